From an optimization exercise on the open Yosys and OpenROAD flow, aimed at small area, a short achievable clock period and few clock cycles per item; shortcuts taken in it are not production practice. At most, simulation tests tie the RTL to the original design; equivalence was not proved. The runs stand in the order in which they began. Some may have run side by side, so a run need not build on the results above it, and the first need not be the original design. Some runs may be left out. An edit can pass the tests and still lose a function that they never use. Only the layout flow was run in runs 5 to 7; the RTL was not checked for function there.

==> flow/design.v <==
module ghash_tag_engine #(
  parameter int unsigned DIGIT_W = 8,
  parameter int unsigned CNT_W   = 64
) (
  input  logic         clk,
  input  logic         rst,
  input  logic [127:0] h_key,
  input  logic         h_load,
  input  logic [127:0] ek_y0,
  input  logic         ek_load,
  input  logic         start,
  input  logic         blk_valid,
  output logic         blk_ready,
  input  logic [127:0] blk_data,
  input  logic [4:0]   blk_bytes,
  input  logic         blk_type,
  input  logic         blk_last,
  output logic [127:0] tag,
  output logic [127:0] ghash_out,
  output logic         tag_valid,
  input  logic         tag_ready,
  output logic         busy,
  output logic         err
);
  localparam int unsigned NCYC = 128 / DIGIT_W;
  localparam logic [127:0] R_POLY = {8'he1, 120'd0};
  localparam logic [2:0] S_IDLE  = 3'd0;
  localparam logic [2:0] S_ACCUM = 3'd1;
  localparam logic [2:0] S_MULT  = 3'd2;
  localparam logic [2:0] S_LEN   = 3'd3;
  localparam logic [2:0] S_DONE  = 3'd4;
  if (DIGIT_W != 1 && DIGIT_W != 2 && DIGIT_W != 4 && DIGIT_W != 8 && DIGIT_W != 16 &&
      DIGIT_W != 32 && DIGIT_W != 64 && DIGIT_W != 128) begin : g_bad_digit
    $fatal(1, "ghash_tag_engine: DIGIT_W must be a power of two from 1 to 128");
  end
  if (CNT_W < 1 || CNT_W > 64) begin : g_bad_cnt
    $fatal(1, "ghash_tag_engine: CNT_W must be 1..64");
  end
  logic [2:0]       state;
  logic [127:0]     y, h, ek, x, z, v;
  logic [CNT_W-1:0] aad_bits, data_bits;
  logic [7:0]       cnt;
  logic             len_phase, last_blk, seen_ct, aad_part, data_part;
  logic [127:0] z_nxt, v_nxt, mask, lens, ek_eff;
  logic [7:0]   pad_bits, blk_bits;
  logic         viol, mult_done;
  always_comb begin
    z_nxt = z;
    v_nxt = v;
    for (int i = 0; i < DIGIT_W; i++) begin
      if (x[127-i]) z_nxt = z_nxt ^ v_nxt;
      v_nxt = (v_nxt >> 1) ^ ({128{v_nxt[0]}} & R_POLY);
    end
  end
  always_comb begin
    blk_bits  = {blk_bytes, 3'b000};
    pad_bits  = 8'd128 - blk_bits;
    mask      = {128{1'b1}} << pad_bits;
    lens      = {64'(aad_bits), 64'(data_bits)};
    viol      = (!blk_type && seen_ct) || (blk_type ? data_part : aad_part) ||
                (blk_bytes == 5'd0 && !blk_last) || (blk_bytes > 5'd16);
    mult_done = (state == S_MULT) && (cnt == 8'(NCYC - 1));
    ek_eff    = ek_load ? ek_y0 : ek;
  end
  assign blk_ready = (state == S_ACCUM);
  assign tag_valid = (state == S_DONE);
  assign busy      = (state != S_IDLE);
  always_ff @(posedge clk) begin
    if (rst) begin
      state     <= S_IDLE;
      y         <= '0;
      h         <= '0;
      ek        <= '0;
      x         <= '0;
      z         <= '0;
      v         <= '0;
      aad_bits  <= '0;
      data_bits <= '0;
      cnt       <= '0;
      len_phase <= 1'b0;
      last_blk  <= 1'b0;
      seen_ct   <= 1'b0;
      aad_part  <= 1'b0;
      data_part <= 1'b0;
      tag       <= '0;
      ghash_out <= '0;
      err       <= 1'b0;
    end else begin
      err <= 1'b0;
      if (h_load && (state == S_IDLE || state == S_DONE)) h <= h_key;
      if (ek_load && state != S_DONE) ek <= ek_y0;
      if (start) begin
        state     <= S_ACCUM;
        y         <= '0;
        aad_bits  <= '0;
        data_bits <= '0;
        len_phase <= 1'b0;
        last_blk  <= 1'b0;
        seen_ct   <= 1'b0;
        aad_part  <= 1'b0;
        data_part <= 1'b0;
      end else begin
        case (state)
          S_ACCUM: begin
            if (blk_valid) begin
              if (viol) begin
                err <= 1'b1;
              end else begin
                if (blk_type) begin
                  data_bits <= data_bits + CNT_W'(blk_bits);
                  data_part <= (blk_bytes < 5'd16);
                  seen_ct   <= 1'b1;
                end else begin
                  aad_bits <= aad_bits + CNT_W'(blk_bits);
                  aad_part <= (blk_bytes < 5'd16);
                end
                x         <= y ^ (blk_data & mask);
                z         <= '0;
                v         <= h;
                cnt       <= '0;
                last_blk  <= blk_last;
                len_phase <= 1'b0;
                state     <= (blk_bytes == 5'd0) ? S_LEN : S_MULT;
              end
            end
          end
          S_MULT: begin
            z   <= z_nxt;
            v   <= v_nxt;
            x   <= x << DIGIT_W;
            cnt <= cnt + 8'd1;
            if (mult_done) begin
              y <= z_nxt;
              if (len_phase) begin
                state     <= S_DONE;
                ghash_out <= z_nxt;
                tag       <= z_nxt ^ ek_eff;
              end else begin
                state <= last_blk ? S_LEN : S_ACCUM;
              end
            end
          end
          S_LEN: begin
            x         <= y ^ lens;
            z         <= '0;
            v         <= h;
            cnt       <= '0;
            len_phase <= 1'b1;
            state     <= S_MULT;
          end
          S_DONE: begin
            if (tag_ready) state <= S_IDLE;
          end
          S_IDLE: ;
          default: state <= S_IDLE;
        endcase
      end
    end
  end
endmodule
==> flow/run.sh <==
#!/bin/bash
# synth_recipe.tcl (not shown) runs the flow's synth.tcl, then flattens the netlist and writes it again
# the make line also repeats each setting of config.mk as NAME=value (left out here)
make -C /OpenROAD-flow-scripts/flow DESIGN_CONFIG=/design/flow/config.mk WORK_HOME=/design/flow/orfs CLKGATE_MAP_FILE= SYNTH_SCRIPT=/design/flow/synth_recipe.tcl finish
==> flow/config.mk <==
export PLATFORM = sky130hd
export DESIGN_NAME = ghash_tag_engine
export DESIGN_NICKNAME = ghash_tag_engine
export VERILOG_FILES = /design/flow/design.v
export SDC_FILE = /design/flow/constraint.sdc
export NUM_CORES = 4
export LEC_CHECK = 0
export CAP_MARGIN = 20
export CORE_MARGIN = 2
export CORE_UTILIZATION = 40
export SLEW_MARGIN = 20
==> flow/constraint.sdc <==
create_clock -name core_clock -period 8.0 [get_ports {clk}]
set_input_delay 1.6000 -clock core_clock [delete_from_list [all_inputs] [get_ports {clk}]]
set_output_delay 1.6000 -clock core_clock [all_outputs]
set_load 0.01 [all_outputs]
==> flow_summary.toml, run 1 <==
[synthesis]
synthTopCellsByArea = "dfxtp_1, nand2_1, xnor2_1, xor2_1, a21oi_1"
syn_nets = 8086
async_flop_share_pct = 0
yosysTopAreaCellShare_pct = 38.4
yosysMostFrequentCell = "nand2_1"
seq_area_frac_synth_pct = 38.4
syn_inst = 7669
synth_top_cells_by_count = "nand2_1, dfxtp_1, xnor2_1"
synth.lib_cells_used.distinct = 73
ys_ff_latch = 1163
synthFlopType = "dfxtp_1"
yosysWarnings = 1
synth-edff-count = 0
syn_avg_cell_area_um2 = 7.92
netlist_area_mm2 = 0.0607
synth_top_area_cell = "dfxtp_1"

[die]
initial_core_util_pct = 40.4
io_pins = 658
core_area_mm2 = 0.150
rows = 142
dieArea_mm2 = 0.155
die_h_um = 394
die_width_um = 394

[sta]
finalSetupViolations = 0
skew_ps = 44.4
tightest_slew_ps = 1300
relSlewSlack_pct = 12.9
setup_tns_ps = 0
rsz0062_at_grt = "false"
fmax_mhz = 187
period_minus_slack_ps = 5350
holdWs_ps = 447
hold_violations = 0
maxSlewViolCount = 0
finalCritPeriodShare_pct = 66.8

[place]
gp_congestion = 0.906
dpl_cell_area_mm2 = 0.0680
hpwl_um = 154000
port-buffer-count = 657

[job]
cap_violations = 0

[layout]
postLayoutCoreUtil_pct = 48.4
fin_nets = 8292
syn_to_final_growth_pct = 19.8
drive_gt1_share_pct = 4.57
finalInstanceArea_mm2 = 0.0727

[clocking]
cts_max_level = 4
cts_setup_buffers = 0
cts_resized = 0
root_buffer = "clkbuf_16"
worstSkewPairLatency_ps = 790
ctsHoldBuffers = 0
numCtsBuffers = 137
cts.clk_slew.worst_paths_ps = 60
cts_tree = "done"
clkSinkCount = 1163
cts_buffer_depth = 3

[global_route]
grt_pass1_vias = 51500
met3_usage_pct = 6.02
busiest_layer = "met2"
grt_antenna_before_repair = 40
grtUsageTotal_pct = 28.0
grt_pass1_wl_um = 336000
grt_use_met1_pct = 38.2
overflow = 0
grt_max_degree = 190
grtUsageMet2_pct = 42.6

[routing]
num_vias = 55600
ant_nets = 0
drt_iter0_markers = 6346
wl_per_cell_um = 22.6
routed_via_density = 5.55
drt_wl_total_um = 227000
drc_errors = 0
dr.pass1.iters = 13

[critical_path]
worst_ep_arrival_time_ps = 6040
r2r-start = "x[125]"
cp.required_ps = 8690
worstSetupStartpoint = "blk_bytes[1]"
end_kind = "flip-flop"
cp_max_fo = 113
worst-setup-path-type = "input pin to flip-flop"
cp-start-kind = "input pin"

[worst_hold_path]
hold_start = "ghash_out[111]"
hold_path_class = "flip-flop to flip-flop"

[run_status]
status = "timing/DRC/antenna clean"
state kept, by name, indices dropped and copies added (netlist names):
name	cells
z	128
ek	128
data_part	1
seen_ct	1
aad_part	1
last_blk	1
cnt	8
err	1
state	3
tag	128
y	128
aad_bits	61
len_phase	1
v	128
data_bits	61
h	128
ghash_out	128
x	128
area by class of cell:
class,count,area [um^2]
fillers,14700,77600
clock buffers,186,3920
inverters,31,121
diodes,21,52.6
clock inverters,60,716
repair buffers,741,7300
flip-flops and latches,1163,23300
multi-input cells,5801,34800
well taps,2016,2520
metal layers:
metal / part of all wire (%) / wire length (um) / vias up
met5: 0.12 / 276 / -
met4: 4.2 / 9490 / 46
met3: 8.7 / 19800 / 393
met2: 44 / 99800 / 2303
met1: 43 / 97500 / 26900
li1: - / - / 25900
through the flow:
stage / std cells / worst slack (ps)
global route: 10000 / 2420
detailed placement: 9751 / 1970
finish: 10000 / 2650
global placement: 9750 / 2140
CTS: 9997 / 2780
floorplan: 7669 / 3630
kinds of logic after synthesis:
| kind of cell | synth area share (%) |
|---|---|
| and+or+nand+nor | 19.9 |
| xor gates and xnor gates | 20.8 |
| AOI/OAI and AO/OA | 13.7 |
| DFF | 38.4 |
| buffers and inverters | 4.64 |
| muxes | 2.25 |
| adders and majority gates | 0.416 |
critical path: stages:
cell             delay [ps]
clkdlybuf4s50_1         480
inv_1                   220
ha_1                    220
inv_1                    60
or3_1                   340
ha_1                    240
a2111oi_4               650
a21oi_1                 230
nor3_2                  270
buf_12                  490
buf_4                   740
a222oi_1                200
nor2_1                  140
cell usage in the layout, fill, tap and decap left out, types with 8 or more instances in the layout:
cell type        Yosys  final
and3_1              35     34
nor3_1              32     31
nor4_1              24     24
nor2_1             512    511
xor2_1             481    481
nand2_1           2109   2105
ha_1                17     17
buf_4                4     77
diode_2              0     21
nand3_1            164    163
nor2b_1              9      8
clkbuf_1           432     22
a22oi_1            279    279
clkbuf_8             0     24
inv_1               31     30
o22ai_1             32     32
clkdlybuf4s50_1      0    655
clkbuf_16            0    140
clkinv_2             0     21
xnor2_1            877    865
o21ai_0            117    117
bufinv_16            0     10
mux2i_1            133    133
xnor3_1             27     27
dfxtp_4              0      8
xnor2_2              0     12
clkinvlp_4           0     10
nand4_1             46     46
a21oi_1            569    567
dfxtp_1           1163   1155
a222oi_1           214    214
and4_1               9      9
worst paths after layout:
check | cells after the start | end | slack [ps]
setup / recovery | 13 | v[18] | 2650
hold / removal | 2 | ghash_out[111] | 450
setup reg to reg | 8 | tag[51] | 4160
hold reg to reg | 2 | ghash_out[111] | 450
Testbench counts, summed over its fixed seeds: cycles 34,421, items 1,821.
Power of run 1 is not shown: the default activity estimate is doubtful for this run.
--- run 2: outline of the changes from run 1 ---
flow/design.v: 160 -> 14691 lines; modules unchanged: 0
  ghash_tag_engine: edited, 160 -> 130 lines
  gf128_mul: new, 14561 lines, shown in part
==> module ghash_tag_engine as of run 2 <==
module ghash_tag_engine (
  input  logic         clk,
  input  logic         rst,
  input  logic [127:0] h_key,
  input  logic         h_load,
  input  logic [127:0] ek_y0,
  input  logic         ek_load,
  input  logic         start,
  input  logic         blk_valid,
  output logic         blk_ready,
  input  logic [127:0] blk_data,
  input  logic [4:0]   blk_bytes,
  input  logic         blk_type,
  input  logic         blk_last,
  output logic [127:0] tag,
  output logic [127:0] ghash_out,
  output logic         tag_valid,
  input  logic         tag_ready,
  output logic         busy,
  output logic         err
);
  logic         run;         
  logic         acc;         
  logic         lenp;        
  logic         fin;         
  logic         done;        
  logic         mv;          
  logic         fresh;       
  logic         hl;          
  logic         seen_ct, aad_part, data_part;
  logic [127:0] o, h, ek;
  logic [56:0]  aad_blk, data_blk;
  logic [3:0]   aad_byt, data_byt;
  logic [127:0] a_p, b_p, t_p, r_p, mask, xm, lens, t;
  logic         viol, take, ok;
  always_comb begin
    for (int i = 0; i < 128; i++) begin
      a_p[i] = o[127-i];
      b_p[i] = h[127-i] & mv & hl;
    end
  end
  gf128_mul u_mul (.a(a_p), .b(b_p), .r(r_p));
  always_comb begin
    for (int i = 0; i < 16; i++) mask[127-8*i -: 8] = {8{5'(i) < blk_bytes}};
    xm   = blk_data & mask;
    lens = {aad_blk, aad_byt, 3'b000, data_blk, data_byt, 3'b000};
    viol = (!blk_type && seen_ct) || (blk_type ? data_part : aad_part) ||
           (blk_bytes == 5'd0 && !blk_last) || (blk_bytes > 5'd16);
    take = blk_valid && acc && !start;
    ok   = take && !viol;
    t    = ok ? xm : (lenp ? lens : '0);
    if (!mv && !fresh) t = t ^ o;
  end
  assign blk_ready = acc;
  assign tag_valid = done;
  assign busy      = run;
  assign ghash_out = o;
  assign tag       = o ^ ek;
  always_ff @(posedge clk) begin
    for (int i = 0; i < 128; i++) o[127-i] <= r_p[i] ^ t[127-i];
  end
  always_ff @(posedge clk) begin
    if (rst) begin
      run   <= 1'b0;
      acc   <= 1'b0;
      lenp  <= 1'b0;
      fin   <= 1'b0;
      done  <= 1'b0;
      mv    <= 1'b0;
      fresh <= 1'b0;
      hl    <= 1'b0;
      err   <= 1'b0;
      ek    <= '0;
    end else begin
      err   <= take && viol;
      fresh <= start;
      if (h_load && (!run || done)) begin
        h  <= h_key;
        hl <= 1'b1;
      end
      if (ek_load && !done) ek <= ek_y0;
      if (start) begin
        run       <= 1'b1;
        acc       <= 1'b1;
        lenp      <= 1'b0;
        fin       <= 1'b0;
        done      <= 1'b0;
        mv        <= 1'b0;
        seen_ct   <= 1'b0;
        aad_part  <= 1'b0;
        data_part <= 1'b0;
        aad_blk   <= '0;
        aad_byt   <= '0;
        data_blk  <= '0;
        data_byt  <= '0;
      end else begin
        lenp <= 1'b0;
        fin  <= lenp;
        if (fin) begin
          mv   <= 1'b0;
          done <= 1'b1;
        end else if (lenp) begin
          mv <= 1'b1;
        end else if (ok) begin
          mv <= (blk_bytes != 5'd0);
          if (blk_type) begin
            if (blk_bytes[4]) data_blk <= data_blk + 57'd1;
            else              data_byt <= blk_bytes[3:0];
            data_part <= !blk_bytes[4];
            seen_ct   <= 1'b1;
          end else begin
            if (blk_bytes[4]) aad_blk <= aad_blk + 57'd1;
            else              aad_byt <= blk_bytes[3:0];
            aad_part <= !blk_bytes[4];
          end
          if (blk_last) begin
            acc  <= 1'b0;
            lenp <= 1'b1;
          end
        end else begin
          mv <= 1'b0;
        end
        if (done && tag_ready) begin
          done <= 1'b0;
          run  <= 1'b0;
        end
      end
    end
  end
endmodule
==> module gf128_mul as of run 2, first 22 of 14561 lines <==
module gf128_mul (
  input  logic [127:0] a,
  input  logic [127:0] b,
  output logic [127:0] r
);
  logic m1, m2, m3, m4, m5, m6, m7, m8, m9, m10, m11, m12, m13, m14, m15, m16;
  logic m17, m18, m19, m20, m21, m22, m23, m24, m25, m26, m27, m28, m29, m30, m31, m32;
  logic m33, m34, m35, m36, m37, m38, m39, m40, m41, m42, m43, m44, m45, m46, m47, m48;
  logic m49, m50, m51, m52, m53, m54, m55, m56, m57, m58, m59, m60, m61, m62, m63, m64;
  logic m65, m66, m67, m68, m69, m70, m71, m72, m73, m74, m75, m76, m77, m78, m79, m80;
  logic m81, m82, m83, m84, m85, m86, m87, m88, m89, m90, m91, m92, m93, m94, m95, m96;
  logic m97, m98, m99, m100, m101, m102, m103, m104, m105, m106, m107, m108, m109, m110, m111, m112;
  logic m113, m114, m115, m116, m117, m118, m119, m120, m121, m122, m123, m124, m125, m126, m127, m128;
  logic m129, m130, m131, m132, m133, m134, m135, m136, m137, m138, m139, m140, m141, m142, m143, m144;
  logic m145, m146, m147, m148, m149, m150, m151, m152, m153, m154, m155, m156, m157, m158, m159, m160;
  logic m161, m162, m163, m164, m165, m166, m167, m168, m169, m170, m171, m172, m173, m174, m175, m176;
  logic m177, m178, m179, m180, m181, m182, m183, m184, m185, m186, m187, m188, m189, m190, m191, m192;
  logic m193, m194, m195, m196, m197, m198, m199, m200, m201, m202, m203, m204, m205, m206, m207, m208;
  logic m209, m210, m211, m212, m213, m214, m215, m216, m217, m218, m219, m220, m221, m222, m223, m224;
  logic m225, m226, m227, m228, m229, m230, m231, m232, m233, m234, m235, m236, m237, m238, m239, m240;
  logic m241, m242, m243, m244, m245, m246, m247, m248, m249, m250, m251, m252, m253, m254, m255, m256;
  logic m257, m258, m259, m260, m261, m262, m263, m264, m265, m266, m267, m268, m269, m270, m271, m272;
==> run 2 against run 1 <==
Against the previous run: clock-buffer cell count decreased by 83; flip-flop and latch count shrank 645; cell area rose by 100%; core utilization down 1.7 points; via count up 150%; register-to-register slack worse by 3700 ps; non-clock buffer count up 1194; worst setup slack got worse by 2200 ps.
==> flow_summary.toml, run 2 <==
[die]
dieArea_mm2 = 0.324
rows = 207
core_area_mm2 = 0.318
initial_core_util_pct = 40.2
die_width_um = 569
io_pins = 658
die_h_um = 569

[critical_path]
cp_slowest_cell = "edfxtp_1"
end_kind = "flip-flop"
reg2reg_to = "o[85]"
r2r-start = "h[69]"
cp-start-kind = "flip-flop"
cp.required_ps = 8570
worst_ep_arrival_time_ps = 8060
reg2reg_depth = 16
cp_max_fo = 9
r2r_setup_slack_ps = 500
max_stage_delay_ps = 1180
cp_common_cell = "xor2_1"
worst-setup-path-type = "flip-flop to flip-flop"
path_cells = "buf_4 > nand2_1 > xor2_1 > xnor2_1 > xnor2_1 > nor2_1 > xnor3_1 > xor2_1 > xnor2_2 > xor2_1 > xnor2_1 > buf_4 > xor2_1 > xor2_1 > xnor2_1 > xor2_1"

[synthesis]
muxShareOfSynthArea_pct = 0.271
syn_avg_cell_area_um2 = 7.72
synth-simple-area-share_pct = 21.8
synth_xor_area_share_pct = 59.0
synth.lib_cells_used.distinct = 69
synthFlopType = "dfxtp_1"
synth_comb_area_leader = "XOR/XNOR gates"
synth-compound-area-share_pct = 4.37
synthTopCellsByArea = "xnor2_1, xor2_1, nor3_1, xnor3_1, edfxtp_1"
seq_area_frac_synth_pct = 10.1
yosys.area_share.adder_pct = 0.0196
async_flop_share_pct = 0
yosysTopAreaCellShare_pct = 37.0
synth-edff-count = 253
ys_ff_latch = 518
synth_top_cells_by_count = "xnor2_1, nor3_1, nand2_1"
syn_nets = 16900
yosysMostFrequentCell = "xnor2_1"
syn_inst = 16500
synth_top_area_cell = "xnor2_1"
netlist_area_mm2 = 0.128
yosysWarnings = 1

[clocking]
root_buffer = "clkbuf_16"
clkSinkCount = 518
cts.clk_slew.worst_paths_ps = 100
ctsHoldBuffers = 0
cts_setup_buffers = 0
numCtsBuffers = 70
cts_tree = "done"
cts_max_level = 3
cts_buffer_depth = 3
worstSkewPairLatency_ps = 800
cts_resized = 0

[worst_hold_path]
hold_path_class = "flip-flop to flip-flop"
whs_path_depth = 2
worstHoldEndpoint = "ek[63]"
hold_start = "ek[63]"

[layout]
syn_to_final_growth_pct = 16.3
fin_nets = 17900
multi_input_area_mm2 = 0.111
top_regs = "ek: 128 flops, h: 128 flops, o: 128 flops"
layout_common_cells = "xnor2_1, nor3_1, nand2_1"
regArea_mm2 = 0.0130
layout_commonest_cell = "xnor2_1"
fillers = 32000
drive_gt1_share_pct = 11.5

[routing]
ant_nets = 0
drt_wl_total_um = 899000
wl_per_cell_um = 41.3
routed.top_layer = "met5"
dr.pass1.iters = 7
drt_iter0_markers = 25500
drc_errors = 0
drt-met1-wl_um = 321000
met2WireLength_um = 331000
wl_met3_um = 148000
num_vias = 137000
routed_via_density = 6.28

[sta]
maxSlewViolCount = 0
fmax_mhz = 133
relSlewSlack_pct = 1.71
tightest_slew_ps = 1470
finalCritPeriodShare_pct = 93.7
finalSetupViolations = 0
period_minus_slack_ps = 7500
hold_violations = 0
skew_ps = 80.1
rsz0062_at_grt = "false"
setup_tns_ps = 0
setup_ws_ps = 501

[global_route]
grt_max_degree = 155
grtUsageTotal_pct = 53.3
grt_antenna_before_repair = 64
grt_pass1_wl_um = 1160000
overflow = 0
grt_pass1_vias = 120000

[place]
pre_cts_ws_ps = 1190
gp_congestion = 1.21
hpwl_um = 726000
port-buffer-count = 657

[run_status]
status = "timing/DRC/antenna clean"

[job]
cap_violations = 0
## run 2: cell types whose count changed after synthesis, moves of 260 or more
cell	previous run	this run
xnor3_1	27	372
xor2_1	481	1665
nor2_1	512	1519
a22oi_1	279	19
xnor2_2	0	272
dfxtp_1	1163	265
a21oi_1	569	277
buf_2	102	387
xnor2_1	877	5388
nor3_1	32	2277
## run 2: worst max-delay path: cells and delay by family (launching register included)
kind / cells / cell delay [ps]
flops: 1 / 1180
xor+xnor: 12 / 5060
buf+inv: 2 / 610
simple gates: 2 / 410
## run 2: per-stage QoR
stage	std cells	utilization [%]	instance area (um^2)	hold slack (ps)
global route	21700	46.7	148000	481
finish	21800	46.7	149000	464
global placement	21600	45.7	145000	453
detailed placement	21600	45.9	146000	458
CTS	21700	46.6	148000	466
floorplan	16500	-	128000	440
## run 2: cell type report
cell class,count,area share [%]
clock buffer,103,1.33
multi-input combinational,14900,74.8
clock inverter,26,0.237
timing repair buffer,1935,11.2
sequential,518,8.76
inverter,19,0.0480
tap,4180,3.52
antenna,57,0.0960
## run 2: layer usage
metal  GRT usage (%)  vias to the layer above
met4            46.3                       28
met5            1.34                        -
met1            63.6                    66000
met3            26.8                     3184
met2            69.3                    12000
li1                -                    55600
## run 2: worst max path at each step
| stage | slack (ps) | from | endpoint | cells after the start |
|---|---|---|---|---|
| after CTS | 1160 | h[36] | o[68] | 15 |
| final | 500 | h[69] | o[85] | 16 |
| after floorplan | 1240 | blk_bytes[1] | aad_blk[0] | 14 |
| after global placement | 470 | o[1] | o[72] | 15 |
| after global routing | 810 | o[50] | o[72] | 16 |
| after detailed placement | 1190 | h[36] | o[68] | 15 |
## run 2: cells by family (layout without fill, tap and decap cells)
| group | Yosys count | count (layout) |
|---|---|---|
| flops | 518 | 518 |
| buf+inv | 1090 | 2083 |
| compound gates | 919 | 919 |
| mux | 32 | 32 |
| other cells | 0 | 57 |
| fa+ha+maj | 2 | 2 |
| xor+xnor | 7733 | 7733 |
| simple gates | 6251 | 6251 |
Testbench counts for the RTL of run 2, summed over its fixed seeds: cycles 2,405, items 1,821.
Power of run 2 is not shown: the default activity estimate is doubtful for this run.
==> run 3: too many edits to list; what changed since run 2 <==
flow/design.v: 14691 -> 15058 lines; modules unchanged: 0
  ghash_tag_engine: edited, 130 -> 176 lines
  gf_s1: new, 12942 lines, shown in part
  gf_s2: new, 1940 lines, not shown
  removed: gf128_mul
==> module ghash_tag_engine as of run 3 <==
module ghash_tag_engine (
  input  logic         clk,
  input  logic         rst,
  input  logic [127:0] h_key,
  input  logic         h_load,
  input  logic [127:0] ek_y0,
  input  logic         ek_load,
  input  logic         start,
  input  logic         blk_valid,
  output logic         blk_ready,
  input  logic [127:0] blk_data,
  input  logic [4:0]   blk_bytes,
  input  logic         blk_type,
  input  logic         blk_last,
  output logic [127:0] tag,
  output logic [127:0] ghash_out,
  output logic         tag_valid,
  input  logic         tag_ready,
  output logic         busy,
  output logic         err
);
  localparam int unsigned QW = 717;
  logic         run;         
  logic         acc;         
  logic         rdy;         
  logic         wl;          
  logic         wz;          
  logic         cmb;         
  logic         done;        
  logic         ph;          
  logic         np;          
  logic         fz;          
  logic         hl;          
  logic         ck;          
  logic         seen_ct, aad_part, data_part;
  logic [127:0] o, h, ek;
  logic [127:0] hb;           
  logic [QW-1:0] q;
  logic [56:0]  aad_blk, data_blk;
  logic [3:0]   aad_byt, data_byt;
  logic [127:0] a_p, r_p, h_p, h2_p, mask, xm, lens, t, r, hb_n;
  logic [QW-1:0] p;
  logic         viol, take, ok, mul, inj, n_acc, n_ph, n_np, n_rdy, n_s2, n_s1, n_s0;
  function automatic logic [127:0] gf_sq(input logic [127:0] a);
    logic [254:0] c;
    c = '0;
    for (int i = 0; i < 128; i++) c[2*i] = a[i];
    for (int k = 254; k >= 128; k--) begin
      c[k-128] = c[k-128] ^ c[k];
      c[k-127] = c[k-127] ^ c[k];
      c[k-126] = c[k-126] ^ c[k];
      c[k-121] = c[k-121] ^ c[k];
    end
    gf_sq = c[127:0];
  endfunction
  always_comb begin
    for (int i = 0; i < 128; i++) begin
      a_p[i] = o[127-i];
      h_p[i] = h[127-i];
    end
  end
  gf_s1 u_s1 (.a(a_p), .b(hb), .p(p));
  gf_s2 u_s2 (.q(q), .r(r_p));
  always_comb begin
    for (int i = 0; i < 128; i++) begin
      r[127-i] = r_p[i];
    end
    h2_p = gf_sq(h_p);
    for (int i = 0; i < 16; i++) mask[127-8*i -: 8] = {8{5'(i) < blk_bytes}};
    xm   = blk_data & mask;
    lens = {aad_blk, aad_byt, 3'b000, data_blk, data_byt, 3'b000};
    viol = (!blk_type && seen_ct) || (blk_type ? data_part : aad_part) ||
           (blk_bytes == 5'd0 && !blk_last) || (blk_bytes > 5'd16);
    take = blk_valid && rdy && !start;
    ok   = take && !viol;
    mul  = ok && (blk_bytes != 5'd0);
    inj  = wl && (ph == np);
    t    = (mul ? xm : '0) ^ (inj ? lens : '0) ^ ((cmb || done) ? o : '0);
  end
  assign blk_ready = rdy;
  assign tag_valid = done;
  assign busy      = run;
  assign ghash_out = o;
  assign tag       = o ^ ek;
  always_ff @(posedge clk) begin
    q  <= p;
    o  <= r ^ t;
    hb <= hb_n;
  end
  always_comb begin
    n_acc = acc;
    n_np  = np;
    n_ph  = !ph;
    if (ok) begin
      if (blk_last) n_acc = 1'b0;
      if (mul) n_np = !np;
    end
    n_rdy = n_acc && (n_ph == n_np);
    n_s2 = !rst && !start && mul && hl;
    n_s1 = !rst && !start && inj && hl;
    n_s0 = !rst && !start && run && !mul && !inj && !fz && !wz && !cmb && !done;
    for (int i = 0; i < 128; i++) hb_n[i] = (h2_p[i] & n_s2) | (h_p[i] & n_s1);
    hb_n[0] = hb_n[0] | n_s0;
  end
  always_ff @(posedge clk) begin
    if (rst) begin
      run   <= 1'b0;
      acc   <= 1'b0;
      rdy   <= 1'b0;
      wl    <= 1'b0;
      wz    <= 1'b0;
      cmb   <= 1'b0;
      done  <= 1'b0;
      fz    <= 1'b0;
      hl    <= 1'b0;
      ck    <= 1'b1;
      err   <= 1'b0;
      ek    <= '0;
    end else begin
      err <= take && viol;
      if (h_load && (!run || done)) begin
        h  <= h_key;
        hl <= 1'b1;
      end
      if (ek_load && !done) ek <= ek_y0;
      if (start) begin
        run       <= 1'b1;
        acc       <= 1'b1;
        wl        <= 1'b0;
        wz        <= 1'b0;
        cmb       <= 1'b0;
        done      <= 1'b0;
        ph        <= 1'b0;
        np        <= !ck;
        rdy       <= ck;
        fz        <= !ck;
        ck        <= 1'b1;
        seen_ct   <= 1'b0;
        aad_part  <= 1'b0;
        data_part <= 1'b0;
        aad_blk   <= '0;
        aad_byt   <= '0;
        data_blk  <= '0;
        data_byt  <= '0;
      end else begin
        ph  <= n_ph;
        np  <= n_np;
        acc <= n_acc;
        rdy <= n_rdy;
        fz  <= 1'b0;
        ck  <= !n_s2 && !n_s1 && !n_s0;
        if (ok) begin
          if (blk_type) begin
            if (blk_bytes[4]) data_blk <= data_blk + 57'd1;
            else              data_byt <= blk_bytes[3:0];
            data_part <= !blk_bytes[4];
            seen_ct   <= 1'b1;
          end else begin
            if (blk_bytes[4]) aad_blk <= aad_blk + 57'd1;
            else              aad_byt <= blk_bytes[3:0];
            aad_part <= !blk_bytes[4];
          end
          if (blk_last) wl <= 1'b1;
        end
        if (inj) wl <= 1'b0;
        wz  <= inj;
        cmb <= wz;
        if (cmb) done <= 1'b1;
        if (done && tag_ready) begin
          done <= 1'b0;
          run  <= 1'b0;
        end
      end
    end
  end
endmodule
==> module gf_s1 as of run 3, first 22 of 12942 lines <==
module gf_s1 (
  input  logic [127:0] a,
  input  logic [127:0] b,
  output logic [716:0] p
);
  logic m1, m2, m3, m4, m5, m6, m7, m8, m9, m10, m11, m12, m13, m14, m15, m16;
  logic m17, m18, m19, m20, m21, m22, m23, m24, m25, m26, m27, m28, m29, m30, m31, m32;
  logic m33, m34, m35, m36, m37, m38, m39, m40, m41, m42, m43, m44, m45, m46, m47, m48;
  logic m49, m50, m51, m52, m53, m54, m55, m56, m57, m58, m59, m60, m61, m62, m63, m64;
  logic m65, m66, m67, m68, m69, m70, m71, m72, m73, m74, m75, m76, m77, m78, m79, m80;
  logic m81, m82, m83, m84, m85, m86, m87, m88, m89, m90, m91, m92, m93, m94, m95, m96;
  logic m97, m98, m99, m100, m101, m102, m103, m104, m105, m106, m107, m108, m109, m110, m111, m112;
  logic m113, m114, m115, m116, m117, m118, m119, m120, m121, m122, m123, m124, m125, m126, m127, m128;
  logic m129, m130, m131, m132, m133, m134, m135, m136, m137, m138, m139, m140, m141, m142, m143, m144;
  logic m145, m146, m147, m148, m149, m150, m151, m152, m153, m154, m155, m156, m157, m158, m159, m160;
  logic m161, m162, m163, m164, m165, m166, m167, m168, m169, m170, m171, m172, m173, m174, m175, m176;
  logic m177, m178, m179, m180, m181, m182, m183, m184, m185, m186, m187, m188, m189, m190, m191, m192;
  logic m193, m194, m195, m196, m197, m198, m199, m200, m201, m202, m203, m204, m205, m206, m207, m208;
  logic m209, m210, m211, m212, m213, m214, m215, m216, m217, m218, m219, m220, m221, m222, m223, m224;
  logic m225, m226, m227, m228, m229, m230, m231, m232, m233, m234, m235, m236, m237, m238, m239, m240;
  logic m241, m242, m243, m244, m245, m246, m247, m248, m249, m250, m251, m252, m253, m254, m255, m256;
  logic m257, m258, m259, m260, m261, m262, m263, m264, m265, m266, m267, m268, m269, m270, m271, m272;
==> run 3 against run 2 <==
Against the previous run: clock skew up 42 ps; still clean on timing, DRC and antenna; highest routed layer unchanged; clock-buffer cell count up 143; sequential share of layout area up 10 points; core utilization down 0.093 points; worst hold slack worse by 6.3 ps; die area up 7.9%; first-iteration DRC count down 24%; synthesized cell count up 6.2%.
==> flow_summary.toml, run 3 <==
[run_status]
status = "timing/DRC/antenna clean"

[die]
dieArea_mm2 = 0.349
core_area_mm2 = 0.343
io_pins = 658
die_width_um = 591
initial_core_util_pct = 40.2
rows = 215
die_h_um = 591

[sta]
finalSetupViolations = 0
maxSlewViolCount = 0
skew_ps = 122
fmax_mhz = 207
period_minus_slack_ps = 4830
rsz0062_at_grt = "false"
hold_violations = 0
finalCritPeriodShare_pct = 60.4
relSlewSlack_pct = 8.53
tightest_slew_ps = 1360
setup_tns_ps = 0

[place]
dpl_cell_area_mm2 = 0.153
gp_congestion = 1.11
port-buffer-count = 657
hpwl_um = 611000

[critical_path]
worstSetupStartpoint = "blk_bytes[3]"
critPathTopFamily = "simple AND/OR/NAND/NOR gates"
cp-start-kind = "input pin"
cp_max_fo = 73
cp.required_ps = 8910
cp_slowest_cell = "a21oi_2"
cp.buffers_inverters = 2
worst-setup-path-type = "input pin to flip-flop"
end_kind = "flip-flop"
worst_ep_arrival_time_ps = 5740
r2r-start = "q[319]"
max_stage_delay_ps = 790
path_cells = "clkdlybuf4s50_1 > nor4_1 > o22ai_1 > or2_2 > a21oi_2 > nand3_4 > buf_4 > o21bai_1 > nand2_1 > o21ai_0"

[layout]
largest_reg_flops = 717
finalInstanceArea_mm2 = 0.160
fillers = 34300
regArea_mm2 = 0.0300
fin_nets = 18800
layout_common_cells = "xnor2_1, nor2_1, nand2_1"
drive_gt1_share_pct = 8.34
regMostFlops = "q"
syn_to_final_growth_pct = 16.1
multi_input_area_mm2 = 0.105
layout_commonest_cell = "xnor2_1"

[routing]
drt_wl_total_um = 784000
ant_nets = 0
dr.pass1.iters = 7
wl_per_cell_um = 33.8
num_vias = 127000
drt_iter0_markers = 19300
drc_errors = 0
routed_via_density = 5.50

[clocking]
cts_resized = 0
cts_tree = "done"
cts.clk_slew.worst_paths_ps = 70
worstSkewPairLatency_ps = 1030
cts_setup_buffers = 0
cts_max_level = 4
cts_buffer_depth = 4
clkSinkCount = 1367
numCtsBuffers = 184
root_buffer = "clkbuf_16"
ctsHoldBuffers = 0

[global_route]
grt_pass1_vias = 117000
grt_antenna_before_repair = 54
grtUsageTotal_pct = 43.3
grt_pass1_wl_um = 1030000
overflow = 0
grt_max_degree = 107

[synthesis]
synthFlopType = "dfxtp_1"
synth_top_cells_by_count = "xnor2_1, nor2_1, nand2_1"
ys_ff_latch = 1367
synth.lib_cells_used.distinct = 42
async_flop_share_pct = 0
synth_top_area_cell = "xnor2_1"
yosysMostFrequentCell = "xnor2_1"
synth-edff-count = 255
syn_inst = 17600
yosysWarnings = 1
seq_area_frac_synth_pct = 21.7
synthTopCellsByArea = "xnor2_1, dfxtp_1, nor2_1, xor2_1, edfxtp_1"
syn_nets = 18000
yosysTopAreaCellShare_pct = 42.6
netlist_area_mm2 = 0.138
syn_avg_cell_area_um2 = 7.85

[job]
cap_violations = 0

[worst_hold_path]
hold_start = "ck"
hold_path_class = "flip-flop to flip-flop"
-- run 3: changes by cell type in the layout (fill, tap and decap cells not counted), sizes merged, moves of 117 or more --
cell    delta
nor2    +2743
nor3    -2263
xnor2   +1268
dfxtp    +847
buf      -423
xnor3    -347
clkbuf   +143
a31oi    -117
-- run 3: layout make-up --
cell class                      instances  area share, %
Inverter                               44          0.103
Clock buffer                          246           3.25
Tap cell                             4557           3.56
Clock inverter                         93          0.752
Antenna cell                           21         0.0328
Sequential cell                      1367           18.7
Timing Repair Buffer                 1512           8.17
Multi-Input combinational cell      15300           65.4
-- run 3: cells by family (layout without fill, tap and decap cells) --
| kind of cell | after synthesis | in the layout | share of synthesized area (%) |
|---|---|---|---|
| fa+ha+maj | 2 | 2 | 0.0182 |
| simple gates | 6358 | 6358 | 17.7 |
| compound gates | 413 | 413 | 1.57 |
| other cells | 0 | 21 | 0 |
| flops | 1367 | 1367 | 21.7 |
| xor+xnor | 8540 | 8540 | 55.9 |
| mux | 27 | 27 | 0.218 |
| buf+inv | 857 | 1895 | 2.80 |
-- run 3: routing by layer --
layer  part of all wire (%)  wire length (um)  global-route usage [%]  up-vias
met4                    9.9             77500                    35.2       24
met5                  0.052               411                   0.108        -
met3                     13            101000                    13.3     2102
met1                     38            299000                    54.9    61100
met2                     39            307000                    59.9     9188
li1                       -                 -                       -    55000
-- run 3: final timing paths --
kind              slack (ps)      end  depth (start not counted)
setup / recovery        3170  hb[121]                         10
hold / removal           460       fz                          1
setup reg to reg        3290   o[122]                          8
hold reg to reg          460       fz                          1
-- run 3: worst reg2reg max path: stages, from the launching register on --
cell and delay (ps):
dfxtp_1 680, xor2_1 160, xnor2_1 880, xnor2_2 510
xnor2_1 260, xnor2_1 1020, xnor2_1 210, xnor2_1 710
xnor2_1 160
-- run 3: metrics by stage --
step                      worst slack, ps  hold WS, ps  util [%]  instances
after CTS                            3290          457      46.6      23200
after detailed placement             2350          451      44.7      22800
final                                3170          457      46.6      23200
after global placement               2310          453      44.7      22800
after global routing                 3060          480      46.6      23200
after floorplan                      2170          413         -      17600
Testbench counts for the RTL of run 3, summed over its fixed seeds: cycles 2,597, items 1,821.
Power of run 3 is not shown: the default activity estimate is doubtful for this run.
==> run 4: changes to the inputs <==
--- a/flow/config.mk
+++ b/flow/config.mk
@@ -9,3 +9,4 @@
 export CORE_MARGIN = 2
 export CORE_UTILIZATION = 40
+export SETUP_SLACK_MARGIN = 4.5
 export SLEW_MARGIN = 20
==> run 4 against run 3 <==
Against the previous run: routed wire length grew 7.4%; clock skew shrank 34 ps; core utilization grew 2.5 points; maximum frequency grew 31%; synthesized cell count is the same; critical path depth shrank 2; worst hold slack gained 5.9 ps; non-clock buffer count grew 478; sequential share of layout area shrank 0.69 points; clock-buffer cell count shrank 10; first-iteration DRC count grew 2.8%.
==> flow_summary.toml, run 4 <==
[layout]
finalNonFillerCells = 23700
fin_nets = 19300
drive_gt1_share_pct = 13.3
regMostFlops = "q"
layout_common_cells = "xnor2_1, nor2_1, nand2_1"
finalInstanceArea_mm2 = 0.169
largest_reg_flops = 717
syn_to_final_growth_pct = 22.4
layout_commonest_cell = "xnor2_1"
fillers = 33700

[critical_path]
cp.buffers_inverters = 0
cp_common_cell = "xnor2_1"
cp-start-kind = "flip-flop"
end_kind = "flip-flop"
cp.required_ps = 8840
path_cells = "xnor2_1 > xnor2_1 > xnor2_1 > xor2_1 > xnor2_2 > xnor2_1 > xnor2_2 > xnor2_1"
cp_max_fo = 3
max_stage_delay_ps = 820
critPathTopFamily = "XOR/XNOR gates"
worst-setup-path-type = "flip-flop to flip-flop"
r2r_setup_slack_ps = 4320
worst_ep_arrival_time_ps = 4530
cp_slowest_cell = "xnor2_1"

[sta]
finalSetupViolations = 0
holdWs_ps = 463
period_minus_slack_ps = 3680
rsz0062_at_grt = "true"
hold_violations = 0
tightest_slew_ps = 1310
maxSlewViolCount = 0
relSlewSlack_pct = 12.5
setup_tns_ps = 0
skew_ps = 88.8
fmax_mhz = 271
finalCritPeriodShare_pct = 46.1

[clocking]
numCtsBuffers = 184
worstSkewPairLatency_ps = 1010
cts.clk_slew.worst_paths_ps = 60
cts_max_level = 4
root_buffer = "clkbuf_16"
clkSinkCount = 1367
cts_tree = "done"
cts_buffer_depth = 4
ctsHoldBuffers = 0

[worst_hold_path]
hold_path_class = "flip-flop to flip-flop"

[routing]
drc_errors = 0
ant_nets = 0
dr.pass1.iters = 6
drt_wl_total_um = 842000
drt_iter0_markers = 19800
num_vias = 131000
routed_via_density = 5.53
wl_per_cell_um = 35.6

[synthesis]
seq_area_frac_synth_pct = 21.7
synth-edff-count = 255
synth.lib_cells_used.distinct = 42
netlist_area_mm2 = 0.138
yosysWarnings = 1
syn_inst = 17600
yosysTopAreaCellShare_pct = 42.6
synth_top_cells_by_count = "xnor2_1, nor2_1, nand2_1"
async_flop_share_pct = 0
syn_nets = 18000
syn_avg_cell_area_um2 = 7.85
ys_ff_latch = 1367
synth_top_area_cell = "xnor2_1"
yosysMostFrequentCell = "xnor2_1"
synthFlopType = "dfxtp_1"
synthTopCellsByArea = "xnor2_1, dfxtp_1, nor2_1, xor2_1, edfxtp_1"

[place]
port-buffer-count = 657
gp_congestion = 1.13
hpwl_um = 641000
dp_cells = 22900
dpl_cell_area_mm2 = 0.154

[global_route]
grtUsageTotal_pct = 46.4
grt_pass1_vias = 118000
grt_max_degree = 99
grt_antenna_before_repair = 77
overflow = 0
grt_pass1_wl_um = 1090000

[job]
cap_violations = 0

[die]
die_h_um = 591
rows = 215
initial_core_util_pct = 40.2
core_area_mm2 = 0.343
dieArea_mm2 = 0.349
io_pins = 658
die_width_um = 591

[run_status]
status = "timing/DRC/antenna clean"
-- run 4: cell count changes in the layout (fill, tap and decap cells not counted), sizes merged --
cell | before | now
clkinv | 47 | 52
buf | 857 | 1405
and2 | 20 | 22
clkinvlp | 14 | 21
clkdlybuf4s50 | 655 | 390
diode | 21 | 30
inv | 56 | 54
bufinv | 20 | 17
clkdlybuf4s15 | 0 | 51
nand3 | 70 | 71
dlygate4sd2 | 0 | 135
clkbuf | 246 | 245
-- run 4: cells by family after synthesis --
kind of cell             synth area share [%]
multiplexers                            0.218
AO/OA/AOI/OAI                            1.57
buffers and inverters                    2.80
flip-flops                               21.7
XOR/XNOR                                 55.9
adder cells (fa/ha/maj)                0.0182
AND/OR/NAND/NOR                          17.7
-- run 4: area by class of cell --
cell class / count / area, um^2 / share of cell area (%)
Multi-Input combinational cell: 15300 / 108000 / 63.7
Clock buffer: 236 / 5080 / 3.01
Inverter: 44 / 166 / 0.0986
Sequential cell: 1367 / 30500 / 18.1
Antenna cell: 30 / 75.1 / 0.0445
Tap cell: 4557 / 5700 / 3.38
Timing Repair Buffer: 1990 / 18500 / 11.0
Clock inverter: 100 / 1170 / 0.695
-- run 4: routing by layer --
layer	share of wire, %	up-vias	GRT usage, %
met5	0.017	-	0
met4	9.7	22	36.6
met3	12	2224	13.3
met2	39	9175	64.8
met1	39	63400	59.5
li1	-	56000	-
-- run 4: metrics by stage --
step / util, % / worst slack [ps]
floorplan: - / 4040
global placement: 44.9 / 2220
detailed placement: 44.9 / 2260
CTS: 48.6 / 4430
global route: 49.2 / 4380
finish: 49.2 / 4320
-- run 4: tightest hold or removal path, stage by stage, from the launching register on --
cell and delay, ps:
dfxtp_1 310, nand2_1 50, a21oi_1 50
-- run 4: timing repair --
item / in CTS / in global routing
hold endpoints to repair: 0 / 0
gates cloned: 2 / 2
setup buffers: 368 / 47
resized for setup: 1372 / 184
endpoints found under the setup margin: 777 / 331
pin swaps: 7 / 24
-- run 4: path summary, 6_finish.rpt --
kind,from,to,depth (start not counted)
worst min-delay path,ek[69],ek[69],2
worst max-delay path,q[147],o[121],8
worst max register to register,q[147],o[121],8
worst min register to register,ek[69],ek[69],2
Power of run 4 is not shown: the default activity estimate is doubtful for this run.
==> run 5: changes to the inputs <==
--- a/flow/design.v
+++ b/flow/design.v
@@ -34,5 +34,5 @@
   logic         ck;          
   logic         seen_ct, aad_part, data_part;
-  logic [127:0] o, h, ek;
+  logic [127:0] o, h, ek, tg;
   logic [127:0] hb;           
   logic [QW-1:0] q;
@@ -82,9 +82,10 @@
   assign busy      = run;
   assign ghash_out = o;
-  assign tag       = o ^ ek;
+  assign tag       = tg;
   always_ff @(posedge clk) begin
     q  <= p;
     o  <= r ^ t;
     hb <= hb_n;
+    if (cmb) tg <= r ^ o ^ (ek_load ? ek_y0 : ek);
   end
   always_comb begin
==> run 5 against run 4 <==
Against the previous run: still clean; worst setup slack worse by 59 ps; die area is 4.3% higher; cell area up 3.0%; first-iteration DRC count is 8.7% lower; flip-flop and latch count grew 128; register-to-register slack worse by 60 ps; non-clock buffer count shrank 246.
==> flow_summary.toml, run 5 <==
[clocking]
numCtsBuffers = 189
worstSkewPairLatency_ps = 980
cts_tree = "done"
cts_max_level = 4
clkSinkCount = 1495
cts_buffer_depth = 4
root_buffer = "clkbuf_16"
cts.clk_slew.worst_paths_ps = 60
ctsHoldBuffers = 0

[global_route]
grtUsageMet2_pct = 59.9
met3_usage_pct = 11.5
grt_antenna_before_repair = 69
grt_pass1_wl_um = 1050000
grt_use_met1_pct = 53.5
overflow = 0
grtUsageTotal_pct = 41.7
grt_pass1_vias = 120000
busiest_layer = "met2"
grt_max_degree = 130

[synthesis]
synth_top_cells_by_count = "xnor2_1, nor2_1, nand2_1"
async_flop_share_pct = 0
synthTopCellsByArea = "xnor2_1, dfxtp_1, nor2_1, xor2_1, edfxtp_1"
synth-edff-count = 383
syn_inst = 17900
synth_top_area_cell = "xnor2_1"
netlist_area_mm2 = 0.144
yosysTopAreaCellShare_pct = 42.0
seq_area_frac_synth_pct = 23.5
yosysMostFrequentCell = "xnor2_1"
yosysWarnings = 1
synth.lib_cells_used.distinct = 47
syn_avg_cell_area_um2 = 8.03
ys_ff_latch = 1495
synthFlopType = "dfxtp_1"
syn_nets = 18300

[layout]
syn_to_final_growth_pct = 20.9
largest_reg_flops = 717
fillers = 34900
multi_input_area_mm2 = 0.111
regArea_mm2 = 0.0340
drive_gt1_share_pct = 11.8
fin_nets = 19400
regMostFlops = "q"
layout_commonest_cell = "xnor2_1"
layout_common_cells = "xnor2_1, nor2_1, nand2_1"

[critical_path]
reg2reg_depth = 7
worstSetupStartpoint = "q[443]"
cp_max_fo = 3
crit_end = "tg[42]"
cp.required_ps = 8630
reg2reg_to = "tg[42]"
worst-setup-path-type = "flip-flop to flip-flop"
cp-start-kind = "flip-flop"
r2r-start = "q[443]"
r2r_setup_slack_ps = 4260
worst_ep_arrival_time_ps = 4370
end_kind = "flip-flop"

[sta]
finalCritPeriodShare_pct = 46.8
period_minus_slack_ps = 3740
relSlewSlack_pct = 10.7
tightest_slew_ps = 1330
hold_violations = 0
fmax_mhz = 267
finalSetupViolations = 0
setup_tns_ps = 0
skew_ps = 92.4
maxSlewViolCount = 0
rsz0062_at_grt = "true"

[routing]
num_vias = 131000
ant_nets = 0
routed_via_density = 5.45
drt_wl_total_um = 789000
dr.pass1.iters = 6
drc_errors = 0
wl_per_cell_um = 32.9
drt_iter0_markers = 18100

[worst_hold_path]
hold_start = "ek[54]"
hold_path_class = "flip-flop to flip-flop"

[die]
initial_core_util_pct = 40.1
dieArea_mm2 = 0.364
core_area_mm2 = 0.358
die_h_um = 604
io_pins = 658
rows = 220
die_width_um = 604

[place]
port-buffer-count = 657
gp_congestion = 1.09
hpwl_um = 612000

[run_status]
status = "timing/DRC/antenna clean"

[job]
cap_violations = 0
[run 5: logic make-up (layout without fill, tap and decap cells)]
| family | after synthesis | count (layout) | synth area share (%) |
|---|---|---|---|
| XOR/XNOR | 8676 | 8676 | 54.4 |
| AND/OR/NAND/NOR | 6353 | 6353 | 17.0 |
| flip-flops | 1495 | 1495 | 23.5 |
| buffers and inverters | 856 | 2135 | 2.61 |
| AO/OA/AOI/OAI | 382 | 382 | 1.40 |
| multiplexers | 155 | 155 | 1.10 |
| adder cells (fa/ha/maj) | 2 | 2 | 0.0174 |
| other | 0 | 39 | 0 |
[run 5: worst min path at each step]
stage | end | cells past startpoint
after CTS | ek[79] | 2
final | ek[54] | 2
after global placement | ek[119] | 2
after detailed placement | cmb | 1
after global routing | ek[46] | 2
after floorplan | fz | 1
[run 5: routing by layer]
layer	vias to the layer above	wire, um
li1	56800	-
met1	63800	307000
met2	8335	320000
met3	1965	93400
met4	24	68400
met5	-	151
[run 5: repair_timing]
| action | 4_1_cts | 5_1_grt |
|---|---|---|
| gates resized for setup | 814 | 228 |
| gates cloned | 4 | 4 |
| pin swaps | 12 | 17 |
| setup buffers | 181 | 23 |
| setup endpoints to repair | 706 | 342 |
[run 5: final cells by class]
type,instances,area share (%)
diodes,39,0.0561
clock buffers,247,2.98
clock inverters,102,0.648
inverters,42,0.0907
multi-input cells,15600,64.0
flip-flops and latches,1495,19.6
well taps,4773,3.44
repair buffers,1744,9.16
[run 5: critical path, cell delays in order, from the launching register on]
cell and delay [ps]:
dfxtp_1 880, xnor2_1 220, xnor2_1 750, xor2_1 490, xnor2_1 160, xnor2_1 210, xnor2_2 600, xnor2_1 150
[run 5: metrics by stage]
| stage | worst slack (ps) | hold WS (ps) | area (um^2) | std cells | util (%) |
|---|---|---|---|---|---|
| after detailed placement | 2620 | 445 | 160000 | 23400 | 44.6 |
| after global placement | 2760 | 441 | 160000 | 23400 | 44.6 |
| final | 4260 | 453 | 174000 | 24000 | 48.5 |
| after CTS | 4300 | 453 | 172000 | 23900 | 47.9 |
| after floorplan | 3470 | 414 | 144000 | 17900 | - |
| after global routing | 4350 | 468 | 174000 | 24000 | 48.5 |
Power of run 5 is not shown: the default activity estimate is doubtful for this run.
==> run 6: changes to the inputs <==
--- a/flow/config.mk
+++ b/flow/config.mk
@@ -6,7 +6,7 @@
 export NUM_CORES = 4
 export LEC_CHECK = 0
-export CAP_MARGIN = 20
+export CAP_MARGIN = 50
 export CORE_MARGIN = 2
 export CORE_UTILIZATION = 40
 export SETUP_SLACK_MARGIN = 4.5
-export SLEW_MARGIN = 20
+export SLEW_MARGIN = 50
==> run 6 against run 5 <==
Against the previous run: cell area up 1.4%; worst setup slack better by 85 ps; first-iteration DRC count grew 1.7%; maximum frequency up 2.3%; core utilization up 0.69 points; critical path depth grew 2; cell count about the same; synthesized cell count unchanged; routed wire length about the same; sequential share of layout area decreased by 0.26 points.
==> flow_summary.toml, run 6 <==
[global_route]
grtUsageTotal_pct = 41.8
overflow = 0
grt_max_degree = 99
grt_pass1_wl_um = 1050000
grt_antenna_before_repair = 68
grt_pass1_vias = 120000

[layout]
multi_input_area_mm2 = 0.114
layout_commonest_cell = "xnor2_1"
drive_gt1_share_pct = 13.4
regMostFlops = "q"
fin_nets = 19400
finalInstanceArea_mm2 = 0.176
layout_common_cells = "xnor2_1, nor2_1, nand2_1"
largest_reg_flops = 717
regArea_mm2 = 0.0341
syn_to_final_growth_pct = 22.6
fillers = 34600

[synthesis]
yosysMostFrequentCell = "xnor2_1"
yosysWarnings = 1
synthTopCellsByArea = "xnor2_1, dfxtp_1, nor2_1, xor2_1, edfxtp_1"
synth_top_cells_by_count = "xnor2_1, nor2_1, nand2_1"
synth_top_area_cell = "xnor2_1"
synthFlopType = "dfxtp_1"
yosysTopAreaCellShare_pct = 42.0
async_flop_share_pct = 0
syn_nets = 18300
ys_ff_latch = 1495
synth-edff-count = 383
netlist_area_mm2 = 0.144
synth.lib_cells_used.distinct = 47
seq_area_frac_synth_pct = 23.5
syn_inst = 17900
syn_avg_cell_area_um2 = 8.03

[routing]
dr.pass1.iters = 6
routed_via_density = 5.44
met2WireLength_um = 322000
routed.top_layer = "met5"
num_vias = 131000
drt-met1-wl_um = 306000
drc_errors = 0
wl_per_cell_um = 32.9
ant_nets = 0
drt_iter0_markers = 18400
drt_wl_total_um = 789000
wl_met3_um = 92800

[clocking]
numCtsBuffers = 189
cts_tree = "done"
worstSkewPairLatency_ps = 990
cts_buffer_depth = 4
ctsHoldBuffers = 0
clkSinkCount = 1495
cts_max_level = 4
cts.clk_slew.worst_paths_ps = 60
root_buffer = "clkbuf_16"

[critical_path]
cp_slowest_cell = "xnor2_1"
cp_max_fo = 15
end_kind = "flip-flop"
max_stage_delay_ps = 690
worst_ep_arrival_time_ps = 4420
cp-start-kind = "flip-flop"
cp_common_cell = "xnor2_1"
cp.required_ps = 8770
worst-setup-path-type = "flip-flop to flip-flop"
path_cells = "buf_4 > xnor2_2 > nor2_1 > xnor2_1 > xnor2_1 > xnor2_1 > xnor2_1 > xnor2_1 > xnor3_1"

[job]
cap_violations = 0

[sta]
setup_ws_ps = 4340
period_minus_slack_ps = 3660
rsz0062_at_grt = "true"
relSlewSlack_pct = 41.2
skew_ps = 97.9
maxSlewViolCount = 0
hold_violations = 0
tightest_slew_ps = 875
setup_tns_ps = 0
fmax_mhz = 273
finalSetupViolations = 0
finalCritPeriodShare_pct = 45.7

[die]
io_pins = 658
dieArea_mm2 = 0.364
die_h_um = 604
rows = 220
core_area_mm2 = 0.358
initial_core_util_pct = 40.1
die_width_um = 604

[place]
gp_congestion = 1.09
pre_cts_ws_ps = 2810
dpl_cell_area_mm2 = 0.164
port-buffer-count = 657
hpwl_um = 613000

[run_status]
status = "timing/DRC/antenna clean"

[worst_hold_path]
hold_path_class = "flip-flop to flip-flop"
[run 6: changes by cell type in the layout (fill, tap and decap cells not counted), moves of 6 or more]
| cell | previous run | this run |
|---|---|---|
| xnor2_1 | 6464 | 6180 |
| xnor2_2 | 541 | 807 |
| xnor2_4 | 120 | 138 |
| dfxtp_1 | 1008 | 994 |
| dlygate4sd2_1 | 128 | 142 |
| dfxtp_2 | 44 | 57 |
| clkdlybuf4s50_1 | 517 | 505 |
| diode_2 | 39 | 28 |
| xor2_1 | 1477 | 1466 |
| clkinvlp_4 | 18 | 9 |
| xor2_2 | 37 | 46 |
| buf_4 | 969 | 962 |
| clkbuf_1 | 34 | 41 |
| clkbuf_8 | 25 | 19 |
[run 6: cells by family (layout without fill, tap and decap cells)]
family                     Yosys count  count (layout)  synth area share (%)
other                                0              28                     0
buffers and inverters              856            2132                  2.61
AOI/OAI and AO/OA                  382             382                  1.40
xor gates and xnor gates          8676            8676                  54.4
and+or+nand+nor                   6353            6353                  17.0
DFF                               1495            1495                  23.5
muxes                              155             155                  1.10
adders and majority gates            2               2                0.0174
[run 6: cell type report]
type | instances | share of cell area [%]
multi-input combinational | 15600 | 64.6
sequential | 1495 | 19.3
timing repair buffer | 1739 | 8.98
tap | 4773 | 3.39
clock buffer | 250 | 2.94
clock inverter | 101 | 0.695
inverter | 42 | 0.0894
antenna | 28 | 0.0397
[run 6: timing repair]
action	CTS	global route
cloned	2	2
setup buffers	157	34
gates resized for setup	550	129
setup endpoints to repair	587	253
pin swaps	12	16
[run 6: metal layers]
layer  vias up  track usage, %
met5         -          0.0264
met4        28            29.6
met2      8170            60.3
met3      1915            11.7
met1     63600            53.3
li1      56800               -
[run 6: worst paths after layout]
path / cells after the start / from / end / slack, ps
max: 9 / o[32] / q[252] / 4340
min: 2 / ek[83] / ek[83] / 450
max reg2reg: 9 / o[32] / q[252] / 4340
min reg2reg: 2 / ek[83] / ek[83] / 450
[run 6: critical path, delay by kind of cell, from the launching register on]
family / cells / cell delay [ps]
XOR/XNOR: 7 / 2730
buffers and inverters: 1 / 280
flip-flops: 1 / 350
AND/OR/NAND/NOR: 1 / 130
[run 6: stage by stage]
step | instances | util (%) | hold slack (ps)
2_1_floorplan | 17900 | - | 414
3_3_place_gp | 23400 | 44.6 | 441
3_5_place_dp | 23400 | 45.9 | 445
4_1_cts | 23900 | 48.6 | 454
5_1_grt | 24000 | 49.2 | 470
6_report | 24000 | 49.2 | 453
Power of run 6 is not shown: the default activity estimate is doubtful for this run.
==> run 7: changes to the inputs <==
--- a/flow/config.mk
+++ b/flow/config.mk
@@ -6,7 +6,7 @@
 export NUM_CORES = 4
 export LEC_CHECK = 0
-export CAP_MARGIN = 50
+export CAP_MARGIN = 20
 export CORE_MARGIN = 2
-export CORE_UTILIZATION = 40
+export CORE_UTILIZATION = 55
 export SETUP_SLACK_MARGIN = 4.5
-export SLEW_MARGIN = 50
+export SLEW_MARGIN = 20
==> run 7 against run 6 <==
Against the previous run: still clean on timing, DRC and antenna; critical path depth fell by 3; clock-buffer cell count fell by 10; critical endpoint is now o[25]; highest routed layer unchanged; die area is 27% lower.
==> flow_summary.toml, run 7 <==
[run_status]
status = "timing/DRC/antenna clean"

[synthesis]
synth.lib_cells_used.distinct = 47
synth-edff-count = 383
syn_nets = 18300
synthFlopType = "dfxtp_1"
ys_ff_latch = 1495
yosysTopAreaCellShare_pct = 42.0
seq_area_frac_synth_pct = 23.5
synth_top_area_cell = "xnor2_1"
yosysMostFrequentCell = "xnor2_1"
yosysWarnings = 1
async_flop_share_pct = 0
synth_top_cells_by_count = "xnor2_1, nor2_1, nand2_1"
syn_inst = 17900
synthTopCellsByArea = "xnor2_1, dfxtp_1, nor2_1, xor2_1, edfxtp_1"
syn_avg_cell_area_um2 = 8.03
netlist_area_mm2 = 0.144

[die]
die_width_um = 515
dieArea_mm2 = 0.266
die_h_um = 515
rows = 187
initial_core_util_pct = 55.4
core_area_mm2 = 0.260
io_pins = 658

[layout]
largest_reg_flops = 717
fin_nets = 19400
layout_common_cells = "xnor2_1, nor2_1, nand2_1"
syn_to_final_growth_pct = 19.8
layout_commonest_cell = "xnor2_1"
finalInstanceArea_mm2 = 0.172
drive_gt1_share_pct = 11.9
fillers = 22000
regMostFlops = "q"

[routing]
drt_iter0_markers = 22200
num_vias = 135000
drc_errors = 0
drt_wl_total_um = 763000
routed_via_density = 6.00
dr.pass1.iters = 9
wl_per_cell_um = 33.8
ant_nets = 0

[critical_path]
worst-setup-path-type = "flip-flop to flip-flop"
end_kind = "flip-flop"
worst_ep_arrival_time_ps = 4650
cp-start-kind = "flip-flop"
cp.required_ps = 8780
cp_max_fo = 2

[sta]
period_minus_slack_ps = 3870
fmax_mhz = 258
tightest_slew_ps = 1380
hold_violations = 0
setup_tns_ps = 0
relSlewSlack_pct = 7.42
rsz0062_at_grt = "true"
finalCritPeriodShare_pct = 48.4
maxSlewViolCount = 0
finalSetupViolations = 0
skew_ps = 95.0

[clocking]
root_buffer = "clkbuf_16"
cts_buffer_depth = 4
cts_tree = "done"
worstSkewPairLatency_ps = 940
numCtsBuffers = 184
clkSinkCount = 1495
ctsHoldBuffers = 0
cts_max_level = 4
cts.clk_slew.worst_paths_ps = 60

[global_route]
grt_pass1_vias = 123000
grt_pass1_wl_um = 1020000
grt_antenna_before_repair = 64
grt_max_degree = 130
overflow = 0
grtUsageTotal_pct = 55.2

[job]
cap_violations = 0

[worst_hold_path]
hold_path_class = "flip-flop to flip-flop"

[place]
hpwl_um = 581000
gp_congestion = 1.16
port-buffer-count = 657
dpl_cell_area_mm2 = 0.158
run 7: cell families after synthesis:
kind of cell | count (synthesis) | synth area share, %
muxes | 155 | 1.10
xor gates and xnor gates | 8676 | 54.4
and+or+nand+nor | 6353 | 17.0
adders and majority gates | 2 | 0.0174
DFF | 1495 | 23.5
AOI/OAI and AO/OA | 382 | 1.40
buffers and inverters | 856 | 2.61
run 7: final timing paths:
check / slack (ps) / cells past startpoint / startpoint / to
setup / recovery: 4130 / 6 / q[69] / o[25]
hold / removal: 450 / 2 / ek[27] / ek[27]
setup reg to reg: 4130 / 6 / q[69] / o[25]
hold reg to reg: 450 / 2 / ek[27] / ek[27]
run 7: cell type report:
type                       instances  area [um^2]  area share, %
clock inverter                    89         1150          0.667
inverter                          42          158         0.0915
antenna                           55          138         0.0799
tap                             3402         4260           2.47
clock buffer                     240         5070           2.94
sequential                      1495        34100           19.8
multi-input combinational      15600       112000           65.0
timing repair buffer            1654        15500           9.00
run 7: through the flow:
stage / util [%] / hold slack [ps] / cells / worst slack [ps]
2_1_floorplan: - / 414 / 17900 / 3470
3_3_place_gp: 60.6 / 438 / 21900 / 2510
3_5_place_dp: 60.7 / 446 / 21900 / 2370
4_1_cts: 65.1 / 451 / 22400 / 4300
5_1_grt: 66.3 / 465 / 22500 / 4320
6_report: 66.3 / 453 / 22600 / 4130
run 7: worst max-delay path, stage by stage (launching register included):
cell     delay (ps)
dfxtp_1         920
xnor2_2         310
xnor2_1         920
xnor2_1         190
xnor2_1        1000
xnor2_1         190
xnor2_1         180
run 7: layer usage:
layer / track usage, % / wire length, um / up-vias
met4: 53.0 / 94000 / 34
met1: 64.0 / 258000 / 64100
li1: - / - / 56700
met5: 1.17 / 1220 / -
met3: 23.2 / 116000 / 3354
met2: 75.4 / 293000 / 11200
run 7: timing repair:
action	CTS	global route
resized for setup	800	305
gates cloned	9	9
pin swaps	25	54
setup endpoints to repair	698	362
setup buffers	127	86
Power of run 7 is not shown: the default activity estimate is doubtful for this run.
==> run 8: changes to the inputs <==
--- a/flow/design.v
+++ b/flow/design.v
@@ -34,5 +34,5 @@
   logic         ck;          
   logic         seen_ct, aad_part, data_part;
-  logic [127:0] o, h, ek, tg;
+  logic [127:0] o, h, ek;
   logic [127:0] hb;           
   logic [QW-1:0] q;
@@ -82,10 +82,9 @@
   assign busy      = run;
   assign ghash_out = o;
-  assign tag       = tg;
+  assign tag       = o ^ ek;
   always_ff @(posedge clk) begin
     q  <= p;
     o  <= r ^ t;
     hb <= hb_n;
-    if (cmb) tg <= r ^ o ^ (ek_load ? ek_y0 : ek);
   end
   always_comb begin
--- a/flow/config.mk
+++ b/flow/config.mk
@@ -8,5 +8,7 @@
 export CAP_MARGIN = 20
 export CORE_MARGIN = 2
-export CORE_UTILIZATION = 55
+export CORE_UTILIZATION = 40
+export CTS_CLUSTER_DIAMETER = 100
+export CTS_CLUSTER_SIZE = 20
 export SETUP_SLACK_MARGIN = 4.5
 export SLEW_MARGIN = 20
==> run 8 against run 7 <==
Against the previous run: non-clock buffer count up 331; core utilization fell by 18 points; clock skew rose by 32 ps; flip-flop and latch count shrank 128; area after synthesis down 4.2%; worst setup slack gained 39 ps; maximum frequency is 1.0% higher; cell area decreased by 3.4%; clock-buffer cell count decreased by 104; via count down 3.4%; cell count up 4.3%; die area up 32%.
==> flow_summary.toml, run 8 <==
[synthesis]
synthTopCellsByArea = "xnor2_1, dfxtp_1, nor2_1, xor2_1, edfxtp_1"
netlist_area_mm2 = 0.138
seq_area_frac_synth_pct = 21.7
yosysMostFrequentCell = "xnor2_1"
syn_avg_cell_area_um2 = 7.85
synth_top_cells_by_count = "xnor2_1, nor2_1, nand2_1"
yosys.area_share.adder_pct = 0.0182
syn_nets = 18000
async_flop_share_pct = 0
syn_inst = 17600
yosysWarnings = 1
muxShareOfSynthArea_pct = 0.218
yosysTopAreaCellShare_pct = 42.6
ys_ff_latch = 1367
synth-compound-area-share_pct = 1.57
synth-simple-area-share_pct = 17.7
synthFlopType = "dfxtp_1"
synth-edff-count = 255
synth_xor_area_share_pct = 55.9
synth.lib_cells_used.distinct = 42
synth_comb_area_leader = "XOR/XNOR gates"
synth_top_area_cell = "xnor2_1"

[layout]
syn_to_final_growth_pct = 20.8
largest_reg_flops = 717
multi_input_area_mm2 = 0.108
fillers = 33900
regArea_mm2 = 0.0305
regMostFlops = "q"
layout_common_cells = "xnor2_1, nor2_1, nand2_1"
fin_nets = 19300
layout_commonest_cell = "xnor2_1"
drive_gt1_share_pct = 12.9

[critical_path]
max_stage_delay_ps = 820
reg2reg_to = "o[83]"
r2r-start = "q[229]"
cp_common_cell = "xnor2_1"
cp-start-kind = "flip-flop"
worstSetupStartpoint = "q[229]"
cp.required_ps = 8890
path_cells = "xor2_2 > xor2_1 > xnor2_1 > buf_4 > xor2_2 > xnor2_1 > xnor2_1 > xnor2_1 > xnor2_1"
worst-setup-path-type = "flip-flop to flip-flop"
cp.buffers_inverters = 1
reg2reg_depth = 9
worst_ep_arrival_time_ps = 4720
critPathTopFamily = "XOR/XNOR gates"
r2r_setup_slack_ps = 4170
end_kind = "flip-flop"
cp_max_fo = 3
cp_slowest_cell = "xor2_2"

[place]
hpwl_um = 641000
gp_congestion = 1.13
port-buffer-count = 657

[clocking]
cts.clk_slew.worst_paths_ps = 90
cts_tree = "done"
root_buffer = "clkbuf_16"
cts_buffer_depth = 4
clkSinkCount = 1367
cts_max_level = 3
worstSkewPairLatency_ps = 1030
numCtsBuffers = 119
ctsHoldBuffers = 0

[worst_hold_path]
hold_path_class = "flip-flop to flip-flop"
whs_path_depth = 1
hold_start = "ck"
worstHoldEndpoint = "fz"

[sta]
relSlewSlack_pct = 13.0
finalCritPeriodShare_pct = 47.9
setup_tns_ps = 0
skew_ps = 127
rsz0062_at_grt = "true"
tightest_slew_ps = 1300
period_minus_slack_ps = 3830
finalSetupViolations = 0
maxSlewViolCount = 0
hold_violations = 0
fmax_mhz = 261

[die]
die_h_um = 591
rows = 215
core_area_mm2 = 0.343
initial_core_util_pct = 40.2
io_pins = 658
dieArea_mm2 = 0.349
die_width_um = 591

[job]
cap_violations = 0

[run_status]
status = "timing/DRC/antenna clean"

[routing]
drt_wl_total_um = 838000
ant_nets = 0
dr.pass1.iters = 8
drc_errors = 0
drt_iter0_markers = 20000
wl_per_cell_um = 35.6
routed_via_density = 5.55
num_vias = 131000

[global_route]
overflow = 0
grtUsageTotal_pct = 46.2
grt_max_degree = 99
grt_pass1_vias = 117000
grt_antenna_before_repair = 75
grt_pass1_wl_um = 1090000
## run 8: cell types whose count changed after synthesis, sizes merged, moves of 34 or more
cell | previous run | this run
buf | 477 | 442
mux2i | 130 | 3
xnor2 | 7125 | 6933
clkbuf | 337 | 371
edfxtp | 383 | 255
xor2 | 1517 | 1578
## run 8: final cells by class
class,instances,area share (%)
inverters,44,0.100
diodes,26,0.0391
well taps,4557,3.42
repair buffers,1985,11.1
clock inverters,80,0.604
multi-input cells,15300,64.6
clock buffers,136,1.83
flip-flops and latches,1367,18.3
## run 8: what timing repair did
| item | CTS | global route |
|---|---|---|
| cloned | 2 | 2 |
| pin swaps | 11 | 19 |
| setup endpoints to repair | 775 | 281 |
| gates resized for setup | 1443 | 176 |
| setup buffers | 368 | 43 |
## run 8: worst max-delay path by stage
stage / to / slack (ps) / cells past startpoint
after CTS: q[203] / 4400 / 12
after global routing: o[83] / 4330 / 9
after detailed placement: hb[121] / 2260 / 10
final: o[83] / 4170 / 9
after global placement: hb[127] / 2220 / 10
after floorplan: aad_blk[0] / 4040 / 8
## run 8: cell families (layout without fill, tap and decap cells)
logic type,after synthesis,in the layout
AOI/OAI and AO/OA,413,413
DFF,1367,1367
xor gates and xnor gates,8540,8540
adders and majority gates,2,2
other,0,26
muxes,27,27
and+or+nand+nor,6358,6362
buffers and inverters,857,2245
## run 8: metal layers
layer / GRT usage, % / wire length [um]
met3: 12.5 / 100000
met4: 36.5 / 81300
met2: 64.6 / 330000
met1: 59.7 / 326000
met5: 0.108 / 199
## run 8: metrics by stage
stage | cell area (um^2) | hold WS, ps | util [%] | instances | setup slack [ps]
floorplan | 138000 | 413 | - | 17600 | 4040
global placement | 154000 | 453 | 44.9 | 22900 | 2220
detailed placement | 154000 | 443 | 44.9 | 22900 | 2260
CTS | 165000 | 461 | 48.0 | 23500 | 4400
global route | 166000 | 483 | 48.5 | 23500 | 4330
finish | 166000 | 466 | 48.5 | 23500 | 4170
Testbench counts for the RTL of run 8, summed over its fixed seeds: cycles 2,597, items 1,821.
Power of run 8 is not shown: the default activity estimate is doubtful for this run.
==> run 9: changes to the inputs <==
--- a/flow/config.mk
+++ b/flow/config.mk
@@ -9,6 +9,6 @@
 export CORE_MARGIN = 2
 export CORE_UTILIZATION = 40
-export CTS_CLUSTER_DIAMETER = 100
-export CTS_CLUSTER_SIZE = 20
+export CTS_CLUSTER_DIAMETER = 80
+export CTS_CLUSTER_SIZE = 25
 export SETUP_SLACK_MARGIN = 4.5
 export SLEW_MARGIN = 20
==> run 9 against run 8 <==
Against the previous run: still clean on timing, DRC and antenna; critical path depth is the same; worst setup slack better by 64 ps; area after synthesis stayed put; routed wire length rose by 0.11%; flip-flop and latch count did not move; cell count is 0.31% higher; core utilization up 0.42 points.
==> flow_summary.toml, run 9 <==
[run_status]
status = "timing/DRC/antenna clean"

[synthesis]
synth_xor_area_share_pct = 55.9
muxShareOfSynthArea_pct = 0.218
synth_comb_area_leader = "XOR/XNOR gates"
synth-compound-area-share_pct = 1.57
syn_nets = 18000
synth_top_area_cell = "xnor2_1"
ys_ff_latch = 1367
synthFlopType = "dfxtp_1"
yosys.area_share.adder_pct = 0.0182
async_flop_share_pct = 0
synth-edff-count = 255
netlist_area_mm2 = 0.138
yosysTopAreaCellShare_pct = 42.6
yosysWarnings = 1
yosysMostFrequentCell = "xnor2_1"
synth.lib_cells_used.distinct = 42
synthTopCellsByArea = "xnor2_1, dfxtp_1, nor2_1, xor2_1, edfxtp_1"
synth-simple-area-share_pct = 17.7
syn_inst = 17600
seq_area_frac_synth_pct = 21.7
synth_top_cells_by_count = "xnor2_1, nor2_1, nand2_1"
syn_avg_cell_area_um2 = 7.85

[critical_path]
path_cells = "xor2_4 > xor2_1 > xnor2_1 > buf_4 > xor2_2 > xnor2_1 > xnor2_1 > xnor2_1 > xnor2_1"
cp_common_cell = "xnor2_1"
max_stage_delay_ps = 710
cp-start-kind = "flip-flop"
cp_max_fo = 3
cp.buffers_inverters = 1
worst-setup-path-type = "flip-flop to flip-flop"
critPathTopFamily = "XOR/XNOR gates"
cp.required_ps = 8850
cp_slowest_cell = "xnor2_1"
end_kind = "flip-flop"
worst_ep_arrival_time_ps = 4620

[layout]
regMostFlops = "q"
layout_common_cells = "xnor2_1, nor2_1, nand2_1"
syn_to_final_growth_pct = 21.9
largest_reg_flops = 717
fin_nets = 19300
postLayoutCoreUtil_pct = 49.0
drive_gt1_share_pct = 13.1
finalNonFillerCells = 23600
layout_commonest_cell = "xnor2_1"

[die]
dieArea_mm2 = 0.349
io_pins = 658
initial_core_util_pct = 40.2
core_area_mm2 = 0.343
rows = 215
die_width_um = 591
die_h_um = 591

[clocking]
cts_buffer_depth = 4
clkSinkCount = 1367
cts_max_level = 4
root_buffer = "clkbuf_16"
cts_tree = "done"
ctsHoldBuffers = 0
worstSkewPairLatency_ps = 970
numCtsBuffers = 148
cts.clk_slew.worst_paths_ps = 80

[global_route]
grt_pass1_wl_um = 1090000
overflow = 0
grt_max_degree = 99
grt_pass1_vias = 118000
grt_antenna_before_repair = 76
grtUsageTotal_pct = 46.3

[worst_hold_path]
hold_path_class = "flip-flop to flip-flop"

[routing]
wl_per_cell_um = 35.5
drc_errors = 0
drt_wl_total_um = 839000
drt_iter0_markers = 19600
num_vias = 130000
ant_nets = 0
routed_via_density = 5.52
dr.pass1.iters = 9

[place]
gp_congestion = 1.13
hpwl_um = 641000
dp_cells = 22900
pre_cts_ws_ps = 2260
port-buffer-count = 657

[sta]
rsz0062_at_grt = "true"
fmax_mhz = 265
period_minus_slack_ps = 3770
hold_violations = 0
maxSlewViolCount = 0
setup_tns_ps = 0
relSlewSlack_pct = 11.4
setup_ws_ps = 4230
tightest_slew_ps = 1320
finalCritPeriodShare_pct = 47.1
skew_ps = 69.0
finalSetupViolations = 0

[job]
cap_violations = 0
run 9: kinds of logic (layout without fill, tap and decap cells):
group                      after synthesis  after routing
xor gates and xnor gates              8540           8540
and+or+nand+nor                       6358           6362
DFF                                   1367           1367
buffers and inverters                  857           2316
AOI/OAI and AO/OA                      413            413
muxes                                   27             27
adders and majority gates                2              2
other                                    0             27
run 9: cell type report:
type | count | area (um^2)
flip-flops and latches | 1367 | 30500
fillers | 33800 | 175000
clock inverters | 101 | 1430
repair buffers | 2002 | 18600
clock buffers | 169 | 3920
well taps | 4557 | 5700
inverters | 44 | 166
multi-input cells | 15300 | 108000
diodes | 27 | 67.6
run 9: repair_timing:
action,4_1_cts,5_1_grt
setup buffers,365,65
pin swaps,10,27
endpoints found under the hold margin,0,0
resized for setup,1327,197
gates cloned,2,2
endpoints found under the setup margin,773,341
run 9: worst paths after layout:
check	slack, ps	depth (start not counted)	end	start
hold reg to reg	470	2	ek[72]	ek[72]
setup / recovery	4230	9	o[83]	q[105]
hold / removal	470	2	ek[72]	ek[72]
setup reg to reg	4230	9	o[83]	q[105]
run 9: through the flow:
stage | instance area, um^2 | hold WS, ps
floorplan | 138000 | 413
global placement | 154000 | 453
detailed placement | 154000 | 443
CTS | 166000 | 464
global route | 168000 | 483
finish | 168000 | 466
run 9: per-layer routing:
metal	track usage [%]	vias to the layer above	wire, um
met5	0	-	198
met4	36.4	32	82000
met3	12.8	2131	103000
met2	64.7	9148	331000
met1	59.6	63000	323000
li1	-	55900	-
run 9: worst reg2reg max path, cell delays in order, from the launching register on:
cell and delay (ps):
dfxtp_1 410, xor2_4 530, xor2_1 480, xnor2_1 180, buf_4 250, xor2_2 510, xnor2_1 250, xnor2_1 190
xnor2_1 710, xnor2_1 200
Power of run 9 is not shown: the default activity estimate is doubtful for this run.
==> run 10: changes to the inputs <==
--- a/flow/config.mk
+++ b/flow/config.mk
@@ -11,4 +11,5 @@
 export CTS_CLUSTER_DIAMETER = 80
 export CTS_CLUSTER_SIZE = 25
+export PLACE_DENSITY = 0.72
 export SETUP_SLACK_MARGIN = 4.5
 export SLEW_MARGIN = 20
==> run 10 against run 9 <==
Against the previous run: sequential share of layout area rose by 0.17 points; still clean; critical path depth did not move; clock skew barely moved; synthesized cell count is the same; critical endpoint is now o[99]; non-clock buffer count shrank 173; routed wire length down 4.0%; highest routed layer unchanged; clock-buffer cell count decreased by 15; maximum frequency grew 0.32%.
==> flow_summary.toml, run 10 <==
[global_route]
grtUsageTotal_pct = 44.4
overflow = 0
grt_antenna_before_repair = 70
grt_max_degree = 106
grt_pass1_wl_um = 1060000
grt_pass1_vias = 120000

[place]
hpwl_um = 605000
port-buffer-count = 657
gp_congestion = 1.15

[layout]
regArea_mm2 = 0.0305
multi_input_area_mm2 = 0.108
layout_common_cells = "xnor2_1, nor2_1, nand2_1"
layout_commonest_cell = "xnor2_1"
largest_reg_flops = 717
fin_nets = 19100
fillers = 33100
drive_gt1_share_pct = 12.5
regMostFlops = "q"
syn_to_final_growth_pct = 20.7

[critical_path]
max_stage_delay_ps = 740
reg2reg_depth = 9
critPathTopFamily = "XOR/XNOR gates"
cp_num_cells = 9
cp-start-kind = "flip-flop"
cp_slowest_cell = "dfxtp_1"
worst_ep_arrival_time_ps = 4580
worst-setup-path-type = "flip-flop to flip-flop"
cp.required_ps = 8820
cp_common_cell = "xnor2_1"
cp_max_fo = 3
path_cells = "xor2_1 > xnor2_1 > xnor2_1 > buf_4 > xnor2_1 > xnor2_2 > xor2_1 > xnor2_2 > xnor2_1"
end_kind = "flip-flop"
cp.buffers_inverters = 1

[die]
dieArea_mm2 = 0.349
die_width_um = 591
initial_core_util_pct = 40.2
core_area_mm2 = 0.343
io_pins = 658
rows = 215
die_h_um = 591

[sta]
skew_ps = 69.2
period_minus_slack_ps = 3760
hold_violations = 0
setup_tns_ps = 0
fmax_mhz = 266
relSlewSlack_pct = 1.25
finalCritPeriodShare_pct = 47.0
finalSetupViolations = 0
tightest_slew_ps = 1470
maxSlewViolCount = 0
rsz0062_at_grt = "true"
holdWs_ps = 465

[synthesis]
syn_inst = 17600
synth.lib_cells_used.distinct = 42
synth-edff-count = 255
ys_ff_latch = 1367
syn_nets = 18000
yosysWarnings = 1
synth_top_cells_by_count = "xnor2_1, nor2_1, nand2_1"
synth_top_area_cell = "xnor2_1"
synthFlopType = "dfxtp_1"
syn_avg_cell_area_um2 = 7.85
synthTopCellsByArea = "xnor2_1, dfxtp_1, nor2_1, xor2_1, edfxtp_1"
netlist_area_mm2 = 0.138
seq_area_frac_synth_pct = 21.7
yosysMostFrequentCell = "xnor2_1"
yosysTopAreaCellShare_pct = 42.6
async_flop_share_pct = 0

[routing]
dr.pass1.iters = 8
ant_nets = 0
num_vias = 133000
drc_errors = 0
wl_per_cell_um = 34.4
drt_iter0_markers = 22200
drt_wl_total_um = 806000
routed_via_density = 5.66

[clocking]
cts.clk_slew.worst_paths_ps = 90
numCtsBuffers = 137
cts_max_level = 4
root_buffer = "clkbuf_16"
cts_tree = "done"
worstSkewPairLatency_ps = 970
clkSinkCount = 1367
cts_buffer_depth = 4

[worst_hold_path]
whs_path_depth = 2
hold_path_class = "flip-flop to flip-flop"

[job]
cap_violations = 0

[run_status]
status = "timing/DRC/antenna clean"
==> run 10: cells by family (layout without fill, tap and decap cells) <==
family          after synthesis  in the layout  synth area share [%]
mux                          27             27                 0.218
xor+xnor                   8540           8541                  55.9
simple gates               6358           6362                  17.7
compound gates              413            413                  1.57
fa+ha+maj                     2              2                0.0182
flops                      1367           1367                  21.7
buf+inv                     857           2118                  2.80
other cells                   0             28                     0
==> run 10: tightest hold or removal path, delay by kind of cell, from the launching register on <==
family           cells  cell delay, ps
flip-flops           1             310
AND/OR/NAND/NOR      1              50
AO/OA/AOI/OAI        1              50
==> run 10: cell type report <==
cell class	count	area share, %
flip-flops and latches	1367	18.3
well taps	4557	3.43
clock inverters	91	0.751
inverters	44	0.101
multi-input cells	15300	64.9
diodes	28	0.0421
clock buffers	154	2.16
repair buffers	1829	10.3
==> run 10: routing by layer <==
metal	wire (um)	part of all wire (%)	global-route usage, %	up-vias
li1	-	-	-	55600
met1	291000	36	54.2	63500
met2	307000	38	60.0	10700
met3	122000	15	18.1	2778
met4	85600	11	37.5	30
met5	194	0.024	0	-
==> run 10: final timing paths <==
path,endpoint,slack [ps],start
worst max-delay path,o[99],4240,q[335]
worst min-delay path,ek[14],470,ek[14]
worst max register to register,o[99],4240,q[335]
worst min register to register,ek[14],470,ek[14]
==> run 10: what timing repair did <==
action                     4_1_cts  5_1_grt
pin swaps                        7       15
cloned                           5        1
resized for setup             1283      264
hold buffers                     0        0
setup buffers                  312       27
setup endpoints to repair      773      262
==> run 10: per-stage QoR <==
step / cell area [um^2] / setup slack [ps] / utilization (%) / std cells
floorplan: 138000 / 4040 / - / 17600
global placement: 153000 / 1960 / 44.7 / 22800
detailed placement: 153000 / 2050 / 44.7 / 22800
CTS: 164000 / 4320 / 47.9 / 23400
global route: 166000 / 4420 / 48.5 / 23400
finish: 166000 / 4240 / 48.5 / 23400
Power of run 10 is not shown: the default activity estimate is doubtful for this run.
==> run 11: changes to the inputs <==
--- a/flow/config.mk
+++ b/flow/config.mk
@@ -8,8 +8,7 @@
 export CAP_MARGIN = 20
 export CORE_MARGIN = 2
-export CORE_UTILIZATION = 40
-export CTS_CLUSTER_DIAMETER = 80
-export CTS_CLUSTER_SIZE = 25
-export PLACE_DENSITY = 0.72
+export CORE_UTILIZATION = 33
+export CTS_CLUSTER_DIAMETER = 100
+export CTS_CLUSTER_SIZE = 20
 export SETUP_SLACK_MARGIN = 4.5
 export SLEW_MARGIN = 20
==> run 11 against run 10 <==
Against the previous run: still clean; first-iteration DRC count down 17%; worst setup slack better by 11 ps; routed wire length up 3.0%; worst hold slack better by 0.60 ps; area after synthesis unchanged; critical path type unchanged; critical endpoint is now o[74]; largest cell class unchanged.
==> flow_summary.toml, run 11 <==
[place]
port-buffer-count = 657
gp_congestion = 1.11
hpwl_um = 625000
pre_cts_ws_ps = 2290

[synthesis]
syn_nets = 18000
ys_ff_latch = 1367
synthFlopType = "dfxtp_1"
syn_inst = 17600
async_flop_share_pct = 0
yosysWarnings = 1
synth.lib_cells_used.distinct = 42
synth_top_area_cell = "xnor2_1"
netlist_area_mm2 = 0.138
synth-edff-count = 255
syn_avg_cell_area_um2 = 7.85
yosysMostFrequentCell = "xnor2_1"
seq_area_frac_synth_pct = 21.7
synthTopCellsByArea = "xnor2_1, dfxtp_1, nor2_1, xor2_1, edfxtp_1"
yosysTopAreaCellShare_pct = 42.6
synth_top_cells_by_count = "xnor2_1, nor2_1, nand2_1"

[critical_path]
cp.required_ps = 8820
end_kind = "flip-flop"
worst_ep_arrival_time_ps = 4570
worst-setup-path-type = "flip-flop to flip-flop"
cp-start-kind = "flip-flop"
cp_max_fo = 3

[clocking]
root_buffer = "clkbuf_16"
cts.clk_slew.worst_paths_ps = 90
cts_buffer_depth = 4
ctsHoldBuffers = 0
cts_max_level = 3
numCtsBuffers = 119
clkSinkCount = 1367
worstSkewPairLatency_ps = 1030
cts_tree = "done"

[layout]
drive_gt1_share_pct = 13.1
regArea_mm2 = 0.0304
syn_to_final_growth_pct = 22.0
fin_nets = 19200
layout_common_cells = "xnor2_1, nor2_1, nand2_1"
fillers = 42500
regMostFlops = "q"
postLayoutCoreUtil_pct = 40.4
largest_reg_flops = 717
multi_input_area_mm2 = 0.108
layout_commonest_cell = "xnor2_1"

[die]
io_pins = 658
die_h_um = 650
rows = 237
dieArea_mm2 = 0.423
initial_core_util_pct = 33.1
die_width_um = 650
core_area_mm2 = 0.416

[routing]
drt_iter0_markers = 18400
routed_via_density = 5.29
num_vias = 129000
ant_nets = 0
wl_per_cell_um = 33.9
drc_errors = 0
drt_wl_total_um = 830000
dr.pass1.iters = 7

[global_route]
overflow = 0
grt_pass1_wl_um = 1090000
grt_antenna_before_repair = 92
grt_pass1_vias = 118000
grtUsageTotal_pct = 37.7
grt_max_degree = 91

[sta]
setup_ws_ps = 4250
setup_tns_ps = 0
rsz0062_at_grt = "true"
hold_violations = 0
finalCritPeriodShare_pct = 46.8
finalSetupViolations = 0
fmax_mhz = 267
maxSlewViolCount = 0
relSlewSlack_pct = 8.66
period_minus_slack_ps = 3750
tightest_slew_ps = 1370
skew_ps = 122

[job]
cap_violations = 0

[run_status]
status = "timing/DRC/antenna clean"

[worst_hold_path]
hold_path_class = "flip-flop to flip-flop"
[run 11: cell types whose count changed in the layout (fill, tap and decap cells not counted), moves of 10 or more]
cell / previous run / this run
buf_12: 164 / 186
buf_2: 37 / 84
buf_4: 989 / 1072
buf_6: 22 / 45
clkbuf_1: 11 / 24
clkbuf_16: 141 / 123
dfxtp_1: 938 / 926
dfxtp_2: 48 / 87
dfxtp_4: 126 / 99
diode_2: 28 / 46
dlygate4sd2_1: 147 / 90
xnor2_2: 483 / 466
xnor2_4: 89 / 99
[run 11: path summary, 6_finish.rpt]
path            from       to  slack, ps  cells past startpoint
max           q[238]    o[74]       4250                      8
min          ek[111]  ek[111]        470                      2
max reg2reg   q[238]    o[74]       4250                      8
min reg2reg  ek[111]  ek[111]        470                      2
[run 11: cells by family after synthesis]
| family | synth area share, % |
|---|---|
| flops | 21.7 |
| buf+inv | 2.80 |
| simple gates | 17.7 |
| xor+xnor | 55.9 |
| fa+ha+maj | 0.0182 |
| mux | 0.218 |
| compound gates | 1.57 |
[run 11: critical path, stage by stage, from the launching register on]
cell	delay, ps
dfxtp_1	350
xnor2_1	140
buf_4	220
xnor2_1	450
xnor2_1	240
xor2_1	670
xor2_2	870
xnor2_1	390
xor2_1	250
[run 11: layout make-up]
type | count | share of cell area [%]
Inverter | 44 | 0.101
Tap cell | 5497 | 4.09
Clock buffer | 148 | 1.88
Antenna cell | 46 | 0.0685
Multi-Input combinational cell | 15300 | 64.2
Sequential cell | 1367 | 18.1
Timing Repair Buffer | 1963 | 11.0
Clock inverter | 69 | 0.583
[run 11: through the flow]
stage	instances	hold slack, ps	area, um^2
6_report	24500	466	168000
5_1_grt	24400	483	168000
3_5_place_dp	23800	450	155000
3_3_place_gp	23800	441	155000
2_1_floorplan	17600	413	138000
4_1_cts	24400	468	166000
[run 11: timing repair]
item | CTS | global route
endpoints found under the setup margin | 749 | 380
gates resized for setup | 1504 | 247
setup buffers | 376 | 77
pin swaps | 16 | 33
gates cloned | 4 | 1
[run 11: routing by layer]
layer | vias to the layer above | routed length, um | share of wire (%) | track usage (%)
met5 | - | 746 | 0.090 | 0
met1 | 62500 | 315000 | 38 | 46.9
met4 | 32 | 83900 | 10 | 30.4
met2 | 8878 | 327000 | 39 | 52.6
met3 | 2224 | 103000 | 12 | 12.5
li1 | 55800 | - | - | -
Power of run 11 is not shown: the default activity estimate is doubtful for this run.
==> run 12: changes to the inputs <==
--- a/flow/config.mk
+++ b/flow/config.mk
@@ -11,4 +11,4 @@
 export CTS_CLUSTER_DIAMETER = 100
 export CTS_CLUSTER_SIZE = 20
-export SETUP_SLACK_MARGIN = 4.5
+export SETUP_SLACK_MARGIN = 4.2
 export SLEW_MARGIN = 20
==> run 12 against run 11 <==
Against the previous run: die area stayed put; sequential share of layout area rose by 0.39 points; still clean; cell area shrank 2.5%; clock skew down 16 ps.
==> flow_summary.toml, run 12 <==
[place]
gp_congestion = 1.07
hpwl_um = 645000
dp_cells = 23800
port-buffer-count = 657

[die]
dieArea_mm2 = 0.423
rows = 237
io_pins = 658
core_area_mm2 = 0.416
die_h_um = 650
die_width_um = 650
initial_core_util_pct = 33.1

[synthesis]
synth-edff-count = 255
synth_top_cells_by_count = "xnor2_1, nor2_1, nand2_1"
yosysWarnings = 1
synthTopCellsByArea = "xnor2_1, dfxtp_1, nor2_1, xor2_1, edfxtp_1"
synth_top_area_cell = "xnor2_1"
yosysTopAreaCellShare_pct = 42.6
syn_nets = 18000
synth.lib_cells_used.distinct = 42
async_flop_share_pct = 0
seq_area_frac_synth_pct = 21.7
netlist_area_mm2 = 0.138
syn_avg_cell_area_um2 = 7.85
syn_inst = 17600
synthFlopType = "dfxtp_1"
yosysMostFrequentCell = "xnor2_1"
ys_ff_latch = 1367

[routing]
dr.pass1.iters = 6
drc_errors = 0
num_vias = 128000
ant_nets = 0
drt_iter0_markers = 18200
routed_via_density = 5.27
wl_per_cell_um = 34.6
drt_wl_total_um = 840000

[run_status]
status = "timing/DRC/antenna clean"

[clocking]
cts.clk_slew.worst_paths_ps = 90
worstSkewPairLatency_ps = 990
cts_buffer_depth = 4
clkSinkCount = 1367
numCtsBuffers = 115
cts_max_level = 3
root_buffer = "clkbuf_16"
cts_tree = "done"

[layout]
finalNonFillerCells = 24300
fin_nets = 19100
layout_common_cells = "xnor2_1, nor2_1, nand2_1"
drive_gt1_share_pct = 10.1
postLayoutCoreUtil_pct = 39.4
largest_reg_flops = 717
layout_commonest_cell = "xnor2_1"
fillers = 42900
syn_to_final_growth_pct = 18.9
regMostFlops = "q"

[sta]
maxSlewViolCount = 0
finalCritPeriodShare_pct = 49.3
rsz0062_at_grt = "true"
skew_ps = 105
finalSetupViolations = 0
relSlewSlack_pct = 8.71
holdWs_ps = 446
fmax_mhz = 253
setup_tns_ps = 0
tightest_slew_ps = 1370
period_minus_slack_ps = 3950
hold_violations = 0

[critical_path]
cp.required_ps = 8890
worst_ep_arrival_time_ps = 4840
worst-setup-path-type = "flip-flop to flip-flop"
cp_max_fo = 3
end_kind = "flip-flop"
worstSetupStartpoint = "q[247]"
cp-start-kind = "flip-flop"
r2r-start = "q[247]"

[global_route]
overflow = 0
grt_antenna_before_repair = 62
grt_pass1_vias = 118000
grtUsageTotal_pct = 38.2
grt_max_degree = 97
grt_pass1_wl_um = 1100000

[worst_hold_path]
hold_start = "ck"
hold_path_class = "flip-flop to flip-flop"

[job]
cap_violations = 0
==> run 12: cell counts after synthesis <==
Identical to the previous run, type by type.
==> run 12: cells by family (layout without fill, tap and decap cells) <==
logic type,after synthesis,in the layout,share of synthesized area [%]
xor+xnor,8540,8540,55.9
compound gates,413,413,1.57
simple gates,6358,6362,17.7
fa+ha+maj,2,2,0.0182
flops,1367,1367,21.7
mux,27,27,0.218
other cells,0,30,0
buf+inv,857,2027,2.80
==> run 12: final cells by class <==
type	instances	area, um^2	share of cell area [%]
Multi-Input combinational cell	15300	106000	64.5
Sequential cell	1367	30300	18.5
Timing Repair Buffer	1781	16800	10.3
Tap cell	5497	6880	4.20
Clock buffer	138	3040	1.85
Clock inverter	64	893	0.545
Inverter	44	166	0.102
Antenna cell	30	75.1	0.0458
==> run 12: path summary, 6_finish.rpt <==
| path | to | slack, ps | cells after the start |
|---|---|---|---|
| max | o[97] | 4050 | 8 |
| min | fz | 450 | 1 |
| max reg2reg | o[97] | 4050 | 8 |
| min reg2reg | fz | 450 | 1 |
==> run 12: layer usage <==
metal / share of wire, % / GRT usage (%)
met1: 39 / 49.0
met2: 40 / 54.4
met3: 11 / 10.1
met4: 9.3 / 28.8
met5: 0.022 / 0
==> run 12: per-stage QoR <==
| stage | setup WS, ps | instance area [um^2] |
|---|---|---|
| finish | 4050 | 164000 |
| global route | 4030 | 164000 |
| CTS | 4170 | 163000 |
| detailed placement | 2010 | 155000 |
| global placement | 1990 | 155000 |
| floorplan | 4040 | 138000 |
==> run 12: timing repair <==
action                                 4_1_cts  5_1_grt
setup endpoints to repair                  592      160
hold buffers                                 0        0
resized for setup                          718       62
endpoints found under the hold margin        0        0
gates cloned                                 4        1
setup buffers                              261        0
pin swaps                                    4        1
==> run 12: worst max-delay path, stage by stage (launching register included) <==
cell     delay, ps
dfxtp_1        390
xor2_1         940
xnor2_1        200
xnor2_1        720
xnor2_1        170
xnor2_1        760
xnor2_1        270
xnor2_1        310
xnor2_1        140
Power of run 12 is not shown: the default activity estimate is doubtful for this run.
==> run 13: changes to the inputs <==
--- a/flow/config.mk
+++ b/flow/config.mk
@@ -8,7 +8,7 @@
 export CAP_MARGIN = 20
 export CORE_MARGIN = 2
-export CORE_UTILIZATION = 33
+export CORE_UTILIZATION = 27
 export CTS_CLUSTER_DIAMETER = 100
 export CTS_CLUSTER_SIZE = 20
-export SETUP_SLACK_MARGIN = 4.2
+export SETUP_SLACK_MARGIN = 4.5
 export SLEW_MARGIN = 20
==> run 13 against run 12 <==
Against the previous run: worst setup slack improved by 240 ps; maximum frequency increased by 6.5%; register-to-register slack improved by 240 ps; area after synthesis unchanged; critical endpoint is now o[100]; flip-flop and latch count unchanged; first-iteration DRC count increased by 6.0%; cell area increased by 3.6%; clock skew increased by 28 ps; clock-buffer cell count increased by 4; core utilization decreased by 6.0 points; non-clock buffer count increased by 149; sequential share of layout area decreased by 0.56 points.
==> flow_summary.toml, run 13 <==
[run_status]
status = "timing/DRC/antenna clean"

[routing]
dr.pass1.iters = 8
ant_nets = 0
wl_per_cell_um = 33.3
num_vias = 130000
routed_via_density = 5.06
drt_wl_total_um = 855000
drt_iter0_markers = 19300
drc_errors = 0

[critical_path]
cp-start-kind = "flip-flop"
worst_ep_arrival_time_ps = 4640
cp_max_fo = 3
path_cells = "xnor2_1 > xor2_1 > xnor2_1 > xnor2_1 > xnor2_2 > xor2_1 > xnor2_1 > xnor2_1"
reg2reg_depth = 8
cp.buffers_inverters = 0
critPathTopFamily = "XOR/XNOR gates"
worst-setup-path-type = "flip-flop to flip-flop"
cp_slowest_cell = "xnor2_1"
max_stage_delay_ps = 1000
cp.required_ps = 8930
cp_num_cells = 8
end_kind = "flip-flop"
cp_common_cell = "xnor2_1"

[layout]
regArea_mm2 = 0.0304
fillers = 53600
syn_to_final_growth_pct = 23.3
largest_reg_flops = 717
multi_input_area_mm2 = 0.109
regMostFlops = "q"
fin_nets = 19200
layout_commonest_cell = "xnor2_1"
postLayoutCoreUtil_pct = 33.4
drive_gt1_share_pct = 13.5
layout_common_cells = "xnor2_1, nor2_1, nand2_1"

[synthesis]
synthTopCellsByArea = "xnor2_1, dfxtp_1, nor2_1, xor2_1, edfxtp_1"
syn_nets = 18000
yosysMostFrequentCell = "xnor2_1"
ys_ff_latch = 1367
synth-edff-count = 255
async_flop_share_pct = 0
netlist_area_mm2 = 0.138
synth.lib_cells_used.distinct = 42
synth_top_area_cell = "xnor2_1"
syn_inst = 17600
yosysTopAreaCellShare_pct = 42.6
synth_top_cells_by_count = "xnor2_1, nor2_1, nand2_1"
yosysWarnings = 1
synthFlopType = "dfxtp_1"
syn_avg_cell_area_um2 = 7.85
seq_area_frac_synth_pct = 21.7

[die]
die_h_um = 718
die_width_um = 718
io_pins = 658
dieArea_mm2 = 0.516
initial_core_util_pct = 27.1
core_area_mm2 = 0.509
rows = 262

[sta]
skew_ps = 134
holdWs_ps = 459
period_minus_slack_ps = 3710
relSlewSlack_pct = 14.9
setup_tns_ps = 0
tightest_slew_ps = 1270
fmax_mhz = 270
finalSetupViolations = 0
maxSlewViolCount = 0
hold_violations = 0
rsz0062_at_grt = "true"
finalCritPeriodShare_pct = 46.3

[clocking]
cts_buffer_depth = 4
cts_tree = "done"
root_buffer = "clkbuf_16"
numCtsBuffers = 118
worstSkewPairLatency_ps = 1030
cts.clk_slew.worst_paths_ps = 100
clkSinkCount = 1367
cts_max_level = 3
ctsHoldBuffers = 0

[global_route]
grt_pass1_wl_um = 1110000
overflow = 0
grt_antenna_before_repair = 108
grt_max_degree = 114
grt_pass1_vias = 120000
grtUsageTotal_pct = 31.6

[place]
port-buffer-count = 657
hpwl_um = 658000
gp_congestion = 1.08

[worst_hold_path]
whs_path_depth = 2
hold_path_class = "flip-flop to flip-flop"

[job]
cap_violations = 0
run 13: cell counts after synthesis:
No cell type changed its count.
run 13: tightest hold or removal path, delay by kind of cell (launching register included):
family | cells | cell delay (ps)
simple gates | 2 | 140
flops | 1 | 340
run 13: worst paths after layout:
kind	to	slack (ps)	from
max	o[100]	4290	q[495]
min	wz	460	wl
max reg2reg	o[100]	4290	q[495]
min reg2reg	wz	460	wl
run 13: timing repair:
item                                    4_1_cts  5_1_grt
setup buffers                               348       45
pin swaps                                    18       24
endpoints found under the setup margin      774      418
gates cloned                                  3        4
resized for setup                          1559      217
run 13: cell type report:
| cell class | count | share of cell area [%] |
|---|---|---|
| flip-flops and latches | 1367 | 17.9 |
| multi-input cells | 15300 | 64.0 |
| inverters | 44 | 0.0979 |
| diodes | 35 | 0.0515 |
| repair buffers | 1930 | 10.6 |
| well taps | 6732 | 4.96 |
| clock inverters | 69 | 0.536 |
| clock buffers | 142 | 1.84 |
run 13: cells by family after synthesis:
family | share of synthesized area, %
AO/OA/AOI/OAI | 1.57
multiplexers | 0.218
adder cells (fa/ha/maj) | 0.0182
AND/OR/NAND/NOR | 17.7
flip-flops | 21.7
buffers and inverters | 2.80
XOR/XNOR | 55.9
run 13: routing by layer:
metal  part of all wire [%]  vias up  wire [um]  track usage [%]
met5                  0.072        -        615                0
met4                    8.8       44      74900             22.0
met3                     13     2005     109000             10.8
met2                     39     8933     334000             44.0
met1                     39    63300     336000             40.6
li1                       -    55700          -                -
run 13: through the flow:
step | setup WS, ps | area [um^2] | std cells
after floorplan | 4040 | 138000 | 17600
after global placement | 2320 | 157000 | 25000
after detailed placement | 2350 | 157000 | 25000
after CTS | 4240 | 168000 | 25600
after global routing | 4390 | 170000 | 25600
final | 4290 | 170000 | 25700
Power of run 13 is not shown: the default activity estimate is doubtful for this run.
==> run 14: changes to the inputs <==
--- a/flow/config.mk
+++ b/flow/config.mk
@@ -8,5 +8,5 @@
 export CAP_MARGIN = 20
 export CORE_MARGIN = 2
-export CORE_UTILIZATION = 27
+export CORE_UTILIZATION = 30
 export CTS_CLUSTER_DIAMETER = 100
 export CTS_CLUSTER_SIZE = 20
==> run 14 against run 13 <==
Against the previous run: synthesized cell count stayed put; largest cell class unchanged; critical path depth is 1 lower; worst hold slack better by 8.8 ps; die area is 9.9% lower; first-iteration DRC count is 5.7% lower; register-to-register slack worse by 30 ps; global-route usage is 3.3 points higher; clock-buffer cell count is 2 higher; area after synthesis stayed put; cell area is 0.42% lower.
==> flow_summary.toml, run 14 <==
[run_status]
status = "timing/DRC/antenna clean"

[critical_path]
cp-start-kind = "flip-flop"
cp_slowest_cell = "dfxtp_1"
worst_ep_arrival_time_ps = 4530
r2r-start = "q[314]"
path_cells = "xor2_1 > xnor2_1 > xnor2_2 > xnor2_1 > xnor2_1 > xnor2_1 > xnor2_1"
cp_max_fo = 5
cp.buffers_inverters = 0
cp.required_ps = 8790
reg2reg_to = "o[126]"
critPathTopFamily = "XOR/XNOR gates"
worst-setup-path-type = "flip-flop to flip-flop"
cp_common_cell = "xnor2_1"
reg2reg_depth = 7
r2r_setup_slack_ps = 4260
max_stage_delay_ps = 790
end_kind = "flip-flop"

[place]
hpwl_um = 649000
port-buffer-count = 657
gp_congestion = 1.08
dp_cells = 24400

[sta]
fmax_mhz = 267
maxSlewViolCount = 0
relSlewSlack_pct = 14.5
tightest_slew_ps = 1280
finalSetupViolations = 0
hold_violations = 0
finalCritPeriodShare_pct = 46.7
skew_ps = 106
period_minus_slack_ps = 3740
holdWs_ps = 468
setup_tns_ps = 0
rsz0062_at_grt = "true"

[layout]
largest_reg_flops = 717
finalNonFillerCells = 25100
regArea_mm2 = 0.0305
regMostFlops = "q"
fillers = 47400
multi_input_area_mm2 = 0.108
drive_gt1_share_pct = 13.4
layout_common_cells = "xnor2_1, nor2_1, nand2_1"
syn_to_final_growth_pct = 22.8
fin_nets = 19200
layout_commonest_cell = "xnor2_1"

[routing]
wl_per_cell_um = 33.7
drt_iter0_markers = 18200
routed_via_density = 5.12
drt_wl_total_um = 845000
ant_nets = 0
dr.pass1.iters = 5
num_vias = 128000
drc_errors = 0

[synthesis]
syn_inst = 17600
seq_area_frac_synth_pct = 21.7
syn_avg_cell_area_um2 = 7.85
yosysTopAreaCellShare_pct = 42.6
synthFlopType = "dfxtp_1"
netlist_area_mm2 = 0.138
synth_top_cells_by_count = "xnor2_1, nor2_1, nand2_1"
yosysWarnings = 1
synth_top_area_cell = "xnor2_1"
syn_nets = 18000
async_flop_share_pct = 0
ys_ff_latch = 1367
synthTopCellsByArea = "xnor2_1, dfxtp_1, nor2_1, xor2_1, edfxtp_1"
yosysMostFrequentCell = "xnor2_1"
synth.lib_cells_used.distinct = 42
synth-edff-count = 255

[die]
core_area_mm2 = 0.457
dieArea_mm2 = 0.465
io_pins = 658
rows = 248
initial_core_util_pct = 30.2
die_h_um = 682
die_width_um = 682

[worst_hold_path]
hold_path_class = "flip-flop to flip-flop"
hold_start = "ek[30]"
whs_path_depth = 2
worstHoldEndpoint = "ek[30]"

[clocking]
root_buffer = "clkbuf_16"
cts.clk_slew.worst_paths_ps = 80
worstSkewPairLatency_ps = 1000
clkSinkCount = 1367
cts_max_level = 3
cts_buffer_depth = 4
numCtsBuffers = 118
cts_tree = "done"
ctsHoldBuffers = 0

[global_route]
grt_pass1_vias = 117000
grt_max_degree = 104
overflow = 0
grt_pass1_wl_um = 1100000
grtUsageTotal_pct = 35.0
grt_antenna_before_repair = 73

[job]
cap_violations = 0
-- run 14: cell counts after synthesis --
Identical to the previous run, type by type.
-- run 14: per-layer routing --
| metal | global-route usage (%) | vias to the layer above | routed length, um |
|---|---|---|---|
| met5 | 0 | - | 151 |
| met1 | 45.4 | 62600 | 333000 |
| met2 | 50.2 | 8255 | 342000 |
| met4 | 25.3 | 22 | 75400 |
| met3 | 8.39 | 1747 | 93300 |
| li1 | - | 55700 | - |
-- run 14: through the flow --
step / area (um^2) / util [%] / worst slack, ps
floorplan: 138000 / - / 4040
global placement: 156000 / 34.2 / 1900
detailed placement: 156000 / 34.2 / 1910
CTS: 168000 / 36.7 / 4350
global route: 169000 / 37.0 / 4420
finish: 169000 / 37.0 / 4260
-- run 14: what timing repair did --
action | CTS | global route
setup buffers | 387 | 31
gates resized for setup | 1601 | 159
cloned | 6 | 3
pin swaps | 14 | 15
setup endpoints to repair | 770 | 349
-- run 14: cells by family after synthesis --
logic type / count (synthesis) / share of synthesized area, %
flip-flops: 1367 / 21.7
XOR/XNOR: 8540 / 55.9
AO/OA/AOI/OAI: 413 / 1.57
buffers and inverters: 857 / 2.80
adder cells (fa/ha/maj): 2 / 0.0182
AND/OR/NAND/NOR: 6358 / 17.7
multiplexers: 27 / 0.218
-- run 14: how the worst max path moves through the flow --
| stage | start | depth (start not counted) | slack [ps] | to |
|---|---|---|---|---|
| 5_1_grt | o[70] | 4 | 4420 | tag[70] |
| 2_1_floorplan | blk_bytes[1] | 8 | 4040 | aad_blk[0] |
| 3_3_place_gp | blk_bytes[3] | 9 | 1900 | data_blk[45] |
| 3_5_place_dp | blk_bytes[3] | 9 | 1910 | data_blk[45] |
| 6_report | q[314] | 7 | 4260 | o[126] |
| 4_1_cts | o[10] | 4 | 4350 | tag[10] |
-- run 14: tightest hold or removal path: cells and delay by family, from the launching register on --
kind,cells,cell delay (ps)
AND/OR/NAND/NOR,1,50
AO/OA/AOI/OAI,1,50
flip-flops,1,320
-- run 14: final cells by class --
type / instances / share of cell area [%]
inverter: 44 / 0.0984
clock inverter: 70 / 0.635
multi-input combinational: 15300 / 64.1
clock buffer: 144 / 1.83
tap: 6125 / 4.53
sequential: 1367 / 18.0
timing repair buffer: 1937 / 10.7
antenna: 61 / 0.0902
Power of run 14 is not shown: the default activity estimate is doubtful for this run.

## port drivers added, routing unchanged
In the flow no input, the clock included, has a driving cell. The finished layouts below were timed again as built, in two steps.
Step 1 assumes that a clkbuf_16 drives the clock port and a buf_2 every other input.
Step 2 adds t to the input delays and takes it off the output delays; t is the mean of the earliest and latest rising clock arrival at the registers after step 1. Input paths then give back, and output paths get back, about the clock's delay inside the block.
Slacks: no drivers / after step 1 / after step 2; pairs: no drivers / after step 1.
run | shift t [ns] | setup WS [ns] | worst setup path at the end
run 1 | 0.855 | 2.653 / 2.671 / 1.817 | input to register
run 2 | 0.865 | 0.501 / 0.501 / 0.501 | register to register
run 3 | 1.087 | 3.169 / 3.104 / 2.078 | input to register
run 4 | 1.075 | 4.316 / 4.277 / 3.597 | input to register
run 5 | 1.062 | 4.257 / 4.257 / 3.559 | input to register
run 6 | 1.077 | 4.341 / 4.341 / 3.555 | input to register
run 7 | 1.012 | 4.128 / 4.128 / 3.566 | input to register
run 8 | 1.102 | 4.167 / 4.167 / 3.594 | input to register
run 9 | 1.063 | 4.231 / 4.231 / 3.595 | input to register
run 10 | 1.034 | 4.243 / 4.243 / 3.577 | input to register
run 11 | 1.083 | 4.254 / 4.240 / 3.406 | input to register
run 12 | 1.054 | 4.053 / 4.053 / 3.073 | input to register
run 13 | 1.076 | 4.293 / 4.293 / 3.441 | input to register
run 14 | 1.070 | 4.261 / 4.261 / 3.427 | input to register
After both steps every run listed still meets setup and hold. The setup slack of run 3, which loses most, moves by -0.065 ns with the drivers and by -1.091 ns with both steps.
